From an optimization exercise on the open Yosys and OpenROAD flow, aimed at a short achievable clock period and few clock cycles; shortcuts taken in it are not production practice.
In this exercise RTL edits were held to simulation tests only and were not proved equivalent to the original.
The runs stand in the order in which they began. Some may have run side by side, so a run need not build on the results above it, and the first need not be the original design.
The series may have gaps, and a smaller design here may also do less where the tests do not look.
The flow treats the clock pin as an ideal source, which a real chip does not have.
Power is estimated from default activity; no workload was simulated.

==> design/flow/design.v <==
module day3_pack_sequencer #(
    parameter int unsigned NUM_UNITS      = 4,
    parameter int unsigned MAX_PACK       = 128,
    parameter int unsigned RESULT_LATENCY = 8
) (
    input  logic                      clock,
    input  logic                      reset,
    input  logic                      in_valid,
    input  logic [7:0]                in_data,
    input  logic                      in_eof,
    output logic                      in_ready,
    output logic                      init,
    output logic                      stream_en,
    output logic [4*NUM_UNITS-1:0]    next_battery,
    output logic [8*NUM_UNITS-1:0]    battery_pack_size,
    output logic                      batch_done,
    output logic                      finished,
    output logic                      overflow
);
    localparam int unsigned LW = (NUM_UNITS > 1) ? $clog2(NUM_UNITS) : 1;
    localparam int unsigned GS = 8;                   
    localparam int unsigned NG = MAX_PACK / GS;       
    localparam int unsigned DW = $clog2(RESULT_LATENCY + 1);
    logic                  in_ready_q;
    logic [7:0]            cnt_q;         
    logic [LW-1:0]         lane_q;
    logic                  eof_q;
    logic                  overflow_q;
    logic                  tk, is_dig, is_lf, full, nz;
    logic                  wr, close_now, bc_now;
    logic [7:0]            cnt_after;
    logic [NUM_UNITS-1:0]  we1_q;
    logic [3:0]            val1_q;
    logic                  close1_q;
    logic [LW-1:0]         lane1_q;
    logic [7:0]            size1_q;
    logic                  bc1_q;
    logic                  pend_q, pend_d;
    logic                  idle_q, idle_d;
    logic                  start;
    assign tk        = in_valid & in_ready_q;
    assign is_dig    = (in_data[7:4] == 4'h3) && (in_data[3:0] <= 4'd9);
    assign is_lf     = (in_data == 8'h0A);
    assign full      = (cnt_q == 8'(MAX_PACK));
    assign nz        = (cnt_q != 8'd0);
    assign wr        = tk & is_dig & ~full;
    assign cnt_after = wr ? cnt_q + 8'd1 : cnt_q;
    assign close_now = tk & ((is_lf & nz) | (in_eof & (nz | is_dig)));
    assign bc_now    = tk & ((close_now & (lane_q == LW'(NUM_UNITS - 1))) |
                             (in_eof & ((lane_q != '0) | close_now)));
    logic safe_next, eof_next;
    assign safe_next = bc_now ? (idle_d & ~pend_d) : (~pend_d | idle_d);
    assign eof_next  = eof_q | (tk & in_eof);
    always_ff @(posedge clock or posedge reset) begin
        if (reset) begin
            in_ready_q <= 1'b0;
            cnt_q      <= '0;
            lane_q     <= '0;
            eof_q      <= 1'b0;
            overflow_q <= 1'b0;
            we1_q      <= '0;
            val1_q     <= '0;
            close1_q   <= 1'b0;
            lane1_q    <= '0;
            size1_q    <= '0;
            bc1_q      <= 1'b0;
        end else begin
            in_ready_q <= ~eof_next & safe_next;
            cnt_q      <= close_now ? 8'd0 : cnt_after;
            if (bc_now)         lane_q <= '0;
            else if (close_now) lane_q <= lane_q + LW'(1);
            eof_q      <= eof_next;
            overflow_q <= overflow_q | (tk & is_dig & full);
            for (int l = 0; l < NUM_UNITS; l++) we1_q[l] <= wr & (lane_q == LW'(l));
            val1_q     <= in_data[3:0];
            close1_q   <= close_now;
            lane1_q    <= lane_q;
            size1_q    <= cnt_after;
            bc1_q      <= bc_now;
        end
    end
    logic [MAX_PACK-1:0]               wptr_q;      
    logic [NUM_UNITS-1:0][7:0]         fill_q;      
    logic [NUM_UNITS-1:0][7:0]         merged;
    logic [NUM_UNITS-1:0][7:0]         pend_size_q;
    logic [NUM_UNITS-1:0][MAX_PACK-1:0][3:0] mem_q;
    always_comb begin
        for (int l = 0; l < NUM_UNITS; l++)
            merged[l] = (close1_q && lane1_q == LW'(l)) ? size1_q : fill_q[l];
    end
    always_ff @(posedge clock or posedge reset) begin
        if (reset) begin
            wptr_q      <= MAX_PACK'(1);
            fill_q      <= '0;
            pend_size_q <= '0;
        end else begin
            if (close1_q)       wptr_q <= MAX_PACK'(1);
            else if (|we1_q)    wptr_q <= {wptr_q[MAX_PACK-2:0], 1'b0};
            if (bc1_q)          fill_q <= '0;
            else                fill_q <= merged;
            if (bc1_q && !(start && !pend_q)) pend_size_q <= merged;
        end
    end
    always_ff @(posedge clock) begin
        for (int l = 0; l < NUM_UNITS; l++)
            for (int i = 0; i < MAX_PACK; i++)
                if (we1_q[l] && wptr_q[i]) mem_q[l][i] <= val1_q;
    end
    localparam logic [1:0] S_IDLE   = 2'd0;
    localparam logic [1:0] S_STREAM = 2'd1;
    localparam logic [1:0] S_DRAIN  = 2'd2;
    logic [1:0]                        st_q;
    logic [DW-1:0]                     dcnt_q;
    logic [NUM_UNITS-1:0][7:0]         rem_q;
    logic [MAX_PACK-1:0]               rptr_q;      
    logic [NUM_UNITS-1:0]              act;
    logic                              any_act;
    logic [NUM_UNITS-1:0][NG-1:0][3:0] rda_q;
    logic                              va_q, vb_q;
    logic [NUM_UNITS-1:0]              ma_q, mb_q;
    logic [NUM_UNITS-1:0][3:0]         rdb_q;
    logic                              init_q, stream_en_q, batch_done_q, finished_q;
    logic [NUM_UNITS-1:0][3:0]         nb_q;
    logic [NUM_UNITS-1:0][7:0]         pack_size_q;
    logic                              last_done, fin_set;
    always_comb begin
        for (int l = 0; l < NUM_UNITS; l++) act[l] = (rem_q[l] != 8'd0);
    end
    assign any_act   = |act;
    assign start     = idle_q & (pend_q | bc1_q);
    assign last_done = (st_q == S_DRAIN) && (dcnt_q == DW'(RESULT_LATENCY));
    assign idle_d    = (idle_q & ~start) | last_done;
    assign pend_d    = pend_q ? (~start | bc1_q) : (bc1_q & ~start);
    assign fin_set   = eof_q & ~pend_q & ~bc1_q & (idle_q | last_done);
    always_ff @(posedge clock or posedge reset) begin
        if (reset) begin
            st_q         <= S_IDLE;
            idle_q       <= 1'b1;
            pend_q       <= 1'b0;
            dcnt_q       <= '0;
            rem_q        <= '0;
            rptr_q       <= MAX_PACK'(1);
            va_q         <= 1'b0;
            vb_q         <= 1'b0;
            ma_q         <= '0;
            mb_q         <= '0;
            init_q       <= 1'b0;
            stream_en_q  <= 1'b0;
            batch_done_q <= 1'b0;
            finished_q   <= 1'b0;
            nb_q         <= '0;
            pack_size_q  <= '0;
        end else begin
            idle_q       <= idle_d;
            pend_q       <= pend_d;
            init_q       <= start;
            batch_done_q <= last_done;
            finished_q   <= finished_q | fin_set;
            va_q         <= 1'b0;
            ma_q         <= '0;
            if (start) begin
                st_q        <= S_STREAM;
                rem_q       <= pend_q ? pend_size_q : merged;
                pack_size_q <= pend_q ? pend_size_q : merged;
                rptr_q      <= MAX_PACK'(1);
            end else if (st_q == S_STREAM) begin
                rptr_q <= {rptr_q[MAX_PACK-2:0], 1'b0};
                for (int l = 0; l < NUM_UNITS; l++) rem_q[l] <= rem_q[l] - 8'(act[l]);
                va_q   <= any_act;
                ma_q   <= act;
                if (!any_act) begin
                    st_q   <= S_DRAIN;
                    dcnt_q <= '0;
                end
            end else if (st_q == S_DRAIN) begin
                dcnt_q <= dcnt_q + DW'(1);
                if (last_done) st_q <= S_IDLE;
            end
            vb_q        <= va_q;
            mb_q        <= ma_q;
            stream_en_q <= vb_q;
            for (int l = 0; l < NUM_UNITS; l++)
                nb_q[l] <= (vb_q && mb_q[l]) ? rdb_q[l] : 4'd0;
        end
    end
    logic [NUM_UNITS-1:0][NG-1:0][3:0] rda_d;
    logic [NUM_UNITS-1:0][3:0]         rdb_d;
    always_comb begin
        for (int l = 0; l < NUM_UNITS; l++) begin
            rdb_d[l] = '0;
            for (int g = 0; g < NG; g++) begin
                rda_d[l][g] = '0;
                for (int j = 0; j < GS; j++)
                    rda_d[l][g] = rda_d[l][g] | (mem_q[l][g*GS+j] & {4{rptr_q[g*GS+j]}});
                rdb_d[l] = rdb_d[l] | rda_q[l][g];
            end
        end
    end
    always_ff @(posedge clock) begin
        rda_q <= rda_d;
        rdb_q <= rdb_d;
    end
    assign in_ready          = in_ready_q;
    assign init              = init_q;
    assign stream_en         = stream_en_q;
    assign next_battery      = nb_q;
    assign battery_pack_size = pack_size_q;
    assign batch_done        = batch_done_q;
    assign finished          = finished_q;
    assign overflow          = overflow_q;
endmodule
==> design/flow/run.sh <==
#!/bin/bash
# synth_recipe.tcl (not shown) runs the flow's synth.tcl, then flattens the netlist and writes it again
# the make line also repeats each setting of config.mk as NAME=value (left out here)
make -C /OpenROAD-flow-scripts/flow DESIGN_CONFIG=/design/flow/config.mk WORK_HOME=/design/flow/orfs CLKGATE_MAP_FILE= SYNTH_SCRIPT=/design/flow/synth_recipe.tcl finish
==> design/flow/config.mk <==
export PLATFORM = sky130hd
export DESIGN_NAME = day3_pack_sequencer
export DESIGN_NICKNAME = day3_pack_sequencer
export VERILOG_FILES = /design/flow/design.v
export SDC_FILE = /design/flow/constraint.sdc
export NUM_CORES = 4
export LEC_CHECK = 0
export CAP_MARGIN = 20
export CORE_MARGIN = 2
export CORE_UTILIZATION = 50
export PLACE_DENSITY = 0.65
export SLEW_MARGIN = 20
==> design/flow/constraint.sdc <==
create_clock -name core_clock -period 6.0 [get_ports {clock}]
set_input_delay 1.2000 -clock core_clock [delete_from_list [all_inputs] [get_ports {clock}]]
set_output_delay 1.2000 -clock core_clock [all_outputs]
set_load 0.01 [all_outputs]
==> flow_summary.json, run 1 <==
{
  "cp_data_required_time_ps": 4800,
  "ys.flop_type": "edfxtp_1",
  "p_total_uw": 38900,
  "synth_common_cells": "2048 x edfxtp_1, 1025 x a22oi_1, 513 x and2_1",
  "post-dp-hpwl_mm": 147,
  "rsz0062_at_grt": "no",
  "fin_area_mm2": 0.113,
  "reg2reg_from": "close1_q",
  "synth_seq_area_share": 0.782,
  "htreeDepth": 5,
  "crit_path_max_fanout": 1,
  "cpPeakStageDelay_ps": 630,
  "fillers": 15300,
  "placed_area_mm2": 0.103,
  "dp.cells": 8625,
  "path_buf_inv": 1,
  "portBuffers": 65,
  "synth_top_area_frac": 0.614,
  "critPathSlowestCell": "clkdlybuf4s50_1",
  "clock_latency_ps": 950,
  "gr-total-overflow": 0,
  "drcViolationCount": 0,
  "yosysUniqueCellTypes": 61,
  "cts_hold_buffers": 0,
  "fin_ws_ps": 2650,
  "grt_use_total": 0.238,
  "tightest_slew_ps": 1240,
  "path_cells": "clkdlybuf4s50_1",
  "maxCapViolCount": 0,
  "clockBufferDepth": 4,
  "cts_setup_buffers": 0,
  "dr.pass1.iters": 7,
  "hp-class": "reg -> reg",
  "drt-vias-per-instance": 6.05,
  "dp_slack_ps": 2900,
  "r2r_end": "wptr_q[37]",
  "start_kind": "register",
  "min_to": "mb_q[0]",
  "synth_top_cell_by_area": "edfxtp_1",
  "max_slew_margin": 0.168,
  "setup_viol": 0,
  "dr.first_iter.drc_count": 6081,
  "cts_tree": "built",
  "syn_to_final_growth_pct": 12.4,
  "initial_utilization": 0.502,
  "avgSynthCellArea_um2": 16.0,
  "cts.repair.resized": 0,
  "min-delay-start": "ma_q[0]",
  "gp_congestion": 0.848,
  "cts_root_buf": "clkbuf_16",
  "cts_buffers": 295,
  "min_path_cells": 0,
  "finalCritPeriodShare": 0.558,
  "nets": 6297,
  "antenna_found_initial": 12,
  "die_w_um": 451,
  "synthArstFlopShare": 0.164,
  "end_kind": "primary output",
  "synthesis.area_mm2": 0.100,
  "routed_wl_mm": 244,
  "ys_seq_elements": 2775,
  "synth_area_leaders": "edfxtp_1 61%, dfrtp_1 11%, a22oi_1 7.7%",
  "die_h_um": 451,
  "layout_min_cycle_time_ps": 3350,
  "path_class": "reg -> out",
  "drt-wirelength-per-cell_um": 26.7,
  "clock.fmax_mhz": 299,
  "rrSetupSlack_ps": 3100,
  "peakVddDrop_uv": 302,
  "syn-num-nets": 6294,
  "grt_pass1_wl_mm": 365,
  "core-area_mm2": 0.199,
  "postRouteAntennaNets": 0,
  "grt_max_degree": 179,
  "design.portCount": 66,
  "arrival_ps": 2150,
  "vias": 55300,
  "cp_top_family": "buffers and inverters",
  "die_area_mm2": 0.204,
  "synth_edf_count": 2048,
  "finClkSkew_ps": 53.5,
  "status": "timing/DRC/antenna clean",
  "yosys_warnings": 1,
  "fin_util": 0.564,
  "power_density_mw_per_mm2": 345,
  "yosys.cell_count.top_type": "edfxtp_1",
  "reg2regPathDepth": 5,
  "clk_pin_slew_ps": 60,
  "synth_cells": 6264,
  "p_leak_uw": 0.0384,
  "cts.sinks": 2775,
  "grt_pass1_vias": 55400,
  "hold_viol_final": 0,
  "rows": 164,
  "drive_gt1_frac": 0.0827,
  "slew_viol_final": 0,
  "final_cell_count_no_fill": 9151
}
-- state kept, by name, indices dropped and copies added, names as in the netlist, 16 cells and up --
name         count
nb_q            16
pack_size_q     32
wptr_q         128
rptr_q         128
rem_q           32
rda_q          256
mem_q         2048
pend_size_q     32
rdb_q           16
fill_q          32
-- through the flow --
step                      setup TNS, ps  hold WS (ps)
after global routing                  0           366
after CTS                             0           355
after detailed placement              0           342
after global placement                0           336
after floorplan                -3583880           331
final                                 0           352
-- routing by layer --
metal | global-route usage | share of wire | up-vias
met2 | 0.377 | 0.48 | 2023
met3 | 0.0339 | 0.063 | 379
li1 | - | - | 24300
met5 | 0 | 0.00020 | -
met4 | 0.0735 | 0.028 | 8
met1 | 0.343 | 0.43 | 28600
-- power by group --
part	internal, µW	leakage, µW	total [µW]	switching [µW]
clock network	10300	0.00457	17500	7230
logic	134	0.00691	627	493
registers	20600	0.0269	20700	77.3
-- cell type report --
type / count / area (µm²) / share of cell area
Sequential cell: 2775 / 78400 / 0.696
Multi-Input combinational cell: 3040 / 20100 / 0.179
Clock buffer: 422 / 8490 / 0.0754
Tap cell: 2656 / 3320 / 0.0295
Timing Repair Buffer: 130 / 1310 / 0.0117
Clock inverter: 99 / 825 / 0.00733
Inverter: 25 / 105 / 0.000934
Antenna cell: 4 / 10.0 / 0.0000889
-- cell families after synthesis --
logic type / share of synthesized area
AOI/OAI and AO/OA: 0.0935
and+or+nand+nor: 0.0837
buffers and inverters: 0.0180
DFF: 0.782
xor gates and xnor gates: 0.00192
muxes: 0.0182
adders and majority gates: 0.00225
-- worst max path at each step --
stage                 endpoint  cells after the start  startpoint  slack, ps
2_1_floorplan         mem_q[0]                      0   val1_q[0]      -1450
3_3_place_gp          cnt_q[7]                      5  in_data[1]       2890
3_5_place_dp          cnt_q[7]                      5  in_data[1]       2900
4_1_cts        next_battery[6]                      1     nb_q[6]       2600
5_1_grt        next_battery[6]                      1     nb_q[6]       2640
6_report       next_battery[6]                      1     nb_q[6]       2650
-- placed cells by master, fill, tap and decap left out, drive strengths merged, types with 4 or more instances in the layout --
| cell type | instances |
|---|---|
| a211oi | 7 |
| a21o | 36 |
| a21oi | 11 |
| a22oi | 1025 |
| a31oi | 6 |
| and2 | 513 |
| and3 | 25 |
| buf | 64 |
| bufinv | 10 |
| clkbuf | 423 |
| clkdlybuf4s50 | 65 |
| clkinv | 71 |
| clkinvlp | 8 |
| dfrtp | 452 |
| dfxtp | 272 |
| diode | 4 |
| edfxtp | 2048 |
| ha | 18 |
| inv | 35 |
| mux2 | 4 |
| mux2i | 178 |
| nand2 | 239 |
| nand2b | 130 |
| nand3 | 8 |
| nand4 | 276 |
| nor2 | 199 |
| nor3 | 4 |
| nor4 | 76 |
| nor4b | 5 |
| o21ai | 218 |
| or4 | 5 |
| xnor2 | 11 |
| xor2 | 11 |
Testbench counts, summed over its fixed seeds: cycles 33,399.
==> inputs of run 2 (changes only) <==
--- a/design/flow/config.mk
+++ b/design/flow/config.mk
@@ -11,2 +11,3 @@
 export PLACE_DENSITY = 0.65
+export SETUP_SLACK_MARGIN = 3.5
 export SLEW_MARGIN = 20
==> run 2 against run 1 <==
Against the previous run: total power hardly changed; non-clock buffer count increased by 37; hold slack better by 2.8 ps; critical path type unchanged.
==> flow_summary.json, run 2 <==
{
  "placed_area_mm2": 0.103,
  "rsz0062_at_grt": "yes",
  "antenna_found_initial": 10,
  "path_buf_inv": 1,
  "fin_area_mm2": 0.113,
  "dr.pass1.iters": 8,
  "layout_min_cycle_time_ps": 2790,
  "vias": 55800,
  "p_total_uw": 38900,
  "cpPeakStageDelay_ps": 500,
  "drcViolationCount": 0,
  "arrival_ps": 1590,
  "routed_wl_mm": 248,
  "largest_reg_flops": 2048,
  "layout_commonest_cell": "edfxtp_1",
  "finClkSkew_ps": 51.6,
  "clk_pin_slew_ps": 60,
  "synth_edf_count": 2048,
  "p_leak_uw": 0.0387,
  "path_class": "reg -> out",
  "power_density_mw_per_mm2": 345,
  "design.portCount": 66,
  "yosysUniqueCellTypes": 61,
  "yosys_warnings": 1,
  "cts_root_buf": "clkbuf_16",
  "dr.first_iter.drc_count": 6096,
  "htreeDepth": 5,
  "fillers": 15300,
  "end_kind": "primary output",
  "tightest_slew_ps": 1210,
  "rows": 164,
  "synthesis.area_mm2": 0.100,
  "portBuffers": 65,
  "grt_pass1_wl_mm": 368,
  "rrSetupSlack_ps": 3520,
  "post-dp-hpwl_mm": 147,
  "gp_congestion": 0.848,
  "path_cells": "buf_6",
  "synth_common_cells": "2048 x edfxtp_1, 1025 x a22oi_1, 513 x and2_1",
  "cts_hold_buffers": 0,
  "cts.sinks": 2775,
  "die_w_um": 451,
  "top_regs": "mem_q x2048, rda_q x256",
  "peakVddDrop_uv": 303,
  "slew_viol_final": 0,
  "final_cell_mix": "2048 x edfxtp_1, 1025 x a22oi_1, 513 x and2_1",
  "ys.flop_type": "edfxtp_1",
  "syn_to_final_growth_pct": 12.6,
  "synthArstFlopShare": 0.164,
  "synth_seq_area_share": 0.782,
  "clock_latency_ps": 940,
  "drt-wirelength-per-cell_um": 27.0,
  "cts_tree": "built",
  "nets": 6334,
  "min_path_cells": 0,
  "r2r_end": "mem_q[292]",
  "synth_cells": 6264,
  "min_to": "mb_q[0]",
  "yosys.cell_count.top_type": "edfxtp_1",
  "syn-num-nets": 6294,
  "drive_gt1_frac": 0.0971,
  "cts_buffers": 295,
  "initial_utilization": 0.502,
  "cp_data_required_time_ps": 4800,
  "synth_top_area_frac": 0.614,
  "regMostFlops": "mem_q",
  "ys_seq_elements": 2775,
  "reg2reg_from": "we1_q[0]",
  "setup_viol": 0,
  "critPathSlowestCell": "dfrtp_2",
  "hold_ws_ps": 355,
  "die_area_mm2": 0.204,
  "grt_pass1_vias": 55600,
  "postRouteAntennaNets": 0,
  "status": "timing/DRC/antenna clean",
  "synth_top_cell_by_area": "edfxtp_1",
  "grt_use_total": 0.241,
  "max_slew_margin": 0.185,
  "gr-total-overflow": 0,
  "grt_max_degree": 179,
  "avgSynthCellArea_um2": 16.0,
  "die_h_um": 451,
  "finalCritPeriodShare": 0.465,
  "drt-vias-per-instance": 6.07,
  "clockBufferDepth": 4,
  "cp_top_family": "flip-flops",
  "maxCapViolCount": 0,
  "core-area_mm2": 0.199,
  "crit_path_max_fanout": 1,
  "start_kind": "register",
  "synth_area_leaders": "edfxtp_1 61%, dfrtp_1 11%, a22oi_1 7.7%",
  "hp-class": "reg -> reg",
  "min-delay-start": "ma_q[0]",
  "reg2regPathDepth": 2,
  "hold_viol_final": 0,
  "clock.fmax_mhz": 359
}
-- run 2: metal layers --
layer	share of wire	track usage	routed length [µm]	up-vias
met4	0.031	0.0801	7740	2
met2	0.47	0.379	117000	2284
met3	0.072	0.0397	17900	412
met1	0.42	0.344	105000	28800
li1	-	-	-	24300
met5	0.000052	0	13	-
-- run 2: area by class of cell --
cell class | instances | area [µm²] | area share
Clock inverter | 99 | 825 | 0.00732
Multi-Input combinational cell | 3040 | 20100 | 0.178
Sequential cell | 2775 | 78400 | 0.695
Inverter | 25 | 105 | 0.000932
Timing Repair Buffer | 167 | 1490 | 0.0132
Antenna cell | 2 | 5.00 | 0.0000444
Tap cell | 2656 | 3320 | 0.0295
Clock buffer | 422 | 8490 | 0.0753
-- run 2: what timing repair did --
action	CTS	global route
gates cloned	1	0
setup buffers	23	13
endpoints found under the setup margin	496	145
pin swaps	0	2
gates resized for setup	237	4
-- run 2: metrics by stage --
stage | worst slack [ps] | util | instances | setup TNS [ps]
after floorplan | -1450 | - | 6264 | -3583880
after global placement | 2890 | 0.517 | 8625 | 0
after detailed placement | 2900 | 0.517 | 8625 | 0
after CTS | 3160 | 0.565 | 9170 | 0
after global routing | 3200 | 0.565 | 9185 | 0
final | 3210 | 0.565 | 9186 | 0
-- run 2: worst max-delay path by stage --
stage	start	depth (start not counted)	slack, ps	to
2_1_floorplan	val1_q[0]	0	-1450	mem_q[0]
3_3_place_gp	in_data[1]	5	2890	cnt_q[7]
3_5_place_dp	in_data[1]	5	2900	cnt_q[7]
4_1_cts	nb_q[0]	1	3160	next_battery[0]
5_1_grt	nb_q[6]	1	3200	next_battery[6]
6_report	nb_q[6]	1	3210	next_battery[6]
-- run 2: where the power goes --
| part | switching [µW] | internal (µW) | leakage (µW) | total [µW] |
|---|---|---|---|---|
| combinational | 498 | 136 | 0.00726 | 634 |
| sequential | 76.5 | 20600 | 0.0269 | 20700 |
| clock | 7240 | 10300 | 0.00457 | 17500 |
-- run 2: cells by family after synthesis --
kind of cell	count (synthesis)	synth area share
buffers and inverters	449	0.0180
xor gates and xnor gates	22	0.00192
DFF	2775	0.782
and+or+nand+nor	1498	0.0837
AOI/OAI and AO/OA	1320	0.0935
adders and majority gates	18	0.00225
muxes	182	0.0182
==> inputs of run 3 (changes only) <==
==> design/flow/flow/run.sh (new file) <==
#!/bin/bash
# Standard layout, except that the resizer may change a cell's footprint
# (so flip-flops and port buffers can be upsized when repairing setup).
set -euo pipefail
cd "$(dirname "$0")/.."
bash standard.sh synth > synth.log 2>&1
bash standard.sh MATCH_CELL_FOOTPRINT=0 finish > layout.log 2>&1
==> design/flow/standard.sh (new file) <==
#!/bin/bash
# synth_recipe.tcl (not shown) runs the flow's synth.tcl, then flattens the netlist and writes it again
# the make line also repeats each setting of config.mk as NAME=value (left out here)
make -C /OpenROAD-flow-scripts/flow DESIGN_CONFIG=/design/flow/config.mk WORK_HOME=/design/flow/orfs CLKGATE_MAP_FILE= SYNTH_SCRIPT=/design/flow/synth_recipe.tcl "${@:-finish}"
--- a/design/flow/config.mk
+++ b/design/flow/config.mk
@@ -9,4 +9,4 @@
 export CORE_MARGIN = 2
-export CORE_UTILIZATION = 50
-export PLACE_DENSITY = 0.65
+export CORE_UTILIZATION = 70
+export PLACE_DENSITY = 0.8
 export SETUP_SLACK_MARGIN = 3.5
removed: design/flow/run.sh
==> run 3 against run 2 <==
Against the previous run: still clean; synthesized cell count stayed put; critical path depth unchanged; cell count down 9.0%; synthesized area stayed put; sequential power barely moved; wire length shrank 1.1%; cell area is 1.5% lower; global-route usage rose by 9.7 points; via count up 3.8%; sequential share of layout area is 1.0 points higher; hold slack worse by 1.8 ps; register-to-register slack better by 40 ps; largest power group unchanged.
==> flow_summary.json, run 3 <==
{
  "grt_use_total": 0.338,
  "synth_cells": 6264,
  "top_regs": "mem_q x2048, rda_q x256",
  "layout_min_cycle_time_ps": 2660,
  "die_area_mm2": 0.146,
  "finalCritPeriodShare": 0.443,
  "clockBufferDepth": 4,
  "grt_max_degree": 192,
  "finClkSkew_ps": 39.5,
  "critPathSlowestCell": "dfrtp_2",
  "cp_data_required_time_ps": 4800,
  "yosys.cell_count.top_type": "edfxtp_1",
  "synthesis.area_mm2": 0.100,
  "regMostFlops": "mem_q",
  "peakVddDrop_uv": 435,
  "dr.first_iter.drc_count": 8032,
  "synth_area_leaders": "edfxtp_1 61%, dfrtp_1 11%, a22oi_1 7.7%",
  "arrival_ps": 1460,
  "nets": 6295,
  "clk_pin_slew_ps": 60,
  "postRouteAntennaNets": 0,
  "hold_viol_final": 0,
  "cts_hold_buffers": 0,
  "slew_viol_final": 0,
  "cp_top_family": "flip-flops",
  "rsz0062_at_grt": "yes",
  "gp_congestion": 0.878,
  "routed_wl_mm": 245,
  "ys.flop_type": "edfxtp_1",
  "ys_seq_elements": 2775,
  "start_kind": "register",
  "clock_latency_ps": 910,
  "yosysUniqueCellTypes": 61,
  "path_cells": "buf_6",
  "antenna_found_initial": 11,
  "dr.pass1.iters": 8,
  "fin_util": 0.783,
  "vias": 57900,
  "setup_viol": 0,
  "synth_top_cell_by_area": "edfxtp_1",
  "gr-total-overflow": 0,
  "design.portCount": 66,
  "syn_to_final_growth_pct": 10.9,
  "power_density_mw_per_mm2": 345,
  "avgSynthCellArea_um2": 16.0,
  "tightest_slew_ps": 1250,
  "drt-vias-per-instance": 6.93,
  "status": "timing/DRC/antenna clean",
  "p_leak_uw": 0.0383,
  "largest_reg_flops": 2048,
  "end_kind": "primary output",
  "cts_buffers": 278,
  "initial_utilization": 0.706,
  "synthArstFlopShare": 0.164,
  "final_cell_mix": "2048 x edfxtp_1, 1025 x a22oi_1, 513 x and2_1",
  "crit_path_max_fanout": 2,
  "synth_common_cells": "2048 x edfxtp_1, 1025 x a22oi_1, 513 x and2_1",
  "drt-wirelength-per-cell_um": 29.4,
  "cts_root_buf": "clkbuf_16",
  "rrSetupSlack_ps": 3560,
  "cpPeakStageDelay_ps": 450,
  "post-dp-hpwl_mm": 139,
  "hp-class": "reg -> reg",
  "drive_gt1_frac": 0.0878,
  "rows": 138,
  "drcViolationCount": 0,
  "clock.fmax_mhz": 376,
  "die_h_um": 382,
  "fin_area_mm2": 0.111,
  "max_slew_margin": 0.158,
  "synth_seq_area_share": 0.782,
  "layout_commonest_cell": "edfxtp_1",
  "syn-num-nets": 6294,
  "htreeDepth": 5,
  "portBuffers": 65,
  "path_buf_inv": 1,
  "die_w_um": 382,
  "yosys_warnings": 1,
  "grt_pass1_vias": 57500,
  "synth_edf_count": 2048,
  "maxCapViolCount": 0,
  "grt_pass1_wl_mm": 368,
  "placed_area_mm2": 0.102,
  "synth_top_area_frac": 0.614,
  "core-area_mm2": 0.142,
  "cts.sinks": 2775,
  "cts_tree": "built",
  "p_total_uw": 38300,
  "path_class": "reg -> out"
}
## run 3: cell counts after synthesis
No cell type changed its count.
## run 3: worst paths after layout
check                                 from               endpoint  cells past startpoint
max                        pack_size_q[30]  battery_pack_size[30]                      1
min                                   va_q                   vb_q                      0
max reg2reg                       we1_q[2]            mem_q[1185]                      3
min reg2reg                           va_q                   vb_q                      0
max in group asynchronous            reset             rptr_q[45]                      3
min in group asynchronous            reset            wptr_q[111]                      2
## run 3: cell type report
type	count	area (µm²)
Sequential cell	2775	78400
Multi-Input combinational cell	3040	20000
Inverter	25	114
Tap cell	1890	2360
Fill cell	7251	30700
Clock inverter	81	843
Timing Repair Buffer	145	1300
Clock buffer	402	8020
Antenna cell	4	10.0
## run 3: layer usage
| metal | global-route usage | vias up | share of wire |
|---|---|---|---|
| li1 | - | 24200 | - |
| met1 | 0.475 | 29300 | 0.37 |
| met2 | 0.536 | 3838 | 0.48 |
| met3 | 0.0665 | 637 | 0.11 |
| met4 | 0.127 | 16 | 0.040 |
| met5 | 0 | - | 0.00043 |
## run 3: stage by stage
step,setup TNS (ps),hold WS [ps],cells,setup WS (ps)
after floorplan,-3583880,331,6264,-1450
after global placement,0,334,7856,2880
final,0,353,8362,3340
after global routing,0,362,8358,3290
after CTS,0,357,8349,3280
after detailed placement,0,343,7857,2820
## run 3: what timing repair did
item	4_1_cts	5_1_grt
endpoints found under the setup margin	456	267
hold endpoints to repair	0	0
setup buffers	8	9
resized for setup	134	11
gates cloned	1	0
pin swaps	0	1
## run 3: cell families after synthesis
| family | count (synthesis) | share of synthesized area |
|---|---|---|
| AO/OA/AOI/OAI | 1320 | 0.0935 |
| buffers and inverters | 449 | 0.0180 |
| XOR/XNOR | 22 | 0.00192 |
| AND/OR/NAND/NOR | 1498 | 0.0837 |
| multiplexers | 182 | 0.0182 |
| flip-flops | 2775 | 0.782 |
| adder cells (fa/ha/maj) | 18 | 0.00225 |
## run 3: where the power goes
part / internal, µW / switching, µW / leakage, µW / total, µW
logic: 136 / 487 / 0.00710 / 622
clock network: 9990 / 6950 / 0.00434 / 16900
registers: 20600 / 70.0 / 0.0269 / 20700
total: 30800 / 7510 / 0.0383 / 38300
==> inputs of run 4 (changes only) <==
--- a/design/flow/config.mk
+++ b/design/flow/config.mk
@@ -10,2 +10,4 @@
 export CORE_UTILIZATION = 70
+export CTS_CLUSTER_DIAMETER = 60
+export CTS_CLUSTER_SIZE = 30
 export PLACE_DENSITY = 0.8
==> run 4 against run 3 <==
Against the previous run: wire length decreased by 5.0%; clock skew decreased by 12 ps; count of clock-buffer cells in the layout decreased by 240; sequential share of layout area increased by 2.5 points; synthesized cell count unchanged; cell count decreased by 2.6%; hold slack improved by 1.5 ps; synthesized area unchanged; register-to-register slack got worse by 30 ps; combinational power decreased by 1%; first-iteration DRC count decreased by 9.6%; non-clock buffer count increased by 4.
==> flow_summary.json, run 4 <==
{
  "end_kind": "primary output",
  "drive_gt1_frac": 0.0688,
  "synthesis.area_mm2": 0.100,
  "grt_pass1_vias": 54500,
  "gp_congestion": 0.878,
  "cp_data_required_time_ps": 4800,
  "cp_top_family": "flip-flops",
  "clkPwrFrac": 0.353,
  "grt_pass1_wl_mm": 348,
  "slew_viol_final": 0,
  "path_buf_inv": 1,
  "status": "timing/DRC/antenna clean",
  "multiInputGateArea_mm2": 0.0200,
  "ys_seq_elements": 2775,
  "cts_hold_buffers": 0,
  "drt-wirelength-per-cell_um": 28.6,
  "start_kind": "register",
  "htreeDepth": 4,
  "synth_common_cells": "2048 x edfxtp_1, 1025 x a22oi_1, 513 x and2_1",
  "drt-vias-per-instance": 6.88,
  "grt_max_degree": 192,
  "avgSynthCellArea_um2": 16.0,
  "nets": 6161,
  "synth_seq_area_share": 0.782,
  "vias": 56000,
  "yosys.cell_count.top_type": "edfxtp_1",
  "final_cell_mix": "2048 x edfxtp_1, 1025 x a22oi_1, 513 x and2_1",
  "ys.flop_type": "edfxtp_1",
  "die_area_mm2": 0.146,
  "initial_utilization": 0.706,
  "p_leak_uw": 0.0365,
  "layout_commonest_cell": "edfxtp_1",
  "clockBufferDepth": 3,
  "dr.first_iter.drc_count": 7259,
  "cts.sinks": 2775,
  "hp-class": "reg -> reg",
  "synthArstFlopShare": 0.164,
  "cts_buffers": 140,
  "dr.pass1.iters": 8,
  "portBuffers": 65,
  "fillers": 7924,
  "clock.fmax_mhz": 384,
  "grt_use_total": 0.320,
  "power.internal_uw": 26100,
  "rows": 138,
  "postRouteAntennaNets": 0,
  "core-area_mm2": 0.142,
  "combPwrFrac": 0.019,
  "power_switching_uw": 6870,
  "switching_share": 0.209,
  "arrival_ps": 1400,
  "routed_wl_mm": 233,
  "antenna_found_initial": 13,
  "path_class": "reg -> out",
  "layout_min_cycle_time_ps": 2600,
  "largest_reg_flops": 2048,
  "critPathSlowestCell": "dfrtp_1",
  "drcViolationCount": 0,
  "crit_path_max_fanout": 2,
  "synth_edf_count": 2048,
  "die_h_um": 382,
  "tightest_slew_ps": 1210,
  "die_w_um": 382,
  "maxCapViolCount": 0,
  "yosysUniqueCellTypes": 61,
  "power_density_mw_per_mm2": 307,
  "path_cells": "clkbuf_2",
  "max_slew_margin": 0.188,
  "clk_pin_slew_ps": 90,
  "setup_viol": 0,
  "seqCellArea_mm2": 0.0784,
  "synth_area_leaders": "edfxtp_1 61%, dfrtp_1 11%, a22oi_1 7.7%",
  "peakVddDrop_uv": 312,
  "syn-num-nets": 6294,
  "top_regs": "mem_q x2048, rda_q x256",
  "clock_latency_ps": 820,
  "sequentialPowerShare": 0.628,
  "syn_to_final_growth_pct": 7.17,
  "synth_top_cell_by_area": "edfxtp_1",
  "synth_cells": 6264,
  "design.portCount": 66,
  "cpPeakStageDelay_ps": 440,
  "p_total_uw": 32900,
  "yosys_warnings": 1,
  "post-dp-hpwl_mm": 139,
  "hold_ws_ps": 354,
  "cts_root_buf": "clkbuf_16",
  "cts_tree": "built",
  "rsz0062_at_grt": "yes",
  "finalCritPeriodShare": 0.434,
  "regMostFlops": "mem_q",
  "finClkSkew_ps": 27.6,
  "synth_top_area_frac": 0.614,
  "gr-total-overflow": 0,
  "hold_viol_final": 0
}
[run 4: routing by layer]
| layer | share of wire | routed length (µm) | track usage | up-vias |
|---|---|---|---|---|
| met1 | 0.38 | 89200 | 0.464 | 28300 |
| met3 | 0.11 | 24600 | 0.0552 | 454 |
| met4 | 0.034 | 8030 | 0.103 | 8 |
| li1 | - | - | - | 23800 |
| met5 | 0.00023 | 53 | 0 | - |
| met2 | 0.48 | 111000 | 0.507 | 3400 |
[run 4: logic make-up after synthesis]
group                    after synthesis  synth area share
buffers and inverters                449            0.0180
flip-flops                          2775             0.782
XOR/XNOR                              22           0.00192
adder cells (fa/ha/maj)               18           0.00225
AO/OA/AOI/OAI                       1320            0.0935
multiplexers                         182            0.0182
AND/OR/NAND/NOR                     1498            0.0837
[run 4: what timing repair did]
item | CTS | global route
pin swaps | 0 | 1
setup buffers | 9 | 11
setup endpoints to repair | 422 | 437
resized for setup | 132 | 9
cloned | 1 | 1
[run 4: power groups by stage]
stage | Sequential, µW | Combinational, µW | Clock [µW]
finish | 20700 | 615 | 11600
floorplan | 21300 | 276 | 0
global placement | 21100 | 593 | 0
CTS | 20700 | 618 | 11700
global route | 20700 | 681 | 12300
detailed placement | 21100 | 606 | 0
[run 4: through the flow]
stage | util | instance area (µm²) | TNS [ps] | setup slack, ps | cells
6_report | 0.757 | 107000 | 0 | 3400 | 8146
2_1_floorplan | - | 100000 | -3583880 | -1450 | 6264
3_5_place_dp | 0.721 | 102000 | 0 | 2820 | 7857
3_3_place_gp | 0.721 | 102000 | 0 | 2880 | 7856
5_1_grt | 0.757 | 107000 | 0 | 3350 | 8140
4_1_cts | 0.756 | 107000 | 0 | 3350 | 8128
[run 4: path summary, 6_finish.rpt]
kind	from	to	slack, ps	cells past startpoint
setup / recovery	pack_size_q[8]	battery_pack_size[8]	3400	1
hold / removal	va_q	vb_q	350	0
setup reg to reg	we1_q[1]	wptr_q[71]	3530	5
hold reg to reg	va_q	vb_q	350	0
max in group asynchronous	reset	wptr_q[49]	3740	3
min in group asynchronous	reset	wptr_q[116]	930	2
[run 4: area by class of cell]
type | count | area share
Antenna cell | 6 | 0.000140
Clock buffer | 162 | 0.0361
Clock inverter | 99 | 0.0111
Inverter | 25 | 0.00106
Multi-Input combinational cell | 3040 | 0.187
Sequential cell | 2775 | 0.730
Tap cell | 1890 | 0.0220
Timing Repair Buffer | 149 | 0.0124
==> inputs of run 5 (changes only) <==
--- a/design/flow/design.v
+++ b/design/flow/design.v
@@ -20,4 +20,4 @@
     localparam int unsigned LW = (NUM_UNITS > 1) ? $clog2(NUM_UNITS) : 1;
-    localparam int unsigned GS = 8;                   
-    localparam int unsigned NG = MAX_PACK / GS;       
+    localparam int unsigned LO = 16;                  
+    localparam int unsigned HI = MAX_PACK / LO;       
     localparam int unsigned DW = $clog2(RESULT_LATENCY + 1);
@@ -81,3 +81,4 @@
     end
-    logic [MAX_PACK-1:0]               wptr_q;      
+    logic [LO-1:0]                     wlo_q;       
+    logic [HI-1:0]                     whi_q;       
     logic [NUM_UNITS-1:0][7:0]         fill_q;      
@@ -92,3 +93,4 @@
         if (reset) begin
-            wptr_q      <= MAX_PACK'(1);
+            wlo_q       <= LO'(1);
+            whi_q       <= HI'(1);
             fill_q      <= '0;
@@ -96,4 +98,9 @@
         end else begin
-            if (close1_q)       wptr_q <= MAX_PACK'(1);
-            else if (|we1_q)    wptr_q <= {wptr_q[MAX_PACK-2:0], 1'b0};
+            if (close1_q) begin
+                wlo_q <= LO'(1);
+                whi_q <= HI'(1);
+            end else if (|we1_q) begin
+                wlo_q <= {wlo_q[LO-2:0], wlo_q[LO-1]};
+                if (wlo_q[LO-1]) whi_q <= {whi_q[HI-2:0], 1'b0};
+            end
             if (bc1_q)          fill_q <= '0;
@@ -106,3 +113,3 @@
             for (int i = 0; i < MAX_PACK; i++)
-                if (we1_q[l] && wptr_q[i]) mem_q[l][i] <= val1_q;
+                if (we1_q[l] && whi_q[i/LO] && wlo_q[i%LO]) mem_q[l][i] <= val1_q;
     end
@@ -114,6 +121,7 @@
     logic [NUM_UNITS-1:0][7:0]         rem_q;
-    logic [MAX_PACK-1:0]               rptr_q;      
+    logic [LO-1:0]                     rlo_q;       
+    logic [HI-1:0]                     rhi_q, rhia_q;  
     logic [NUM_UNITS-1:0]              act;
     logic                              any_act;
-    logic [NUM_UNITS-1:0][NG-1:0][3:0] rda_q;
+    logic [NUM_UNITS-1:0][HI-1:0][3:0] rda_q;
     logic                              va_q, vb_q;
@@ -141,3 +149,5 @@
             rem_q        <= '0;
-            rptr_q       <= MAX_PACK'(1);
+            rlo_q        <= LO'(1);
+            rhi_q        <= HI'(1);
+            rhia_q       <= '0;
             va_q         <= 1'b0;
@@ -156,2 +166,3 @@
             init_q       <= start;
+            pack_size_q  <= pend_q ? pend_size_q : merged;
             batch_done_q <= last_done;
@@ -163,6 +174,7 @@
                 rem_q       <= pend_q ? pend_size_q : merged;
-                pack_size_q <= pend_q ? pend_size_q : merged;
-                rptr_q      <= MAX_PACK'(1);
+                rlo_q       <= LO'(1);
+                rhi_q       <= HI'(1);
             end else if (st_q == S_STREAM) begin
-                rptr_q <= {rptr_q[MAX_PACK-2:0], 1'b0};
+                rlo_q <= {rlo_q[LO-2:0], rlo_q[LO-1]};
+                if (rlo_q[LO-1]) rhi_q <= {rhi_q[HI-2:0], 1'b0};
                 for (int l = 0; l < NUM_UNITS; l++) rem_q[l] <= rem_q[l] - 8'(act[l]);
@@ -178,2 +190,3 @@
             end
+            rhia_q      <= rhi_q;
             vb_q        <= va_q;
@@ -185,3 +198,3 @@
     end
-    logic [NUM_UNITS-1:0][NG-1:0][3:0] rda_d;
+    logic [NUM_UNITS-1:0][HI-1:0][3:0] rda_d;
     logic [NUM_UNITS-1:0][3:0]         rdb_d;
@@ -190,7 +203,7 @@
             rdb_d[l] = '0;
-            for (int g = 0; g < NG; g++) begin
+            for (int g = 0; g < HI; g++) begin
                 rda_d[l][g] = '0;
-                for (int j = 0; j < GS; j++)
-                    rda_d[l][g] = rda_d[l][g] | (mem_q[l][g*GS+j] & {4{rptr_q[g*GS+j]}});
-                rdb_d[l] = rdb_d[l] | rda_q[l][g];
+                for (int j = 0; j < LO; j++)
+                    rda_d[l][g] = rda_d[l][g] | (mem_q[l][g*LO+j] & {4{rlo_q[j]}});
+                rdb_d[l] = rdb_d[l] | (rda_q[l][g] & {4{rhia_q[g]}});
             end
--- a/design/flow/config.mk
+++ b/design/flow/config.mk
@@ -13,3 +13,3 @@
 export PLACE_DENSITY = 0.8
-export SETUP_SLACK_MARGIN = 3.5
+export SETUP_SLACK_MARGIN = 4.0
 export SLEW_MARGIN = 20
==> run 5 against run 4 <==
Against the previous run: synthesized cell count down 16%; still clean on timing, DRC and antenna; cell count is 14% lower; die area fell by 10%; largest cell class unchanged; hold slack gained 8.3 ps; sequential power decreased by about 10%.
==> flow_summary.json, run 5 <==
{
  "die_w_um": 362,
  "start_kind": "register",
  "layout_commonest_cell": "edfxtp_1",
  "grt_pass1_wl_mm": 365,
  "drt-wirelength-per-cell_um": 37.0,
  "layout_min_cycle_time_ps": 2630,
  "syn-num-nets": 5278,
  "ys.flop_type": "edfxtp_1",
  "dr.pass1.iters": 7,
  "yosys.cell_count.top_type": "edfxtp_1",
  "cp_data_required_time_ps": 4800,
  "avgSynthCellArea_um2": 17.1,
  "initial_utilization": 0.705,
  "vias": 54700,
  "cpPeakStageDelay_ps": 460,
  "synthesis.area_mm2": 0.0899,
  "maxCapViolCount": 0,
  "postRouteAntennaNets": 0,
  "power.internal_uw": 23900,
  "final_cell_mix": "2048 x edfxtp_1, 533 x and3_1, 512 x a22o_1",
  "synth_compound_area_frac": 0.113,
  "final_cell_count_no_fill": 7001,
  "die_area_mm2": 0.131,
  "synth_area_leaders": "edfxtp_1 68%, dfrtp_1 7.0%, a22o_1 5.0%",
  "grt_use_total": 0.388,
  "synth_edf_count": 2048,
  "clockBufferDepth": 3,
  "path_buf_inv": 1,
  "yosys_warnings": 1,
  "htreeDepth": 4,
  "hp-class": "reg -> reg",
  "arrival_ps": 1430,
  "seqCellArea_mm2": 0.0709,
  "synthArstFlopShare": 0.104,
  "drcViolationCount": 0,
  "top_regs": "mem_q x2048, rda_q x128",
  "sequentialPowerShare": 0.612,
  "grt_pass1_vias": 52700,
  "synthAdderAreaFrac": 0.00250,
  "fin_tns_setup_ps": 0,
  "syn_to_final_growth_pct": 10.3,
  "clock.fmax_mhz": 380,
  "yosysUniqueCellTypes": 57,
  "multiInputGateArea_mm2": 0.0179,
  "tightest_slew_ps": 1320,
  "status": "timing/DRC/antenna clean",
  "rsz0062_at_grt": "yes",
  "portBuffers": 65,
  "drt-vias-per-instance": 7.82,
  "finalCritPeriodShare": 0.439,
  "synth_common_cells": "2048 x edfxtp_1, 533 x and3_1, 513 x a22o_1",
  "yosys.area_share.xor_xnor": 0.00253,
  "dp.cells": 6617,
  "power_switching_uw": 6540,
  "peakVddDrop_uv": 370,
  "cts_buffers": 140,
  "drive_gt1_frac": 0.123,
  "core-area_mm2": 0.128,
  "finClkSkew_ps": 36.4,
  "p_leak_uw": 0.0350,
  "largest_reg_flops": 2048,
  "die_h_um": 362,
  "grt_max_degree": 241,
  "path_class": "reg -> out",
  "end_kind": "primary output",
  "gp_congestion": 0.841,
  "setup_viol": 0,
  "synth_seq_area_share": 0.787,
  "synth_top_area_frac": 0.684,
  "max_slew_margin": 0.121,
  "path_cells": "clkbuf_2",
  "rows": 131,
  "cp_top_family": "flip-flops",
  "routed_wl_mm": 259,
  "cts_hold_buffers": 0,
  "synth_comb_area_leader": "compound AO/OA/AOI/OAI gates",
  "synth_cells": 5248,
  "synthMuxAreaShare": 0.0126,
  "clkPwrFrac": 0.365,
  "crit_path_max_fanout": 1,
  "clock_latency_ps": 810,
  "regMostFlops": "mem_q",
  "clk_pin_slew_ps": 90,
  "post-dp-hpwl_mm": 125,
  "antenna_found_initial": 18,
  "design.portCount": 66,
  "gr-total-overflow": 0,
  "fillers": 6466,
  "yosys.area_share.simple": 0.0614,
  "slew_viol_final": 0,
  "cts_tree": "built",
  "cts.sinks": 2447,
  "synth_top_cell_by_area": "edfxtp_1",
  "switching_share": 0.215,
  "dr.first_iter.drc_count": 9293,
  "nets": 5233,
  "cts_root_buf": "clkbuf_16",
  "hold_viol_final": 0,
  "ys_seq_elements": 2447,
  "power_density_mw_per_mm2": 307,
  "combPwrFrac": 0.023,
  "critPathSlowestCell": "dfrtp_1"
}
## run 5: cell count changes after synthesis, sizes merged, moves of 80 or more
cell / delta
a221oi: +511
dfxtp: -128
nand2: -138
and2: -512
nand4: -128
mux2i: -94
nand2b: -105
a22o: +513
clkbuf: +80
o21ai: -151
a22oi: -960
nor2: -133
and3: +508
dfrtp: -202
## run 5: final timing paths
check                      startpoint         endpoint  slack, ps  depth (start not counted)
setup / recovery              nb_q[9]  next_battery[9]       3370                          1
hold / removal                   va_q             vb_q        360                          0
setup reg to reg            rlo_q[10]        rda_q[21]       3860                          4
hold reg to reg                  va_q             vb_q        360                          0
max in group asynchronous       reset         rem_q[4]       4150                          4
min in group asynchronous       reset          nb_q[3]        770                          2
## run 5: power groups by stage
stage / sequential, µW / combinational [µW] / clock, µW
after floorplan: 19000 / 272 / 0
after global placement: 19000 / 539 / 0
after detailed placement: 19000 / 554 / 0
after CTS: 18600 / 649 / 11000
after global routing: 18600 / 731 / 11600
final: 18600 / 707 / 11100
## run 5: final cells by class
| cell class | instances | share of cell area |
|---|---|---|
| sequential | 2447 | 0.715 |
| multi-input combinational | 2305 | 0.180 |
| clock inverter | 92 | 0.0125 |
| antenna | 26 | 0.000656 |
| clock buffer | 160 | 0.0376 |
| inverter | 55 | 0.00219 |
| tap | 1662 | 0.0210 |
| timing repair buffer | 254 | 0.0311 |
## run 5: stage by stage
stage | power (µW) | setup slack (ps) | hold WS [ps] | util | area [µm²]
after floorplan | 19300 | 1160 | 331 | - | 89900
after global placement | 19600 | 2500 | 334 | 0.721 | 91900
after detailed placement | 19600 | 2390 | 336 | 0.721 | 91900
after CTS | 30300 | 3340 | 357 | 0.770 | 98200
after global routing | 30900 | 3360 | 371 | 0.778 | 99200
final | 30400 | 3370 | 363 | 0.778 | 99200
## run 5: what timing repair did
| action | in CTS | in global routing |
|---|---|---|
| cloned | 4 | 5 |
| setup buffers | 59 | 38 |
| endpoints found under the setup margin | 2844 | 830 |
| pin swaps | 15 | 24 |
| resized for setup | 274 | 104 |
## run 5: kinds of logic (layout without fill, tap and decap cells)
group / Yosys count / count (layout)
AO/OA/AOI/OAI: 1211 / 1211
other: 0 / 26
adder cells (fa/ha/maj): 18 / 18
AND/OR/NAND/NOR: 940 / 940
XOR/XNOR: 26 / 26
buffers and inverters: 496 / 561
flip-flops: 2447 / 2447
multiplexers: 110 / 110
## run 5: metal layers
layer,global-route usage,vias up,share of wire,wire [µm]
met5,0,-,0.00025,64
met4,0.198,10,0.052,13300
met3,0.110,816,0.16,40200
met2,0.581,5033,0.46,119000
met1,0.530,27400,0.33,86300
li1,-,21400,-,-
Testbench counts for the RTL of run 5, summed over its fixed seeds: cycles 33,399.
==> inputs of run 6 (changes only) <==
--- a/design/flow/design.v
+++ b/design/flow/design.v
@@ -35,3 +35,4 @@
     logic [LW-1:0]         lane1_q;
-    logic [7:0]            size1_q;
+    logic [7:0]            cnt1_q;        
+    logic                  wr1_q;         
     logic                  bc1_q;
@@ -64,3 +65,4 @@
             lane1_q    <= '0;
-            size1_q    <= '0;
+            cnt1_q     <= '0;
+            wr1_q      <= 1'b0;
             bc1_q      <= 1'b0;
@@ -77,3 +79,4 @@
             lane1_q    <= lane_q;
-            size1_q    <= cnt_after;
+            cnt1_q     <= cnt_q;
+            wr1_q      <= wr;
             bc1_q      <= bc_now;
@@ -87,5 +90,7 @@
     logic [NUM_UNITS-1:0][MAX_PACK-1:0][3:0] mem_q;
+    logic [7:0] size1;
+    assign size1 = cnt1_q + 8'(wr1_q);
     always_comb begin
         for (int l = 0; l < NUM_UNITS; l++)
-            merged[l] = (close1_q && lane1_q == LW'(l)) ? size1_q : fill_q[l];
+            merged[l] = (close1_q && lane1_q == LW'(l)) ? size1 : fill_q[l];
     end
@@ -121,4 +126,4 @@
     logic [NUM_UNITS-1:0][7:0]         rem_q;
-    logic [LO-1:0]                     rlo_q;       
-    logic [HI-1:0]                     rhi_q, rhia_q;  
+    logic [NUM_UNITS-1:0][LO-1:0]      rlo_q;
+    logic [NUM_UNITS-1:0][HI-1:0]      rhi_q, rhia_q;
     logic [NUM_UNITS-1:0]              act;
@@ -149,4 +154,4 @@
             rem_q        <= '0;
-            rlo_q        <= LO'(1);
-            rhi_q        <= HI'(1);
+            rlo_q        <= {NUM_UNITS{LO'(1)}};
+            rhi_q        <= {NUM_UNITS{HI'(1)}};
             rhia_q       <= '0;
@@ -174,7 +179,11 @@
                 rem_q       <= pend_q ? pend_size_q : merged;
-                rlo_q       <= LO'(1);
-                rhi_q       <= HI'(1);
+                rlo_q       <= {NUM_UNITS{LO'(1)}};
+                rhi_q       <= {NUM_UNITS{HI'(1)}};
             end else if (st_q == S_STREAM) begin
-                rlo_q <= {rlo_q[LO-2:0], rlo_q[LO-1]};
-                if (rlo_q[LO-1]) rhi_q <= {rhi_q[HI-2:0], 1'b0};
+                for (int l = 0; l < NUM_UNITS; l++) begin
+                    if (act[l]) begin
+                        rlo_q[l] <= {rlo_q[l][LO-2:0], rlo_q[l][LO-1]};
+                        if (rlo_q[l][LO-1]) rhi_q[l] <= {rhi_q[l][HI-2:0], 1'b0};
+                    end
+                end
                 for (int l = 0; l < NUM_UNITS; l++) rem_q[l] <= rem_q[l] - 8'(act[l]);
@@ -206,4 +215,4 @@
                 for (int j = 0; j < LO; j++)
-                    rda_d[l][g] = rda_d[l][g] | (mem_q[l][g*LO+j] & {4{rlo_q[j]}});
-                rdb_d[l] = rdb_d[l] | (rda_q[l][g] & {4{rhia_q[g]}});
+                    rda_d[l][g] = rda_d[l][g] | (mem_q[l][g*LO+j] & {4{rlo_q[l][j]}});
+                rdb_d[l] = rdb_d[l] | (rda_q[l][g] & {4{rhia_q[l][g]}});
             end
==> design/flow/run.sh (new file) <==
#!/bin/bash
# synth_recipe.tcl (not shown) runs the flow's synth.tcl, then flattens the netlist and writes it again
# the make line also repeats each setting of config.mk as NAME=value (left out here)
make -C /OpenROAD-flow-scripts/flow DESIGN_CONFIG=/design/flow/config.mk WORK_HOME=/design/flow/orfs CLKGATE_MAP_FILE= SYNTH_SCRIPT=/design/flow/synth_recipe.tcl finish
removed: design/flow/flow/run.sh
removed: design/flow/standard.sh
==> run 6 against run 5 <==
Against the previous run: total power increased by 2.7%; synthesized cell count increased by 5.0%; hold slack got worse by 6.5 ps; clock skew increased by 10 ps; clock power about the same; cell count increased by 4.6%; still clean on timing, DRC and antenna; utilization decreased by 1.2 points; combinational power increased by 26%; critical path depth unchanged; die area increased by 4.1%; critical endpoint is now next_battery[10].
==> flow_summary.json, run 6 <==
{
  "synth_comb_area_leader": "compound AO/OA/AOI/OAI gates",
  "status": "timing/DRC/antenna clean",
  "min-delay-start": "ma_q[1]",
  "drt-vias-per-instance": 7.58,
  "fin_tns_setup_ps": 0,
  "synth_area_leaders": "edfxtp_1 66%, dfrtp_1 9.1%, a22o_1 5.3%",
  "clockBufferDepth": 3,
  "synth_top_area_frac": 0.657,
  "path_class": "reg -> out",
  "end_kind": "primary output",
  "layout_min_cycle_time_ps": 2630,
  "hp-class": "reg -> reg",
  "yosys_warnings": 1,
  "path_cells": "buf_2",
  "grtUsageMet3": 0.0668,
  "cts.sinks": 2544,
  "synthMuxAreaShare": 0.00391,
  "rsz0062_at_grt": "yes",
  "die_w_um": 370,
  "syn_to_final_growth_pct": 8.96,
  "drt-wirelength-per-cell_um": 33.3,
  "finClkSkew_ps": 46.5,
  "ys.flop_type": "edfxtp_1",
  "start_kind": "register",
  "yosys.area_share.xor_xnor": 0.00234,
  "cpPeakStageDelay_ps": 430,
  "largest_reg_flops": 2048,
  "htreeDepth": 4,
  "post-dp-hpwl_mm": 132,
  "synthArstFlopShare": 0.138,
  "min_to": "mb_q[1]",
  "synthAdderAreaFrac": 0.00278,
  "regMostFlops": "mem_q",
  "clk_pin_slew_ps": 110,
  "die_h_um": 370,
  "vias": 55500,
  "maxCapViolCount": 0,
  "avgSynthCellArea_um2": 17.0,
  "cts_root_buf": "clkbuf_16",
  "postRouteAntennaNets": 0,
  "drcViolationCount": 0,
  "dr.first_iter.drc_count": 8690,
  "routed_wl_mm": 244,
  "final_cell_count_no_fill": 7324,
  "p_leak_uw": 0.0362,
  "dp.cells": 6974,
  "setup_viol": 0,
  "ys_seq_elements": 2544,
  "drive_gt1_frac": 0.121,
  "initial_utilization": 0.704,
  "rows": 134,
  "peakVddDrop_uv": 319,
  "slew_viol_final": 0,
  "crit_path_max_fanout": 1,
  "die_area_mm2": 0.137,
  "synth_edf_count": 2048,
  "synth_cells": 5511,
  "reg2regPathDepth": 2,
  "grt_busiest_layer": "met2",
  "clock_latency_ps": 830,
  "hold_viol_final": 0,
  "cts_buffers": 138,
  "p_total_uw": 31200,
  "cts_hold_buffers": 0,
  "min_path_cells": 0,
  "dr.pass1.iters": 5,
  "reg2reg_from": "wlo_q[10]",
  "grt_pass1_vias": 53700,
  "synth_top_cell_by_area": "edfxtp_1",
  "gp_congestion": 0.877,
  "cts_tree": "built",
  "max_slew_margin": 0.170,
  "yosys.cell_count.top_type": "edfxtp_1",
  "cp_data_required_time_ps": 4800,
  "synthesis.area_mm2": 0.0937,
  "path_buf_inv": 1,
  "synth_compound_area_frac": 0.125,
  "tightest_slew_ps": 1250,
  "crit_cells": 1,
  "portBuffers": 65,
  "grt_use_met2": 0.556,
  "cp_top_family": "flip-flops",
  "arrival_ps": 1430,
  "top_regs": "mem_q x2048, rda_q x128, rlo_q x64",
  "synth_seq_area_share": 0.782,
  "critPathSlowestCell": "dfrtp_1",
  "design.portCount": 66,
  "antenna_found_initial": 19,
  "nets": 5451,
  "gr-total-overflow": 0,
  "yosysUniqueCellTypes": 74,
  "synth_common_cells": "2048 x edfxtp_1, 572 x a22o_1, 538 x and3_1",
  "grt_use_total": 0.353,
  "layout_commonest_cell": "edfxtp_1",
  "hold_ws_ps": 356,
  "finalCritPeriodShare": 0.438,
  "r2r_end": "mem_q[618]",
  "power_density_mw_per_mm2": 306,
  "fin_util": 0.767,
  "yosys.area_share.simple": 0.0629,
  "clock.fmax_mhz": 381,
  "final_cell_mix": "2048 x edfxtp_1, 572 x a22o_1, 537 x and3_1",
  "fillers": 7002,
  "core-area_mm2": 0.133,
  "use_met1": 0.496,
  "syn-num-nets": 5543,
  "rrSetupSlack_ps": 3940,
  "grt_max_degree": 221,
  "grt_pass1_wl_mm": 353
}
## run 6: area by class of cell
type	instances	area [µm²]	share of cell area
clock inverter	99	1240	0.0121
sequential	2544	73400	0.719
inverter	32	140	0.00137
antenna	27	67.6	0.000662
clock buffer	151	3670	0.0360
timing repair inverter	1	5.00	0.0000490
multi-input combinational	2457	18900	0.185
timing repair buffer	245	2500	0.0245
tap	1768	2210	0.0217
## run 6: how the worst max path moves through the flow
| stage | end | slack (ps) | startpoint |
|---|---|---|---|
| 2_1_floorplan | val1_q[0] | -300 | reset |
| 3_3_place_gp | cnt_q[4] | 2470 | in_data[3] |
| 3_5_place_dp | lane_q[1] | 2890 | in_data[3] |
| 4_1_cts | next_battery[10] | 3340 | nb_q[10] |
| 5_1_grt | next_battery[15] | 3360 | nb_q[15] |
| 6_report | next_battery[10] | 3370 | nb_q[10] |
## run 6: layer usage
layer	part of all wire	up-vias
met4	0.041	2
met2	0.48	4504
met1	0.35	27900
met3	0.13	644
met5	0.000053	-
li1	-	22400
## run 6: what timing repair did
action / 4_1_cts / 5_1_grt
pin swaps: 15 / 17
setup buffers: 43 / 21
gates cloned: 4 / 5
endpoints found under the setup margin: 2236 / 1267
gates resized for setup: 320 / 89
## run 6: where the power goes
part,internal [µW],total [µW],switching (µW)
combinational,208,892,684
sequential,19100,19300,156
clock,5060,11100,5990
total,24400,31200,6830
## run 6: stage by stage
step	worst slack [ps]	instance area (µm²)
floorplan	-302	93700
global placement	2470	95700
detailed placement	2890	95700
CTS	3340	101000
global route	3360	102000
finish	3370	102000
## run 6: kinds of logic after synthesis
logic type               after synthesis
flip-flops                          2544
XOR/XNOR                              25
adder cells (fa/ha/maj)               21
buffers and inverters                513
AO/OA/AOI/OAI                       1384
multiplexers                          36
AND/OR/NAND/NOR                      988
Testbench counts for the RTL of run 6, summed over its fixed seeds: cycles 33,399.
==> inputs of run 7 (changes only) <==
--- a/design/flow/design.v
+++ b/design/flow/design.v
@@ -23,3 +23,4 @@
     localparam int unsigned DW = $clog2(RESULT_LATENCY + 1);
-    logic                  in_ready_q;
+    logic                  in_ready_q;    
+    logic                  stall_q;       
     logic [7:0]            cnt_q;         
@@ -27,3 +28,4 @@
     logic                  eof_q;
-    logic                  overflow_q;
+    logic                  overflow_q;    
+    logic                  ovf_set, ovf_set1_q, ovf_seen_q;
     logic                  tk, is_dig, is_lf, full, nz;
@@ -41,3 +43,3 @@
     logic                  start;
-    assign tk        = in_valid & in_ready_q;
+    assign tk        = in_valid & ~stall_q;
     assign is_dig    = (in_data[7:4] == 4'h3) && (in_data[3:0] <= 4'd9);
@@ -47,2 +49,3 @@
     assign wr        = tk & is_dig & ~full;
+    assign ovf_set   = tk & is_dig & full;
     assign cnt_after = wr ? cnt_q + 8'd1 : cnt_q;
@@ -57,2 +60,3 @@
             in_ready_q <= 1'b0;
+            stall_q    <= 1'b1;
             cnt_q      <= '0;
@@ -61,2 +65,4 @@
             overflow_q <= 1'b0;
+            ovf_set1_q <= 1'b0;
+            ovf_seen_q <= 1'b0;
             we1_q      <= '0;
@@ -70,2 +76,3 @@
             in_ready_q <= ~eof_next & safe_next;
+            stall_q    <= eof_next | ~safe_next;
             cnt_q      <= close_now ? 8'd0 : cnt_after;
@@ -74,3 +81,5 @@
             eof_q      <= eof_next;
-            overflow_q <= overflow_q | (tk & is_dig & full);
+            overflow_q <= ovf_set | ovf_set1_q | ovf_seen_q;
+            ovf_set1_q <= ovf_set;
+            ovf_seen_q <= ovf_seen_q | ovf_set1_q;
             for (int l = 0; l < NUM_UNITS; l++) we1_q[l] <= wr & (lane_q == LW'(l));
@@ -173,3 +182,3 @@
             batch_done_q <= last_done;
-            finished_q   <= finished_q | fin_set;
+            finished_q   <= fin_set;
             va_q         <= 1'b0;
==> design/flow/flow/run.sh (new file) <==
#!/bin/bash
# Standard synthesis, then the standard layout with two changes: the resizer
# may change a cell's footprint, and before detailed placement each flip-flop
# that drives an output port is moved next to that port's buffer.
# Each tool's output goes to its own log in this folder (and ORFS's logs).
set -euo pipefail
cd "$(dirname "$0")/.."
HERE=$(pwd)
bash standard.sh synth > synth.log 2>&1
export PRE_DETAIL_PLACE_TCL=$HERE/flow/pull_out_ff.tcl
bash standard.sh MATCH_CELL_FOOTPRINT=0 finish > layout.log 2>&1
==> design/flow/flow/pull_out_ff.tcl (new file) <==
# Move each flip-flop that drives an output port's buffer next to that
# buffer (which sits by the port), the detailed placement step then legalizes it. Shortens the flop-to-port
# wire; the flop's input side, which has slack, takes the longer wire.
set block [ord::get_db_block]
set moved 0
foreach bt [$block getBTerms] {
  if {[$bt getIoType] ne "OUTPUT"} { continue }
  set net [$bt getNet]
  if {$net eq "NULL"} { continue }
  set buf ""
  foreach it [$net getITerms] {
    if {[$it isOutputSignal]} { set buf [$it getInst] }
  }
  if {$buf eq ""} { continue }
  set ff ""
  foreach it [$buf getITerms] {
    if {[$it isInputSignal]} {
      set n2 [$it getNet]
      if {$n2 eq "NULL"} { continue }
      foreach it2 [$n2 getITerms] {
        if {[$it2 isOutputSignal]} { set ff [$it2 getInst] }
      }
    }
  }
  if {$ff eq ""} { continue }
  if {![string match "*df*" [[$ff getMaster] getName]]} { continue }
  set bb [$buf getBBox]
  $ff setLocation [$bb xMin] [$bb yMin]
  $ff setOrient [$buf getOrient]
  incr moved
}
puts "pull_out_ff: moved $moved flip-flops next to their output buffers"
==> design/flow/standard.sh (new file) <==
#!/bin/bash
# synth_recipe.tcl (not shown) runs the flow's synth.tcl, then flattens the netlist and writes it again
# the make line also repeats each setting of config.mk as NAME=value (left out here)
make -C /OpenROAD-flow-scripts/flow DESIGN_CONFIG=/design/flow/config.mk WORK_HOME=/design/flow/orfs CLKGATE_MAP_FILE= SYNTH_SCRIPT=/design/flow/synth_recipe.tcl "${@:-finish}"
removed: design/flow/run.sh
==> run 7 against run 6 <==
Against the previous run: hold slack better by 9.6 ps; synthesized cell count grew 0.98%; sequential power barely moved; setup slack improved by 79 ps; sequential share of layout area down 0.22 points; still clean; total power increased by 0.75%; first-iteration DRC count increased by 9.9%; via count increased by 1.4%; maximum frequency grew 3.1%; non-clock buffer count rose by 26; utilization grew 0.21 points.
==> flow_summary.json, run 7 <==
{
  "status": "timing/DRC/antenna clean",
  "synth_common_cells": "2048 x edfxtp_1, 565 x a22o_1, 537 x and3_1",
  "syn-num-nets": 5597,
  "dp.cells": 7028,
  "htreeDepth": 4,
  "tightest_slew_ps": 1090,
  "synth_area_leaders": "edfxtp_1 66%, dfrtp_1 9.2%, a22o_1 5.3%",
  "synthesis.area_mm2": 0.0938,
  "end_kind": "primary output",
  "drt-wirelength-per-cell_um": 33.9,
  "critPathSlowestCell": "dfrtp_1",
  "synthArstFlopShare": 0.139,
  "synth_top_cell_by_area": "edfxtp_1",
  "cts_tree": "built",
  "rows": 134,
  "rrSetupSlack_ps": 3620,
  "maxCapViolCount": 0,
  "routed_wl_mm": 251,
  "drive_gt1_frac": 0.128,
  "portBuffers": 65,
  "top_regs": "mem_q x2048, rda_q x128, rlo_q x64",
  "clk_pin_slew_ps": 100,
  "cts_root_buf": "clkbuf_16",
  "reg2reg_from": "rem_q[15]",
  "avgSynthCellArea_um2": 16.9,
  "yosysUniqueCellTypes": 70,
  "clock_latency_ps": 830,
  "antenna_found_initial": 21,
  "ys.flop_type": "edfxtp_1",
  "final_cell_count_no_fill": 7407,
  "reg2regPathDepth": 8,
  "post-dp-hpwl_mm": 136,
  "synth_seq_area_share": 0.781,
  "arrival_ps": 1350,
  "synth_top_area_frac": 0.656,
  "core-area_mm2": 0.133,
  "hp-class": "reg -> reg",
  "clockBufferDepth": 3,
  "postRouteAntennaNets": 0,
  "min_path_cells": 0,
  "drcViolationCount": 0,
  "initial_utilization": 0.704,
  "p_total_uw": 31500,
  "cp_data_required_time_ps": 4800,
  "clock.fmax_mhz": 392,
  "hold_viol_final": 0,
  "layout_commonest_cell": "edfxtp_1",
  "synth_edf_count": 2048,
  "gr-total-overflow": 0,
  "peakVddDrop_uv": 424,
  "min_to": "vb_q",
  "grt_use_total": 0.361,
  "die_area_mm2": 0.137,
  "yosys.cell_count.top_type": "edfxtp_1",
  "p_leak_uw": 0.0365,
  "path_class": "reg -> out",
  "cpPeakStageDelay_ps": 390,
  "dr.first_iter.drc_count": 9547,
  "placed_area_mm2": 0.0957,
  "die_w_um": 370,
  "syn_to_final_growth_pct": 9.25,
  "drt-vias-per-instance": 7.60,
  "grt_pass1_wl_mm": 359,
  "synth_cells": 5565,
  "fin_area_mm2": 0.102,
  "cp_top_family": "flip-flops",
  "crit_cells": 1,
  "cts_buffers": 139,
  "cts.sinks": 2547,
  "start_kind": "register",
  "largest_reg_flops": 2048,
  "cts_hold_buffers": 0,
  "ys_seq_elements": 2547,
  "final_cell_mix": "2048 x edfxtp_1, 565 x a22o_1, 536 x and3_1",
  "min-delay-start": "va_q",
  "slew_viol_final": 0,
  "path_cells": "clkbuf_2",
  "layout_min_cycle_time_ps": 2550,
  "fillers": 6943,
  "grt_pass1_vias": 54300,
  "nets": 5529,
  "die_h_um": 370,
  "r2r_end": "rem_q[15]",
  "max_slew_margin": 0.271,
  "power_density_mw_per_mm2": 307,
  "dr.pass1.iters": 8,
  "design.portCount": 66,
  "vias": 56300,
  "finalCritPeriodShare": 0.425,
  "gp_congestion": 0.876,
  "path_buf_inv": 1,
  "crit_path_max_fanout": 1,
  "rsz0062_at_grt": "yes",
  "yosys_warnings": 1,
  "regMostFlops": "mem_q",
  "finClkSkew_ps": 34.5,
  "setup_viol": 0,
  "grt_max_degree": 211
}
## run 7: cell count changes after synthesis, moves of 9 or more
cell	before	now
a21oi_1	18	27
a32o_1	28	0
buf_2	27	12
buf_6	1	14
mux2i_1	31	47
nand2_1	114	144
nand3_1	17	27
nor2_1	66	82
o21ai_0	85	105
or4_1	2	11
## run 7: area by class of cell
type | count | area (µm²) | area share
inverter | 30 | 116 | 0.00114
antenna | 32 | 80.1 | 0.000782
clock buffer | 157 | 3740 | 0.0366
timing repair inverter | 1 | 5.00 | 0.0000488
tap | 1768 | 2210 | 0.0216
sequential | 2547 | 73400 | 0.717
multi-input combinational | 2507 | 19100 | 0.186
clock inverter | 94 | 1080 | 0.0106
timing repair buffer | 271 | 2710 | 0.0264
## run 7: timing repair
action / 4_1_cts / 5_1_grt
endpoints found under the setup margin: 2982 / 1012
pin swaps: 28 / 33
gates cloned: 2 / 6
setup buffers: 41 / 47
resized for setup: 278 / 96
## run 7: per-layer routing
layer / vias to the layer above / GRT usage / routed length [µm]
met5: - / 0 / 54
met4: 8 / 0.150 / 9740
met3: 669 / 0.0709 / 34000
met2: 4783 / 0.560 / 119000
li1: 22600 / - / -
met1: 28200 / 0.511 / 88400
## run 7: power by group
part	switching, µW	internal, µW
Clock	6030	4940
Combinational	865	240
Sequential	222	19200
## run 7: how the worst max path moves through the flow
| stage | start | end |
|---|---|---|
| 2_1_floorplan | reset | val1_q[0] |
| 3_3_place_gp | in_valid | cnt_q[7] |
| 3_5_place_dp | in_valid | cnt_q[5] |
| 4_1_cts | pack_size_q[17] | battery_pack_size[17] |
| 5_1_grt | pack_size_q[11] | battery_pack_size[11] |
| 6_report | pack_size_q[17] | battery_pack_size[17] |
## run 7: kinds of logic after synthesis
kind of cell | count (synthesis) | synth area share
xor gates and xnor gates | 27 | 0.00252
buffers and inverters | 511 | 0.0224
and+or+nand+nor | 1044 | 0.0644
AOI/OAI and AO/OA | 1363 | 0.121
adders and majority gates | 21 | 0.00278
DFF | 2547 | 0.781
muxes | 52 | 0.00562
## run 7: per-stage QoR
step | utilization | setup slack, ps | hold WS, ps | setup TNS, ps
2_1_floorplan | - | -346 | 331 | -1390
3_3_place_gp | 0.718 | 2750 | 334 | 0
3_5_place_dp | 0.718 | 2770 | 350 | 0
4_1_cts | 0.761 | 3410 | 361 | 0
5_1_grt | 0.768 | 3400 | 366 | 0
6_report | 0.769 | 3450 | 366 | 0
Testbench counts for the RTL of run 7, summed over its fixed seeds: cycles 33,399.
==> inputs of run 8 (changes only) <==
==> design/flow/flow/run.sh (replaced) <==
#!/bin/bash
# Standard synthesis, then the standard layout with three changes:
#  - the resizer may change a cell's footprint;
#  - before detailed placement each flip-flop that drives an output port is
#    moved next to that port's buffer (pull_out_ff.tcl);
#  - after clock tree synthesis the root clock buffer is split into four,
#    one per quadrant, all fed by the clock port (split_root.tcl).
# Each tool's output goes to its own log in this folder (and ORFS's logs).
set -euo pipefail
cd "$(dirname "$0")/.."
HERE=$(pwd)
bash standard.sh synth > synth.log 2>&1
export PRE_DETAIL_PLACE_TCL=$HERE/flow/pull_out_ff.tcl
export POST_CTS_TCL=$HERE/flow/split_root.tcl
bash standard.sh MATCH_CELL_FOOTPRINT=0 finish > layout.log 2>&1
==> design/flow/flow/split_root.tcl (new file) <==
# Split the clock tree's root buffer into four: the clock port feeds four
# root buffers (the limit for the port) at the root's place, and each drives
# the branch buffers of one quadrant around it. Every register keeps the same
# number of buffers on its clock path; each root buffer drives a quarter of
# the old root net, so the whole tree is faster and stays balanced.
set block [ord::get_db_block]
set db [ord::get_db]
set root ""
foreach inst [$block getInsts] {
  set a [$inst findITerm A]
  if {$a eq "NULL"} { continue }
  set n [$a getNet]
  if {$n eq "NULL"} { continue }
  if {[$n getName] eq "clock" && [string match "*clkbuf*" [[$inst getMaster] getName]]} { set root $inst }
}
if {$root eq ""} { error "split_root: no root clock buffer" }
set clk [[$root findITerm A] getNet]
set n0 [[$root findITerm X] getNet]
set rb [$root getBBox]
set cx [expr {([$rb xMin] + [$rb xMax]) / 2}]
set cy [expr {([$rb yMin] + [$rb yMax]) / 2}]
set groups [dict create 0 {} 1 {} 2 {} 3 {}]
foreach it [$n0 getITerms] {
  if {[$it getIoType] ne "INPUT"} { continue }
  set b [[$it getInst] getBBox]
  set x [expr {([$b xMin] + [$b xMax]) / 2}]
  set y [expr {([$b yMin] + [$b yMax]) / 2}]
  set q [expr {($x >= $cx ? 1 : 0) + ($y >= $cy ? 2 : 0)}]
  dict lappend groups $q $it
}
set master [$root getMaster]
set made 0
foreach q {1 2 3} {
  set sinks [dict get $groups $q]
  if {[llength $sinks] == 0} { continue }
  set inst [odb::dbInst_create $block $master "[$root getName]_q$q"]
  set net [odb::dbNet_create $block "[$n0 getName]_q$q"]
  $net setSigType CLOCK
  [$inst findITerm A] connect $clk
  [$inst findITerm X] connect $net
  foreach it $sinks {
    $it disconnect
    $it connect $net
  }
  $inst setLocation [$rb xMin] [$rb yMin]
  $inst setOrient [$root getOrient]
  $inst setPlacementStatus PLACED
  incr made
}
global_connect
puts "split_root: root [$root getName] split into [expr {$made + 1}] buffers; quadrant sinks:\
 [llength [dict get $groups 0]] [llength [dict get $groups 1]] [llength [dict get $groups 2]] [llength [dict get $groups 3]]"
# Legalize the new root buffers (they start on the old root's site).
detailed_placement
check_placement -verbose
estimate_parasitics -placement
==> run 8 against run 7 <==
Against the previous run: still clean; combinational power is essentially flat; cell count about the same; synthesized area stayed put; register-to-register slack improved by 50 ps; wire length grew 0.27%; critical endpoint is now rem_q[15]; largest power group unchanged; highest routed layer unchanged.
==> flow_summary.json, run 8 <==
{
  "status": "timing/DRC/antenna clean",
  "die_h_um": 370,
  "power.internal_uw": 24500,
  "maxCapViolCount": 0,
  "start_kind": "register",
  "fin_util": 0.769,
  "vias": 56500,
  "crit_path_end": "rem_q[15]",
  "layout_min_cycle_time_ps": 2330,
  "slew_viol_final": 0,
  "final_cell_mix": "2048 x edfxtp_1, 565 x a22o_1, 536 x and3_1",
  "tightest_slew_ps": 1060,
  "routed_wl_mm": 252,
  "drt-vias-per-instance": 7.63,
  "design.portCount": 66,
  "synth_area_leaders": "edfxtp_1 66%, dfrtp_1 9.2%, a22o_1 5.3%",
  "peakVddDrop_uv": 257,
  "regMostFlops": "mem_q",
  "rrSetupSlack_ps": 3670,
  "yosys.cell_count.top_type": "edfxtp_1",
  "nets": 5534,
  "reg2regPathDepth": 8,
  "clock.fmax_mhz": 429,
  "synth_top_area_frac": 0.656,
  "p_leak_uw": 0.0366,
  "post-dp-hpwl_mm": 136,
  "critPathLaunch": "rem_q[15]",
  "finClkSkew_ps": 40.0,
  "top_regs": "mem_q x2048, rda_q x128, rlo_q x64",
  "crit_path_max_fanout": 3,
  "largest_reg_flops": 2048,
  "cp_data_required_time_ps": 6480,
  "grt_pass1_wl_mm": 360,
  "dr.pass1.iters": 6,
  "synthArstFlopShare": 0.139,
  "end_kind": "register",
  "path_class": "reg -> reg",
  "postRouteAntennaNets": 0,
  "ys_seq_elements": 2547,
  "core-area_mm2": 0.133,
  "die_w_um": 370,
  "grt_use_total": 0.359,
  "grt_pass1_vias": 54500,
  "dr.first_iter.drc_count": 9390,
  "clk_pin_slew_ps": 100,
  "yosys_warnings": 1,
  "synth_seq_area_share": 0.781,
  "synthesis.area_mm2": 0.0938,
  "antenna_found_initial": 22,
  "reg2reg_from": "rem_q[15]",
  "combPwrFrac": 0.035,
  "cts_tree": "built",
  "sequentialPowerShare": 0.614,
  "hp-class": "reg -> reg",
  "arrival_ps": 2810,
  "hold_ws_ps": 345,
  "gp_congestion": 0.876,
  "setup_viol": 0,
  "synth_top_cell_by_area": "edfxtp_1",
  "min_path_cells": 0,
  "portBuffers": 65,
  "r2r_end": "rem_q[15]",
  "syn-num-nets": 5597,
  "grt_max_degree": 211,
  "die_area_mm2": 0.137,
  "ys.flop_type": "edfxtp_1",
  "initial_utilization": 0.704,
  "switching_share": 0.226,
  "avgSynthCellArea_um2": 16.9,
  "synth_cells": 5565,
  "synth_common_cells": "2048 x edfxtp_1, 565 x a22o_1, 537 x and3_1",
  "synth_edf_count": 2048,
  "power_switching_uw": 7140,
  "rsz0062_at_grt": "yes",
  "rows": 134,
  "max_slew_margin": 0.296,
  "drcViolationCount": 0,
  "hold_viol_final": 0,
  "cts.sinks": 2547,
  "layout_commonest_cell": "edfxtp_1",
  "syn_to_final_growth_pct": 9.34,
  "gr-total-overflow": 0,
  "power_density_mw_per_mm2": 308,
  "clock_latency_ps": 600,
  "clkPwrFrac": 0.352,
  "yosysUniqueCellTypes": 70,
  "drt-wirelength-per-cell_um": 34.0,
  "drive_gt1_frac": 0.129,
  "finalCritPeriodShare": 0.389
}
run 8: cell counts after synthesis:
Identical to the previous run, type by type.
run 8: how the worst min path moves through the flow:
| stage | startpoint | to | slack, ps |
|---|---|---|---|
| final | va_q | vb_q | 350 |
| after global routing | va_q | vb_q | 350 |
| after detailed placement | va_q | vb_q | 350 |
| after global placement | va_q | vb_q | 330 |
| after floorplan | ma_q[0] | mb_q[0] | 330 |
run 8: area by class of cell, without the clock buffers:
cell class	count	area (µm²)
sequential	2547	73400
buffer	3	75.1
fill	6929	30800
tap	1768	2210
timing repair inverter	1	5.00
clock inverter	94	1080
inverter	30	116
timing repair buffer	273	2720
multi-input combinational	2507	19100
antenna	28	70.1
run 8: cell families after synthesis:
| kind of cell | after synthesis | synth area share |
|---|---|---|
| fa+ha+maj | 21 | 0.00278 |
| compound gates | 1363 | 0.121 |
| flops | 2547 | 0.781 |
| xor+xnor | 27 | 0.00252 |
| simple gates | 1044 | 0.0644 |
| mux | 52 | 0.00562 |
| buf+inv | 511 | 0.0224 |
run 8: layer usage:
metal  vias up  wire length [µm]  track usage
li1      22600                 -            -
met1     28300             87800        0.510
met2      4896            120000        0.558
met3       701             34300       0.0686
met4        10             10000        0.147
met5         -                74            0
run 8: worst max-delay path, cell delays in order, from the launching register on:
cell and delay [ps]:
dfrtp_1 420, or4_4 560, or2_4 300, ha_4 180, buf_6 110, nor4bb_4 160
and2b_1 190, xnor2_2 140, a22oi_1 190
run 8: stage by stage:
| step | cells | power, µW | instance area [µm²] | setup TNS (ps) | setup WS, ps |
|---|---|---|---|---|---|
| 3_3_place_gp | 7028 | 20700 | 95700 | 0 | 2750 |
| 5_1_grt | 7381 | 32200 | 102000 | 0 | 3630 |
| 2_1_floorplan | 5565 | 20200 | 93800 | -1390 | -346 |
| 3_5_place_dp | 7028 | 20700 | 95700 | 0 | 2770 |
| 6_report | 7408 | 31600 | 103000 | 0 | 3670 |
run 8: power groups by stage:
stage               registers [µW]  logic [µW]  clock network, µW
floorplan                    19800         424                  0
global placement             19800         940                  0
detailed placement           19800         970                  0
global route                 19400        1140              11700
finish                       19400        1100              11100
==> inputs of run 9 (changes only) <==
--- a/design/flow/design.v
+++ b/design/flow/design.v
@@ -137,3 +137,5 @@
     logic [NUM_UNITS-1:0][HI-1:0]      rhi_q, rhia_q;
-    logic [NUM_UNITS-1:0]              act;
+    logic [NUM_UNITS-1:0]              act;         
+    logic [NUM_UNITS-1:0]              act_q;
+    logic [NUM_UNITS-1:0][7:0]         start_size;
     logic                              any_act;
@@ -148,5 +150,6 @@
     always_comb begin
-        for (int l = 0; l < NUM_UNITS; l++) act[l] = (rem_q[l] != 8'd0);
+        for (int l = 0; l < NUM_UNITS; l++) act[l] = act_q[l];
     end
     assign any_act   = |act;
+    assign start_size = pend_q ? pend_size_q : merged;
     assign start     = idle_q & (pend_q | bc1_q);
@@ -163,2 +166,3 @@
             rem_q        <= '0;
+            act_q        <= '0;
             rlo_q        <= {NUM_UNITS{LO'(1)}};
@@ -180,3 +184,3 @@
             init_q       <= start;
-            pack_size_q  <= pend_q ? pend_size_q : merged;
+            pack_size_q  <= start_size;
             batch_done_q <= last_done;
@@ -187,3 +191,4 @@
                 st_q        <= S_STREAM;
-                rem_q       <= pend_q ? pend_size_q : merged;
+                rem_q       <= start_size;
+                for (int l = 0; l < NUM_UNITS; l++) act_q[l] <= (start_size[l] != 8'd0);
                 rlo_q       <= {NUM_UNITS{LO'(1)}};
@@ -197,3 +202,6 @@
                 end
-                for (int l = 0; l < NUM_UNITS; l++) rem_q[l] <= rem_q[l] - 8'(act[l]);
+                for (int l = 0; l < NUM_UNITS; l++) begin
+                    rem_q[l] <= rem_q[l] - 8'(act[l]);
+                    act_q[l] <= act[l] & (rem_q[l] != 8'd1);
+                end
                 va_q   <= any_act;
==> run 9 against run 8 <==
Against the previous run: flip-flop and latch count increased by 4; register-to-register slack improved by 270 ps; still clean; cell area increased by 0.25%; global-route usage increased by 0.29 points; first-iteration DRC count decreased by 2.4%; critical endpoint is now battery_pack_size[6].
==> flow_summary.json, run 9 <==
{
  "synthesis.area_mm2": 0.0940,
  "rsz0062_at_grt": "yes",
  "yosys.cell_count.top_type": "edfxtp_1",
  "hp-class": "reg -> reg",
  "synth_area_leaders": "edfxtp_1 65%, dfrtp_1 9.2%, a22o_1 4.8%",
  "cts.sinks": 2551,
  "design.portCount": 66,
  "ys.flop_type": "edfxtp_1",
  "cts_tree": "built",
  "top_regs": "mem_q x2048, rda_q x128, rlo_q x64",
  "cp_data_required_time_ps": 4800,
  "clock.fmax_mhz": 434,
  "synthArstFlopShare": 0.141,
  "nets": 5691,
  "path_cells": "clkbuf_2",
  "maxCapViolCount": 0,
  "syn_to_final_growth_pct": 9.40,
  "die_area_mm2": 0.137,
  "finalCritPeriodShare": 0.384,
  "core-area_mm2": 0.133,
  "tightest_slew_ps": 1160,
  "vias": 57200,
  "drive_gt1_frac": 0.117,
  "cp_top_family": "flip-flops",
  "portBuffers": 65,
  "clk_pin_slew_ps": 100,
  "avgSynthCellArea_um2": 16.3,
  "ys_seq_elements": 2551,
  "dp_slack_ps": 2270,
  "drcViolationCount": 0,
  "layout_min_cycle_time_ps": 2300,
  "fillers": 6966,
  "synth_top_area_frac": 0.654,
  "crit_path_max_fanout": 1,
  "p_leak_uw": 0.0366,
  "slew_viol_final": 0,
  "layout_commonest_cell": "edfxtp_1",
  "fin_ws_ps": 3700,
  "end_kind": "primary output",
  "seqCellArea_mm2": 0.0735,
  "dr.pass1.iters": 8,
  "finClkSkew_ps": 42.1,
  "final_cell_mix": "2048 x edfxtp_1, 541 x and3_1, 513 x a22o_1",
  "fin_tns_setup_ps": 0,
  "critPathSlowestCell": "dfrtp_1",
  "die_h_um": 370,
  "max_slew_margin": 0.230,
  "yosys_warnings": 1,
  "multiInputGateArea_mm2": 0.0192,
  "setup_viol": 0,
  "synth_top_cell_by_area": "edfxtp_1",
  "path_buf_inv": 1,
  "synth_edf_count": 2048,
  "largest_reg_flops": 2048,
  "yosysUniqueCellTypes": 62,
  "arrival_ps": 1100,
  "cpPeakStageDelay_ps": 380,
  "routed_wl_mm": 251,
  "post-dp-hpwl_mm": 137,
  "path_class": "reg -> out",
  "grt_pass1_vias": 55100,
  "grt_max_degree": 214,
  "rows": 134,
  "synth_seq_area_share": 0.781,
  "dr.first_iter.drc_count": 9161,
  "grt_pass1_wl_mm": 364,
  "regMostFlops": "mem_q",
  "drt-wirelength-per-cell_um": 33.2,
  "gr-total-overflow": 0,
  "clock_latency_ps": 610,
  "peakVddDrop_uv": 341,
  "hold_viol_final": 0,
  "antenna_found_initial": 18,
  "synth_cells": 5748,
  "power_density_mw_per_mm2": 318,
  "drt-vias-per-instance": 7.56,
  "initial_utilization": 0.705,
  "synth_common_cells": "2048 x edfxtp_1, 543 x and3_1, 513 x a22o_1",
  "start_kind": "register",
  "postRouteAntennaNets": 0,
  "p_total_uw": 32700,
  "gp_congestion": 0.887,
  "die_w_um": 370,
  "final_cell_count_no_fill": 7566,
  "grt_use_total": 0.362,
  "status": "timing/DRC/antenna clean",
  "syn-num-nets": 5780,
  "dp.cells": 7204
}
==> run 9: kinds of logic after synthesis <==
family / share of synthesized area
buffers and inverters: 0.0212
AOI/OAI and AO/OA: 0.118
and+or+nand+nor: 0.0703
muxes: 0.00352
xor gates and xnor gates: 0.00317
DFF: 0.781
adders and majority gates: 0.00266
==> run 9: area by class of cell, without the clock buffers <==
| class | instances | share of cell area |
|---|---|---|
| diodes | 29 | 0.000706 |
| clock inverters | 92 | 0.0115 |
| inverters | 31 | 0.00146 |
| well taps | 1768 | 0.0215 |
| repair inverters | 2 | 0.000183 |
| multi-input cells | 2671 | 0.187 |
| flip-flops and latches | 2551 | 0.715 |
| plain buffers | 3 | 0.000730 |
| repair buffers | 259 | 0.0250 |
==> run 9: layer usage <==
| layer | vias up | global-route usage | share of wire | wire (µm) |
|---|---|---|---|---|
| met3 | 689 | 0.0805 | 0.13 | 33500 |
| met5 | - | 0 | 0.00031 | 78 |
| li1 | 23000 | - | - | - |
| met4 | 6 | 0.151 | 0.041 | 10400 |
| met1 | 28900 | 0.503 | 0.35 | 87900 |
| met2 | 4695 | 0.563 | 0.47 | 119000 |
==> run 9: path summary, 6_finish.rpt <==
path | slack, ps | endpoint | from | depth (start not counted)
worst max-delay path | 3700 | battery_pack_size[6] | pack_size_q[6] | 1
worst min-delay path | 340 | vb_q | va_q | 0
worst max register to register | 3940 | rem_q[5] | close1_q | 6
worst min register to register | 340 | vb_q | va_q | 0
max in group asynchronous | 4110 | wlo_q[9] | reset | 3
min in group asynchronous | 1100 | fill_q[7] | reset | 3
==> run 9: metrics by stage <==
step            util  area [µm²]  hold WS (ps)
6_report       0.771      103000           339
5_1_grt        0.771      103000           352
3_5_place_dp   0.721       96100           337
3_3_place_gp   0.721       96100           335
2_1_floorplan      -       94000           331
==> run 9: report_power, final <==
group	internal (µW)	leakage [µW]	switching, µW
registers	19200	0.0244	390
logic	429	0.00979	1280
clock network	5250	0.00244	6090
Testbench counts for the RTL of run 9, summed over its fixed seeds: cycles 33,399.
==> inputs of run 10 (changes only) <==
--- a/design/flow/config.mk
+++ b/design/flow/config.mk
@@ -13,3 +13,3 @@
 export PLACE_DENSITY = 0.8
-export SETUP_SLACK_MARGIN = 4.0
+export SETUP_SLACK_MARGIN = 4.5
 export SLEW_MARGIN = 20
==> run 10 against run 9 <==
Against the previous run: the flow now stops in global routing (5_1_grt); synthesized cell count did not move; synthesized area unchanged.
==> flow_summary.json, run 10 <==
{
  "synth_area_leaders": "edfxtp_1 65%, dfrtp_1 9.2%, a22o_1 4.8%",
  "gr-total-overflow": 149,
  "synthArstFlopShare": 0.141,
  "rows": 134,
  "status": "did not finish",
  "antenna_found_initial": 68,
  "synth_cells": 5748,
  "synthesis.area_mm2": 0.0940,
  "yosys_warnings": 1,
  "ys_seq_elements": 2551,
  "synth_seq_area_share": 0.781,
  "synth_edf_count": 2048,
  "syn-num-nets": 5780,
  "dp.cells": 7204,
  "synth_top_cell_by_area": "edfxtp_1",
  "yosys.cell_count.top_type": "edfxtp_1",
  "error_line": "[ERROR GRT-0232] Routing congestion too high. Check the congestion heatmap in the GUI.",
  "initial_utilization": 0.705,
  "yosysUniqueCellTypes": 62,
  "die_w_um": 370,
  "grt_max_degree": 141,
  "portBuffers": 65,
  "ys.flop_type": "edfxtp_1",
  "failed_stage": "global routing (5_1_grt)",
  "post-dp-hpwl_mm": 137,
  "synth_common_cells": "2048 x edfxtp_1, 543 x and3_1, 513 x a22o_1",
  "worst_path_end_type": "top-level output",
  "synth_top_area_frac": 0.654,
  "repair-timing-grt-worst-ep": "battery_pack_size[25]",
  "die_h_um": 370,
  "gp_congestion": 0.887,
  "grt_use_total": 0.787,
  "design.portCount": 66,
  "avgSynthCellArea_um2": 16.3,
  "cts.sinks": 2551
}
## run 10: cell counts after synthesis
Identical to the previous run, type by type.
## run 10: worst min path at each step
stage                     startpoint      end  slack (ps)  cells past startpoint
after detailed placement     ma_q[2]  mb_q[2]         340                      0
after floorplan              ma_q[0]  mb_q[0]         330                      0
after global placement       ma_q[0]  mb_q[0]         330                      0
## run 10: kinds of logic after synthesis
family,count (synthesis),share of synthesized area
compound gates,1375,0.118
fa+ha+maj,20,0.00266
simple gates,1209,0.0703
mux,32,0.00352
xor+xnor,34,0.00317
buf+inv,527,0.0212
flops,2551,0.781
## run 10: metrics by stage
step	setup WS (ps)	TNS [ps]	area (µm²)	power, µW	util
floorplan	-407	-2380	94000	20500	-
global placement	2440	0	96100	21300	0.721
detailed placement	2270	0	96100	21400	0.721
## run 10: metal layers
layer / GRT overflow / track usage
met3: 13 / 0.691
met2: 63 / 0.910
met5: 1 / 0.459
met1: 1 / 0.783
met4: 71 / 0.757
## run 10: power groups by stage
| stage | Sequential (µW) | Clock [µW] | Combinational, µW |
|---|---|---|---|
| detailed placement | 20000 | 0 | 1380 |
| global placement | 20000 | 0 | 1350 |
| floorplan | 19900 | 0 | 665 |

## port drivers added, routing unchanged
Ports are ideal in the flow. The routed layouts listed here were re-timed in OpenROAD. Step 1, drivers: a clkbuf_16 drives clock and a buf_2 each remaining input, both assumed. Step 2 times the ports against the registers' clock, not the clock port: input delays grow and output delays shrink by t, the midpoint of the rising clock arrivals with the driver on. a / b / c = no drivers / after step 1 / after step 2; a / b = the first two.
| run | t (ns) | setup WS [ns] | worst setup path after step 2 | clock arrival spread, ns |
|---|---|---|---|---|
| run 1 | 1.012 | 2.653 / 2.560 / 2.854 | input to register | 0.065 / 0.065 |
| run 2 | 1.009 | 3.211 / 3.117 / 2.858 | input to register | 0.062 / 0.062 |
| run 3 | 0.953 | 3.340 / 3.267 / 2.757 | input to register | 0.055 / 0.055 |
| run 4 | 0.879 | 3.399 / 3.322 / 2.785 | input to register | 0.033 / 0.033 |
| run 5 | 0.880 | 3.368 / 3.281 / 3.202 | input to register | 0.041 / 0.040 |
| run 6 | 0.889 | 3.372 / 3.292 / 3.202 | input to register | 0.055 / 0.055 |
| run 7 | 0.899 | 3.451 / 3.367 / 3.191 | input to register | 0.042 / 0.042 |
| run 8 | 0.704 | 3.668 / 3.570 / 3.377 | input to register | 0.050 / 0.050 |
| run 9 | 0.710 | 3.695 / 3.574 / 3.146 | input to register | 0.048 / 0.048 |
After both steps setup and hold are still met in every run listed. For run 4, which loses most, drivers alone change the setup slack by -0.077 ns; drivers and shift together by -0.614 ns.
